This is an optimization exercise on Yosys and OpenROAD, whose aim is small area, a short achievable clock period and few clock cycles, not a production implementation. RTL that was checked went through simulation tests only; none was proved equivalent to the original. Order is by start time. A run may have started before the one above it ended, and the first run may already hold edits. Some runs may be left out. An edit can pass the tests and still lose a function that they never use. Only the layout flow was run in run 3; the RTL was not checked for function there. Power figures rest on the tool's default switching activity, not on a simulated workload.

`flow/run.sh`:
```
#!/bin/bash
# synth_recipe.tcl (not shown) runs the flow's synth.tcl, then flattens the netlist and writes it again
# the make line also repeats each setting of config.mk as NAME=value (left out here)
make -C /OpenROAD-flow-scripts/flow DESIGN_CONFIG=/design/flow/config.mk WORK_HOME=/design/flow/orfs CLKGATE_MAP_FILE= SYNTH_SCRIPT=/design/flow/synth_recipe.tcl finish
```
`flow/config.mk`:
```
export PLATFORM = sky130hd
export DESIGN_NAME = periodic_job_timer_table_core
export DESIGN_NICKNAME = periodic_job_timer_table_core
export VERILOG_FILES = /design/flow/design.v
export SDC_FILE = /design/flow/constraint.sdc
export NUM_CORES = 4
export LEC_CHECK = 0
export CAP_MARGIN = 20
export CORE_MARGIN = 2
export CORE_UTILIZATION = 40
export PLACE_DENSITY = 0.6
export SLEW_MARGIN = 20
```
`flow/constraint.sdc`:
```
create_clock -name core_clock -period 9.0 [get_ports {clk}]
set_input_delay 1.8000 -clock core_clock [delete_from_list [all_inputs] [get_ports {clk}]]
set_output_delay 1.8000 -clock core_clock [all_outputs]
set_load 0.01 [all_outputs]
```
`flow/design.v`:
```
`timescale 1ns / 1ps
package pjt_pkg;
    localparam int SLOTS = 12;
    localparam int SW = $clog2(SLOTS);
    localparam logic [7:0] MIN_INTERVAL_RST = 8'd5;
    typedef enum logic [2:0] {
        OP_ADD = 3'd0, OP_TICK = 3'd1, OP_DEL = 3'd2,
        OP_RUN = 3'd3, OP_DONE = 3'd4, OP_QUERY = 3'd5
    } op_t;
    typedef enum logic [3:0] {
        K_ADDED = 4'd0, K_FULL = 4'd1, K_FIRED = 4'd2, K_EXPIRED = 4'd3,
        K_TICK = 4'd4, K_REMOVED = 4'd5, K_RUNST = 4'd6, K_COMPLETED = 4'd7,
        K_INFO = 4'd8, K_EMPTY = 4'd9, K_STALE = 4'd10
    } kind_t;
    typedef struct packed {
        logic       latch;       
        logic       exec;        
        logic       scan_init;   
        logic       scan_step;   
        logic       emit_tick;   
        logic       out_pop;     
    } cmd_t;
    typedef struct packed {
        logic       scan_done;
        logic       out_full;
    } stat_t;
endpackage
`timescale 1ns / 1ps
module pjt_ctrl (
    input  logic           clk,
    input  logic           rst_n,
    input  logic           in_valid,
    output logic           in_ready,
    input  logic [2:0]     opcode,
    output logic           out_valid,
    input  logic           out_ready,
    output pjt_pkg::cmd_t  cmd,
    input  pjt_pkg::stat_t stat
);
    typedef enum logic [4:0] {
        S_IDLE = 5'b00001, S_EXEC = 5'b00010, S_INIT = 5'b00100,
        S_SCAN = 5'b01000, S_TICK = 5'b10000
    } state_t;
    state_t state_reg, state_next;
    logic   pop;
    assign out_valid = stat.out_full;
    assign pop       = out_valid && out_ready;
    logic room;
    assign room = !stat.out_full || out_ready;
    assign in_ready = (state_reg == S_IDLE);
    always_comb
    begin
        state_next = state_reg;
        cmd = '0;
        cmd.out_pop = pop;
        case (state_reg)
            S_IDLE:
                if (in_valid)
                begin
                    cmd.latch = 1'b1;
                    if (opcode == pjt_pkg::OP_TICK)
                        state_next = S_INIT;
                    else if (opcode <= pjt_pkg::OP_QUERY)
                        state_next = S_EXEC;
                end
            S_EXEC:
                if (room)
                begin
                    cmd.exec = 1'b1;
                    state_next = S_IDLE;
                end
            S_INIT:
            begin
                cmd.scan_init = 1'b1;
                state_next = S_SCAN;
            end
            S_SCAN:
                if (stat.scan_done)
                    state_next = S_TICK;
                else if (room)
                    cmd.scan_step = 1'b1;
            S_TICK:
                if (room)
                begin
                    cmd.emit_tick = 1'b1;
                    state_next = S_IDLE;
                end
            default: state_next = S_IDLE;
        endcase
    end
    always_ff @(posedge clk or negedge rst_n)
    begin
        if (!rst_n)
        begin
            state_reg <= S_IDLE;
        end
        else
        begin
            state_reg <= state_next;
        end
    end
endmodule
`timescale 1ns / 1ps
module pjt_datapath (
    input  logic                 clk,
    input  logic                 rst_n,
    input  pjt_pkg::cmd_t        cmd,
    output pjt_pkg::stat_t       stat,
    input  logic [7:0]           min_interval,
    input  logic [2:0]           opcode,
    input  logic [23:0]          interval_s,
    input  logic [23:0]          ttl_s,
    input  logic                 is_global,
    input  logic [15:0]          command_tag,
    input  logic [23:0]          target_id,
    input  logic                 delete_all,
    input  logic                 run_enable,
    input  logic [3:0]           slot_index,
    input  logic signed [31:0]   return_code,
    output logic [3:0]           kind,
    output logic [3:0]           slot,
    output logic [23:0]          job_id,
    output logic [15:0]          command_out,
    output logic                 global_flag,
    output logic [31:0]          count,
    output logic [23:0]          interval_out,
    output logic [31:0]          remaining_s,
    output logic signed [31:0]   last_code,
    output logic                 running,
    output logic                 persist_changed,
    output logic                 last
);
    localparam int SL = pjt_pkg::SLOTS;
    localparam int SW = pjt_pkg::SW;
    logic [2:0]  op_reg;
    logic [23:0] intv_reg, ttl_reg, tgt_reg;
    logic        glob_reg, all_reg, ren_reg;
    logic [15:0] cmdtag_reg;
    logic [3:0]  idx_reg;
    logic [31:0] code_reg;
    logic [31:0] now_reg;
    logic [23:0] nid_reg;
    logic        run_reg;
    logic [SL-1:0] used_reg;
    logic [23:0] s_id  [SL];
    logic [23:0] s_iv  [SL];
    logic [31:0] s_due [SL];
    logic [31:0] s_exp [SL];
    logic        s_gl  [SL];
    logic [31:0] s_runs[SL];
    logic [31:0] s_code[SL];
    logic [15:0] s_cmd [SL];
    logic [SW-1:0] ptr_reg;
    logic          scan_reg;
    logic        full_reg;
    logic          free_found;
    logic [SW-1:0] free_idx;
    always_comb
    begin
        free_found = 1'b0;
        free_idx   = '0;
        for (int i = SL - 1; i >= 0; i--)
        begin
            if (!used_reg[i])
            begin
                free_found = 1'b1;
                free_idx   = SW'(i);
            end
        end
    end
    logic idx_ok;
    logic [SW-1:0] idx;
    assign idx_ok = ({28'd0, idx_reg} < SL) && used_reg[idx_reg[SW-1:0]];
    assign idx    = idx_reg[SW-1:0];
    logic [23:0] every;
    always_comb
    begin
        every = intv_reg;
        if (intv_reg != 24'd0 && intv_reg < {16'd0, min_interval})
            every = {16'd0, min_interval};
    end
    logic [SL-1:0] del_hit;
    logic [5:0]    del_n;
    logic          del_touch;
    always_comb
    begin
        del_n = '0;
        del_touch = 1'b0;
        for (int i = 0; i < SL; i++)
        begin
            del_hit[i] = used_reg[i] && (all_reg || s_id[i] == tgt_reg);
            del_n = del_n + 6'(del_hit[i]);
            del_touch = del_touch | (del_hit[i] & s_gl[i]);
        end
    end
    logic [23:0] nid_inc;
    assign nid_inc = nid_reg + 24'd1;
    logic [31:0] p_exp, p_due;
    logic [23:0] p_iv;
    logic p_used, p_expired, p_fire;
    assign p_used    = used_reg[ptr_reg];
    assign p_exp     = s_exp[ptr_reg];
    assign p_due     = s_due[ptr_reg];
    assign p_iv      = s_iv[ptr_reg];
    assign p_expired = (p_exp != 32'd0) && (now_reg > p_exp);
    assign p_fire    = now_reg >= p_due;
    assign stat.scan_done   = !scan_reg;
    assign stat.out_full    = full_reg;
    assign running          = run_reg;
    logic          push;
    logic [3:0]    pk;
    logic [3:0]    ps;
    logic          pslot;
    logic [SW-1:0] psi;
    logic [31:0]   pcount, prem;
    logic          ppers, plast;
    always_comb
    begin
        push = 1'b0; pk = pjt_pkg::K_TICK; ps = '0; pslot = 1'b0; psi = '0;
        pcount = '0; prem = '0; ppers = 1'b0; plast = 1'b1;
        if (cmd.exec)
        begin
            push = 1'b1;
            case (op_reg)
                pjt_pkg::OP_ADD:
                begin
                    if (free_found)
                    begin
                        pk = pjt_pkg::K_ADDED; pslot = 1'b1; psi = free_idx;
                        ps = 4'(free_idx); ppers = glob_reg;
                    end
                    else
                        pk = pjt_pkg::K_FULL;
                end
                pjt_pkg::OP_DEL:
                begin
                    pk = pjt_pkg::K_REMOVED; pcount = 32'(del_n); ppers = del_touch;
                end
                pjt_pkg::OP_RUN: pk = pjt_pkg::K_RUNST;
                pjt_pkg::OP_DONE:
                begin
                    ps = idx_reg;
                    if (idx_ok)
                    begin
                        pk = pjt_pkg::K_COMPLETED; pslot = 1'b1; psi = idx;
                        ppers = (s_iv[idx] == 24'd0) & s_gl[idx];
                    end
                    else
                        pk = pjt_pkg::K_STALE;
                end
                pjt_pkg::OP_QUERY:
                begin
                    ps = idx_reg;
                    if (idx_ok)
                    begin
                        pk = pjt_pkg::K_INFO; pslot = 1'b1; psi = idx;
                        if (s_exp[idx] != 32'd0 && s_exp[idx] > now_reg)
                            prem = s_exp[idx] - now_reg;
                    end
                    else
                        pk = pjt_pkg::K_EMPTY;
                end
                default: push = 1'b0;
            endcase
        end
        else if (cmd.scan_step && p_used && (p_expired || p_fire))
        begin
            push = 1'b1; pslot = 1'b1; psi = ptr_reg; ps = 4'(ptr_reg); plast = 1'b0;
            if (p_expired)
            begin
                pk = pjt_pkg::K_EXPIRED; ppers = s_gl[ptr_reg];
            end
            else
                pk = pjt_pkg::K_FIRED;
        end
        else if (cmd.emit_tick)
            push = 1'b1;
    end
    always_ff @(posedge clk)
    begin
        if (push)
        begin
            kind <= pk; slot <= ps; remaining_s <= prem; last <= plast;
            persist_changed <= ppers;
            count <= pcount;
            job_id <= '0; command_out <= '0; global_flag <= 1'b0;
            interval_out <= '0; last_code <= '0;
            if (pslot)
            begin
                if (cmd.exec && op_reg == pjt_pkg::OP_ADD)
                begin
                    job_id <= nid_reg; command_out <= cmdtag_reg;
                    global_flag <= glob_reg; interval_out <= every;
                end
                else
                begin
                    job_id <= s_id[psi]; command_out <= s_cmd[psi];
                    global_flag <= s_gl[psi]; interval_out <= s_iv[psi];
                    count <= s_runs[psi] + 32'(cmd.exec);
                    last_code <= cmd.exec ? code_reg : s_code[psi];
                    if (cmd.exec && op_reg == pjt_pkg::OP_QUERY)
                    begin
                        count <= s_runs[psi];
                        last_code <= s_code[psi];
                    end
                end
            end
        end
    end
    always_ff @(posedge clk or negedge rst_n)
    begin
        if (!rst_n)
        begin
            full_reg <= 1'b0;
        end
        else
        begin
            if (push)
                full_reg <= 1'b1;
            else if (cmd.out_pop)
                full_reg <= 1'b0;
        end
    end
    always_ff @(posedge clk)
    begin
        if (cmd.latch)
        begin
            op_reg <= opcode; intv_reg <= interval_s; ttl_reg <= ttl_s;
            glob_reg <= is_global; cmdtag_reg <= command_tag; tgt_reg <= target_id;
            all_reg <= delete_all; ren_reg <= run_enable; idx_reg <= slot_index;
            code_reg <= return_code;
        end
        if (cmd.exec && op_reg == pjt_pkg::OP_ADD && free_found)
        begin
            s_id[free_idx]  <= nid_reg;
            s_iv[free_idx]  <= every;
            s_due[free_idx] <= now_reg + ((every != 24'd0) ? {8'd0, every} : 32'd1);
            s_exp[free_idx] <= (ttl_reg != 24'd0) ? now_reg + {8'd0, ttl_reg} : 32'd0;
            s_gl[free_idx]  <= glob_reg;
            s_runs[free_idx] <= '0;
            s_code[free_idx] <= '0;
            s_cmd[free_idx] <= cmdtag_reg;
        end
        if (cmd.exec && op_reg == pjt_pkg::OP_DONE && idx_ok)
        begin
            s_runs[idx] <= s_runs[idx] + 32'd1;
            s_code[idx] <= code_reg;
        end
        if (cmd.scan_step && p_used && !p_expired && p_fire)
            s_due[ptr_reg] <= now_reg + ((p_iv != 24'd0) ? {8'd0, p_iv} : 32'd1);
    end
    always_ff @(posedge clk or negedge rst_n)
    begin
        if (!rst_n)
        begin
            now_reg <= '0; nid_reg <= 24'd1; run_reg <= 1'b1; used_reg <= '0;
            ptr_reg <= '0; scan_reg <= 1'b0;
        end
        else
        begin
            if (cmd.exec)
            begin
                case (op_reg)
                    pjt_pkg::OP_ADD:
                        if (free_found)
                        begin
                            used_reg[free_idx] <= 1'b1;
                            nid_reg <= (nid_inc == 24'd0) ? 24'd1 : nid_inc;
                        end
                    pjt_pkg::OP_DEL: used_reg <= used_reg & ~del_hit;
                    pjt_pkg::OP_RUN: run_reg <= ren_reg;
                    pjt_pkg::OP_DONE:
                        if (idx_ok && s_iv[idx] == 24'd0)
                            used_reg[idx] <= 1'b0;
                    default: ;
                endcase
            end
            if (cmd.scan_init)
            begin
                now_reg <= now_reg + 32'd1;
                ptr_reg <= '0;
                scan_reg <= run_reg;
            end
            else if (cmd.scan_step)
            begin
                if (p_used && p_expired)
                    used_reg[ptr_reg] <= 1'b0;
                if (ptr_reg == SW'(SL - 1))
                    scan_reg <= 1'b0;
                else
                    ptr_reg <= ptr_reg + SW'(1);
            end
        end
    end
endmodule
`timescale 1ns / 1ps
module periodic_job_timer_table_core (
    input  logic                 clk,
    input  logic                 rst_n,
    input  logic                 cfg_valid,
    output logic                 cfg_ready,
    input  logic [7:0]           cfg_data,
    input  logic                 in_valid,
    output logic                 in_ready,
    input  logic [2:0]           opcode,
    input  logic [23:0]          interval_s,
    input  logic [23:0]          ttl_s,
    input  logic                 is_global,
    input  logic [15:0]          command_tag,
    input  logic [23:0]          target_id,
    input  logic                 delete_all,
    input  logic                 run_enable,
    input  logic [3:0]           slot_index,
    input  logic signed [31:0]   return_code,
    output logic                 out_valid,
    input  logic                 out_ready,
    output logic [3:0]           kind,
    output logic [3:0]           slot,
    output logic [23:0]          job_id,
    output logic [15:0]          command_out,
    output logic                 global_flag,
    output logic [31:0]          count,
    output logic [23:0]          interval_out,
    output logic [31:0]          remaining_s,
    output logic signed [31:0]   last_code,
    output logic                 running,
    output logic                 persist_changed,
    output logic                 last
);
    logic [7:0] min_interval_reg;
    pjt_pkg::cmd_t  cmd;
    pjt_pkg::stat_t stat;
    assign cfg_ready = 1'b1;
    always_ff @(posedge clk or negedge rst_n)
    begin
        if (!rst_n)
            min_interval_reg <= pjt_pkg::MIN_INTERVAL_RST;
        else if (cfg_valid)
            min_interval_reg <= cfg_data;
    end
    pjt_ctrl u_ctrl (
        .clk(clk), .rst_n(rst_n), .in_valid(in_valid), .in_ready(in_ready),
        .opcode(opcode), .out_valid(out_valid), .out_ready(out_ready),
        .cmd(cmd), .stat(stat)
    );
    pjt_datapath u_dp (
        .clk(clk), .rst_n(rst_n), .cmd(cmd), .stat(stat),
        .min_interval(min_interval_reg),
        .opcode(opcode), .interval_s(interval_s), .ttl_s(ttl_s),
        .is_global(is_global), .command_tag(command_tag), .target_id(target_id),
        .delete_all(delete_all), .run_enable(run_enable), .slot_index(slot_index),
        .return_code(return_code),
        .kind(kind), .slot(slot), .job_id(job_id), .command_out(command_out),
        .global_flag(global_flag), .count(count), .interval_out(interval_out),
        .remaining_s(remaining_s), .last_code(last_code), .running(running),
        .persist_changed(persist_changed), .last(last)
    );
endmodule
```
==> flow_metrics.tcl, run 1 <==
set metrics [dict create \
    p_seq_share_pct 42.2 \
    clk_latency_ps 930 \
    layout_commonest_cell "edfxtp_1" \
    critical_path.most_common_cell "a21oi_1" \
    regArea_mm2 0.0810 \
    switching_power_mw 10.8 \
    dieArea_mm2 0.321 \
    tightest_slew_ps 1150 \
    vias 86200 \
    worstSetupStartpointType "register" \
    ant_nets 0 \
    fp.dieW_um 566 \
    htreeDepth 5 \
    end_kind "register" \
    initial_utilization_pct 40.2 \
    setup_viol 0 \
    layout_common_cells "2621 x edfxtp_1, 1723 x nand2_1, 518 x nand3_1" \
    max_slew_margin_pct 22.8 \
    crit_type "reg2reg" \
    layout_min_cycle_time_ps 8490 \
    timing.final.hold_violations 0 \
    dp_hpwl_mm 254 \
    fill_cells 27500 \
    fmax_mhz 118 \
    multi_input_area_mm2 0.0430 \
    port_buffers 316 \
    syn_avg_cell_area_um2 13.4 \
    maxCapViolCount 0 \
    ys_ff_latch 2713 \
    synth_enable_flop_cells 2621 \
    via_per_inst 6.11 \
    p_comb_share_pct 22.8 \
    route.detailed.drc 0 \
    critPathMaxFanout 24 \
    grt_max_degree 176 \
    crit_slowest_cell "dfrtp_4" \
    cts-buffers-inserted 303 \
    rows 206 \
    final_nets 10000 \
    io_pins 318 \
    grt_use_total_pct 24.9 \
    internal_power_mw 25.1 \
    syn_area_mm2 0.127 \
    layout.cells.non_filler 14100 \
    status "complete, no violations" \
    clk_pin_slew_worst_paths_ps 60 \
    drt_pass1_iterations 7 \
    coreArea_mm2 0.315 \
    wirelength_mm 412 \
    drv_slew 0 \
    ys_types 89 \
    slowest_delay_ps 790 \
    ys.flop_type "edfxtp_1" \
    worst_ep_required_time_ps 9650 \
    clkPwrFrac_pct 35.0 \
    p_leak_nw 49.2 \
    rsz0062_at_grt "no" \
    ctsHoldBuffers 0 \
    cts_setup_buffers 0 \
    routedWlPerCell_um 29.2 \
    die_y_um 566 \
    drt_iter0_drc 11400 \
    arrival_ps 9140 \
    gr-total-overflow 0 \
    clockRootBuffer "clkbuf_16" \
    skew_ps 104 \
    grt_pass1_vias 84700 \
    seq_area_frac_synth_pct 64.0 \
    grt_pass1_wl_mm 594 \
    yosys_warnings 3 \
    netSwitchingFraction_pct 30.0 \
    power_density_mw_per_mm2 247 \
    ys_async_sr_fraction_pct 3.24 \
    drive_gt1_share_pct 13.2 \
    areaGrowthSynthToFinish_pct 14.8 \
    place_congestion 0.942 \
    antenna_found_initial 24 \
    ir_worst_vdd_mv 0.155 \
    cts_tree "built" \
    tns_ps 0 \
    cts.sinks 2713 \
    placedCellCount 13600 \
    period_share_pct 94.3 \
    clockBufferDepth 4 \
    hold_path_class "reg2reg" \
    syn_inst 9426 \
]
## critical path: cells and delay by family (launching register included)
kind            cells  cell delay (ps)
compound gates     19             4090
simple gates        4              610
mux                 2              790
buf+inv             3              570
xor+xnor            1              400
flops               1              790
fa+ha+maj           3              970
## cells in the mapped netlist, types with 14 or more instances
library cell / n / share of area [%]
edfxtp_1: 2621 / 62
nand2_1: 1724 / 5.1
nand3_1: 519 / 2.1
a21oi_1: 451 / 1.8
mux4_2: 440 / 7.8
clkbuf_1: 398 / 1.2
nor2_1: 385 / 1.1
xnor2_1: 323 / 2.2
mux2i_1: 202 / 1.6
a311oi_1: 187 / 1.3
ha_1: 173 / 1.7
and3_1: 172 / 0.85
o21ai_0: 156 / 0.62
xor2_1: 150 / 1.0
inv_1: 121 / 0.36
nand4_1: 121 / 0.60
nor3_1: 121 / 0.48
nor4_1: 121 / 0.60
buf_1: 103 / 0.31
dfrtp_1: 83 / 1.6
a31oi_1: 76 / 0.38
buf_2: 75 / 0.30
mux2_2: 71 / 0.63
and2_1: 58 / 0.29
a211oi_1: 47 / 0.28
a21o_1: 44 / 0.26
nor2b_1: 44 / 0.22
o211ai_1: 42 / 0.25
a22o_1: 37 / 0.26
o22ai_1: 28 / 0.14
nand2b_1: 25 / 0.12
a311o_1: 16 / 0.13
or4_1: 16 / 0.095
or2_2: 15 / 0.074
or3_1: 15 / 0.074
a221oi_1: 14 / 0.097
o21a_1: 14 / 0.083
## repair_timing
action,CTS,global route
resized for setup,0,3
setup endpoints to repair,0,36
hold endpoints to repair,0,0
## cell type report
| cell class | count | area share, % |
|---|---|---|
| Antenna cell | 4 | 0.00689 |
| Clock buffer | 377 | 5.49 |
| Clock inverter | 174 | 1.36 |
| Inverter | 123 | 0.321 |
| Multi-Input combinational cell | 5995 | 29.6 |
| Sequential cell | 2713 | 55.8 |
| Tap cell | 4160 | 3.58 |
| Timing Repair Buffer | 571 | 3.86 |
## metal layers
metal	vias to the layer above	wire (µm)	track usage, %
li1	36500	-	-
met4	14	20200	11.1
met5	-	90	0
met1	44000	164000	34.1
met2	4902	188000	38.8
met3	866	40100	4.61
## power groups by stage
stage	sequential, mW	combinational, mW	clock (mW)
6_report	15.1	8.18	12.5
3_3_place_gp	15.4	8.00	0
2_1_floorplan	15.0	5.48	0
4_1_cts	15.1	8.10	12.7
5_1_grt	15.2	8.70	13.2
3_5_place_dp	15.4	8.07	0
## logic make-up (layout without fill, tap and decap cells)
logic type / after synthesis / after routing / synth area share [%]
AND/OR/NAND/NOR: 3383 / 3383 / 12.0
flip-flops: 2713 / 2713 / 64.0
AO/OA/AOI/OAI: 1233 / 1233 / 6.39
buffers and inverters: 721 / 1245 / 2.31
multiplexers: 718 / 718 / 10.1
XOR/XNOR: 473 / 473 / 3.27
adder cells (fa/ha/maj): 183 / 183 / 1.87
other: 2 / 9 / 0.00594
## per-stage QoR
stage / util [%] / worst slack, ps / power [mW] / hold WS, ps / instance area, µm²
floorplan: - / 5.17 / 20.5 / 456 / 127000
finish: 46.2 / 513 / 35.9 / 480 / 145000
global route: 46.2 / 21.2 / 37.1 / 499 / 145000
CTS: 46.1 / 525 / 35.9 / 484 / 145000
global placement: 43.0 / 647 / 23.4 / 464 / 135000
detailed placement: 43.0 / 570 / 23.5 / 470 / 135000
## path summary, 6_finish.rpt
kind,start,to,slack (ps),cells after the start
worst max-delay path,u_dp.ptr_reg[0],u_dp.s_due[4][24],510,32
worst min-delay path,u_dp.ren_reg,u_dp.run_reg,480,1
worst max register to register,u_dp.ptr_reg[0],u_dp.s_due[4][24],510,32
worst min register to register,u_dp.ren_reg,u_dp.run_reg,480,1
max in group asynchronous,rst_n,u_dp.ptr_reg[0],6480,2
min in group asynchronous,rst_n,min_interval_reg[4],1000,1
Testbench counts, summed over its fixed seeds: cycles 39,320.
==> run 2, diff against run 1 <==
==> flow/design.v (replaced) <==
`timescale 1ns / 1ps
package pjt_pkg;
    localparam int SLOTS = 12;
    localparam int SW = $clog2(SLOTS);
    localparam logic [7:0] MIN_INTERVAL_RST = 8'd5;
    typedef enum logic [2:0] {
        OP_ADD = 3'd0, OP_TICK = 3'd1, OP_DEL = 3'd2,
        OP_RUN = 3'd3, OP_DONE = 3'd4, OP_QUERY = 3'd5
    } op_t;
    typedef enum logic [3:0] {
        K_ADDED = 4'd0, K_FULL = 4'd1, K_FIRED = 4'd2, K_EXPIRED = 4'd3,
        K_TICK = 4'd4, K_REMOVED = 4'd5, K_RUNST = 4'd6, K_COMPLETED = 4'd7,
        K_INFO = 4'd8, K_EMPTY = 4'd9, K_STALE = 4'd10
    } kind_t;
    typedef struct packed {
        logic [2:0]  op;
        logic [23:0] a;
        logic [23:0] b;
        logic [15:0] c;
        logic        f;
    } req_t;
endpackage
`timescale 1ns / 1ps
module pjt_ctrl (
    input  logic                 clk,
    input  logic                 rst_n,
    input  logic                 in_valid,
    output logic                 in_ready,
    input  logic [2:0]           opcode,
    input  logic [23:0]          interval_s,
    input  logic [23:0]          ttl_s,
    input  logic                 is_global,
    input  logic [15:0]          command_tag,
    input  logic [23:0]          target_id,
    input  logic                 delete_all,
    input  logic                 run_enable,
    input  logic [3:0]           slot_index,
    input  logic [31:0]          return_code,
    input  logic                 take,       
    output logic                 r_valid,
    output pjt_pkg::req_t        r
);
    pjt_pkg::req_t pk, s;
    logic s_valid;
    logic is_del, is_done, is_run, is_idx;
    assign is_del  = (opcode == pjt_pkg::OP_DEL);
    assign is_done = (opcode == pjt_pkg::OP_DONE);
    assign is_run  = (opcode == pjt_pkg::OP_RUN);
    assign is_idx  = is_done || (opcode == pjt_pkg::OP_QUERY);
    always_comb
    begin
        pk.op = opcode;
        pk.a  = is_del ? target_id : (is_done ? return_code[23:0] : interval_s);
        pk.b  = {ttl_s[23:8], is_done ? return_code[31:24] : ttl_s[7:0]};
        pk.c  = {command_tag[15:4], is_idx ? slot_index : command_tag[3:0]};
        pk.f  = is_del ? delete_all : (is_run ? run_enable : is_global);
    end
    assign in_ready = !s_valid;
    logic acc, r_free;
    assign acc    = in_valid && !s_valid;
    assign r_free = !r_valid || take;
    always_ff @(posedge clk or negedge rst_n)
    begin
        if (!rst_n)
        begin
            r_valid <= 1'b0;
            s_valid <= 1'b0;
        end
        else if (r_free)
        begin
            r_valid <= s_valid || acc;
            s_valid <= 1'b0;
        end
        else if (acc)
            s_valid <= 1'b1;
    end
    always_ff @(posedge clk)
    begin
        if (r_free)
            r <= s_valid ? s : pk;
        if (!r_free && acc)
            s <= pk;
    end
endmodule
`timescale 1ns / 1ps
module pjt_datapath (
    input  logic                 clk,
    input  logic                 rst_n,
    input  logic                 r_valid,
    input  pjt_pkg::req_t        r,
    output logic                 take,
    input  logic [7:0]           min_interval,
    output logic                 out_valid,
    input  logic                 out_ready,
    output logic [3:0]           kind,
    output logic [3:0]           slot,
    output logic [23:0]          job_id,
    output logic [15:0]          command_out,
    output logic                 global_flag,
    output logic [31:0]          count,
    output logic [23:0]          interval_out,
    output logic [31:0]          remaining_s,
    output logic signed [31:0]   last_code,
    output logic                 running,
    output logic                 persist_changed,
    output logic                 last
);
    localparam int SL = pjt_pkg::SLOTS;
    logic [SL-1:0]       used;
    logic [SL-1:0][23:0] s_id;
    logic [SL-1:0][23:0] s_iv;
    logic [SL-1:0][31:0] s_due;
    logic [SL-1:0][31:0] s_exp;
    logic [SL-1:0]       s_gl;
    logic [SL-1:0][31:0] s_runs;
    logic [SL-1:0][31:0] s_code;
    logic [SL-1:0][15:0] s_cmd;
    logic [31:0] now, now_p1;
    logic [23:0] nid;
    logic        run;
    logic          busy;
    logic [SL-1:0] pend, pend_e;
    logic          upd_v;
    logic [SL-1:0] upd_oh;
    logic [23:0]   upd_d;
    logic room, go;
    assign room = !out_valid || out_ready;
    assign take = room && !busy && r_valid;
    assign go   = room && (busy || r_valid);
    logic op_add, op_tick, op_del, op_run, op_done, op_query;
    assign op_add   = (r.op == pjt_pkg::OP_ADD);
    assign op_tick  = (r.op == pjt_pkg::OP_TICK);
    assign op_del   = (r.op == pjt_pkg::OP_DEL);
    assign op_run   = (r.op == pjt_pkg::OP_RUN);
    assign op_done  = (r.op == pjt_pkg::OP_DONE);
    assign op_query = (r.op == pjt_pkg::OP_QUERY);
    logic [32:0] due_sum;
    assign due_sum = {1'b0, now} + {9'd0, upd_d};
    always_ff @(posedge clk)
    begin
        for (int i = 0; i < SL; i++)
            if (upd_v && upd_oh[i])
                s_due[i] <= due_sum[31:0];
    end
    logic [SL-1:0] cmp_e, cmp_f, m_e, m_f, cand, cand_e, low;
    logic          any, sel_e;
    logic          fwd_f;
    assign fwd_f = (upd_d == 24'd1) || (due_sum[32] && !(&now));
    always_comb
    begin
        for (int i = 0; i < SL; i++)
        begin
            cmp_e[i] = (s_exp[i] != 32'd0) && (now_p1 > s_exp[i]);
            cmp_f[i] = (upd_v && upd_oh[i]) ? fwd_f : (now_p1 >= s_due[i]);
        end
        m_e    = {SL{run}} & used & cmp_e;
        m_f    = {SL{run}} & used & ~cmp_e & cmp_f;
        cand   = busy ? pend : (m_e | m_f);
        cand_e = busy ? pend_e : m_e;
        low    = cand & (~cand + SL'(1));
        any    = |cand;
        sel_e  = |(low & cand_e);
    end
    logic [SL-1:0] idx_oh, sel;
    logic          idx_ok;
    logic [3:0]    idx;
    assign idx = r.c[3:0];
    always_comb
        for (int i = 0; i < SL; i++)
            idx_oh[i] = (idx == 4'(i));
    assign idx_ok = |(idx_oh & used);
    assign sel    = (busy || op_tick) ? low : idx_oh;
    logic [23:0] m_id, m_iv;
    logic [15:0] m_cmd;
    logic        m_gl;
    logic [31:0] m_runs, m_code, m_exp, d_runs;
    logic [3:0]  m_slot;
    always_comb
    begin
        m_id = '0; m_iv = '0; m_cmd = '0; m_gl = 1'b0; m_runs = '0; m_code = '0;
        m_exp = '0; d_runs = '0; m_slot = '0;
        for (int i = 0; i < SL; i++)
        begin
            m_id   = m_id   | ({24{sel[i]}} & s_id[i]);
            m_iv   = m_iv   | ({24{sel[i]}} & s_iv[i]);
            m_cmd  = m_cmd  | ({16{sel[i]}} & s_cmd[i]);
            m_gl   = m_gl   | (sel[i] & s_gl[i]);
            m_runs = m_runs | ({32{sel[i]}} & s_runs[i]);
            m_code = m_code | ({32{sel[i]}} & s_code[i]);
            m_slot = m_slot | ({4{low[i]}} & 4'(i));
            m_exp  = m_exp  | ({32{idx_oh[i]}} & s_exp[i]);
            d_runs = d_runs | ({32{idx_oh[i]}} & s_runs[i]);
        end
    end
    logic [31:0] d_inc;
    assign d_inc = d_runs + 32'd1;
    logic m_iv_z;
    assign m_iv_z = (m_iv == 24'd0);
    logic [SL-1:0] free_oh;
    logic          free_found;
    logic [3:0]    free_slot;
    always_comb
    begin
        free_oh    = ~used & (used + SL'(1));
        free_found = !(&used);
        free_slot  = '0;
        for (int i = 0; i < SL; i++)
            free_slot = free_slot | ({4{free_oh[i]}} & 4'(i));
    end
    logic [23:0] every;
    assign every = (r.a != 24'd0 && r.a < {16'd0, min_interval}) ? {16'd0, min_interval} : r.a;
    logic [31:0] exp_new;
    assign exp_new = (r.b != 24'd0) ? now + {8'd0, r.b} : 32'd0;
    logic [23:0] nid_inc;
    assign nid_inc = nid + 24'd1;
    logic [SL-1:0] del_hit;
    logic [3:0]    del_n;
    always_comb
    begin
        del_n = '0;
        for (int i = 0; i < SL; i++)
        begin
            del_hit[i] = used[i] && (r.f || s_id[i] == r.a);
            del_n = del_n + 4'(del_hit[i]);
        end
    end
    logic [31:0] rem;
    assign rem = (m_exp != 32'd0 && m_exp > now) ? m_exp - now : 32'd0;
    logic        emit;
    logic [3:0]  n_kind, n_slot;
    logic [23:0] n_id, n_iv;
    logic [15:0] n_cmd;
    logic        n_gl, n_pch, n_last;
    logic [31:0] n_count, n_rem, n_code;
    always_comb
    begin
        emit = 1'b0;
        n_kind = pjt_pkg::K_TICK; n_slot = '0; n_id = '0; n_iv = '0; n_cmd = '0;
        n_gl = 1'b0; n_pch = 1'b0; n_last = 1'b1; n_count = '0; n_rem = '0; n_code = '0;
        if (busy || op_tick)
        begin
            emit = busy || r_valid;
            if (any)
            begin
                n_kind = sel_e ? pjt_pkg::K_EXPIRED : pjt_pkg::K_FIRED;
                n_slot = m_slot; n_id = m_id; n_cmd = m_cmd; n_gl = m_gl;
                n_count = m_runs; n_iv = m_iv; n_code = m_code;
                n_pch = sel_e & m_gl; n_last = 1'b0;
            end
        end
        else
        begin
            emit = r_valid && (r.op <= pjt_pkg::OP_QUERY);
            case (r.op)
                pjt_pkg::OP_ADD:
                    if (free_found)
                    begin
                        n_kind = pjt_pkg::K_ADDED; n_slot = free_slot; n_id = nid;
                        n_cmd = r.c; n_gl = r.f; n_iv = every; n_pch = r.f;
                    end
                    else
                        n_kind = pjt_pkg::K_FULL;
                pjt_pkg::OP_DEL:
                begin
                    n_kind = pjt_pkg::K_REMOVED; n_count = 32'(del_n);
                    n_pch = |(del_hit & s_gl);
                end
                pjt_pkg::OP_RUN: n_kind = pjt_pkg::K_RUNST;
                pjt_pkg::OP_DONE:
                begin
                    n_slot = idx;
                    if (idx_ok)
                    begin
                        n_kind = pjt_pkg::K_COMPLETED; n_id = m_id; n_cmd = m_cmd;
                        n_gl = m_gl; n_iv = m_iv; n_count = d_inc;
                        n_code = {r.b[7:0], r.a}; n_pch = m_iv_z & m_gl;
                    end
                    else
                        n_kind = pjt_pkg::K_STALE;
                end
                pjt_pkg::OP_QUERY:
                begin
                    n_slot = idx;
                    if (idx_ok)
                    begin
                        n_kind = pjt_pkg::K_INFO; n_id = m_id; n_cmd = m_cmd;
                        n_gl = m_gl; n_iv = m_iv; n_count = m_runs; n_code = m_code;
                        n_rem = rem;
                    end
                    else
                        n_kind = pjt_pkg::K_EMPTY;
                end
                default: ;
            endcase
        end
    end
    assign running = run;
    always_ff @(posedge clk)
    begin
        if (room && emit)
        begin
            kind <= n_kind; slot <= n_slot; job_id <= n_id; command_out <= n_cmd;
            global_flag <= n_gl; count <= n_count; interval_out <= n_iv;
            remaining_s <= n_rem; last_code <= n_code; persist_changed <= n_pch;
            last <= n_last;
        end
    end
    logic tick_go, add_go, done_go;
    assign tick_go = take && op_tick;
    assign add_go  = take && op_add && free_found;
    assign done_go = take && op_done && idx_ok;
    always_ff @(posedge clk or negedge rst_n)
    begin
        if (!rst_n)
        begin
            out_valid <= 1'b0;
            used <= '0; now <= '0; now_p1 <= 32'd1; nid <= 24'd1; run <= 1'b1;
            busy <= 1'b0; pend <= '0; pend_e <= '0; upd_v <= 1'b0; upd_oh <= '0;
        end
        else
        begin
            if (room)
                out_valid <= emit;
            upd_v <= 1'b0;
            if (go && (busy || op_tick) && any && !sel_e)
            begin
                upd_v <= 1'b1; upd_oh <= low;
            end
            if (busy && room)
            begin
                pend <= pend & ~low;
                if (!any)
                    busy <= 1'b0;
            end
            if (tick_go)
            begin
                now <= now_p1; now_p1 <= now_p1 + 32'd1;
                used <= used & ~m_e;
                busy <= any;
                pend <= (m_e | m_f) & ~low;
                pend_e <= m_e;
            end
            if (add_go)
            begin
                used <= used | free_oh;
                nid <= (nid_inc == 24'd0) ? 24'd1 : nid_inc;
                upd_v <= 1'b1; upd_oh <= free_oh;
            end
            if (take && op_del)
                used <= used & ~del_hit;
            if (take && op_run)
                run <= r.f;
            if (done_go && m_iv_z)
                used <= used & ~idx_oh;
        end
    end
    always_ff @(posedge clk)
    begin
        if (add_go)
            upd_d <= (every != 24'd0) ? every : 24'd1;
        else if (go && (busy || op_tick))
            upd_d <= m_iv_z ? 24'd1 : m_iv;
    end
    always_ff @(posedge clk)
    begin
        for (int i = 0; i < SL; i++)
        begin
            if (add_go && free_oh[i])
            begin
                s_id[i] <= nid; s_iv[i] <= every; s_exp[i] <= exp_new;
                s_gl[i] <= r.f; s_cmd[i] <= r.c;
            end
            if ((add_go && free_oh[i]) || (done_go && idx_oh[i]))
            begin
                s_runs[i] <= add_go ? 32'd0 : d_inc;
                s_code[i] <= add_go ? 32'd0 : {r.b[7:0], r.a};
            end
        end
    end
endmodule
`timescale 1ns / 1ps
module periodic_job_timer_table_core (
    input  logic                 clk,
    input  logic                 rst_n,
    input  logic                 cfg_valid,
    output logic                 cfg_ready,
    input  logic [7:0]           cfg_data,
    input  logic                 in_valid,
    output logic                 in_ready,
    input  logic [2:0]           opcode,
    input  logic [23:0]          interval_s,
    input  logic [23:0]          ttl_s,
    input  logic                 is_global,
    input  logic [15:0]          command_tag,
    input  logic [23:0]          target_id,
    input  logic                 delete_all,
    input  logic                 run_enable,
    input  logic [3:0]           slot_index,
    input  logic signed [31:0]   return_code,
    output logic                 out_valid,
    input  logic                 out_ready,
    output logic [3:0]           kind,
    output logic [3:0]           slot,
    output logic [23:0]          job_id,
    output logic [15:0]          command_out,
    output logic                 global_flag,
    output logic [31:0]          count,
    output logic [23:0]          interval_out,
    output logic [31:0]          remaining_s,
    output logic signed [31:0]   last_code,
    output logic                 running,
    output logic                 persist_changed,
    output logic                 last
);
    logic [7:0] min_interval_reg;
    logic take, r_valid;
    pjt_pkg::req_t r;
    assign cfg_ready = 1'b1;
    always_ff @(posedge clk or negedge rst_n)
    begin
        if (!rst_n)
            min_interval_reg <= pjt_pkg::MIN_INTERVAL_RST;
        else if (cfg_valid)
            min_interval_reg <= cfg_data;
    end
    pjt_ctrl u_ctrl (
        .clk(clk), .rst_n(rst_n), .in_valid(in_valid), .in_ready(in_ready),
        .opcode(opcode), .interval_s(interval_s), .ttl_s(ttl_s),
        .is_global(is_global), .command_tag(command_tag), .target_id(target_id),
        .delete_all(delete_all), .run_enable(run_enable), .slot_index(slot_index),
        .return_code(return_code), .take(take), .r_valid(r_valid), .r(r)
    );
    pjt_datapath u_dp (
        .clk(clk), .rst_n(rst_n), .r_valid(r_valid), .r(r), .take(take),
        .min_interval(min_interval_reg),
        .out_valid(out_valid), .out_ready(out_ready),
        .kind(kind), .slot(slot), .job_id(job_id), .command_out(command_out),
        .global_flag(global_flag), .count(count), .interval_out(interval_out),
        .remaining_s(remaining_s), .last_code(last_code), .running(running),
        .persist_changed(persist_changed), .last(last)
    );
endmodule
==> flow_metrics.tcl, run 2 <==
set metrics [dict create \
    tightest_slew_ps 1360 \
    period_share_pct 88.1 \
    ant_nets 0 \
    coreArea_mm2 0.333 \
    ys_ff_latch 2797 \
    final_nets 11700 \
    synth_commonest_cells "2647 x edfxtp_1, 875 x inv_1, 862 x ha_1" \
    cts_tree "built" \
    status "complete, no violations" \
    place_congestion 1.05 \
    layout_min_cycle_time_ps 7930 \
    syn_avg_cell_area_um2 13.2 \
    dp_hpwl_mm 363 \
    synthXorXnorAreaFrac_pct 2.95 \
    rsz0062_at_grt "no" \
    regArea_mm2 0.0833 \
    ir_worst_vdd_mv 0.262 \
    rows 212 \
    worstSetupStartpointType "register" \
    power_density_mw_per_mm2 332 \
    critPathMaxFanout 106 \
    syn_inst 10100 \
    crit_type "reg2reg" \
    critical_path.most_common_cell "nand4_1" \
    tns_ps 0 \
    ys_types 96 \
    synthMuxAreaShare_pct 1.03 \
    maxCapViolCount 0 \
    htreeDepth 5 \
    ys.flop_type "edfxtp_1" \
    routedWlPerCell_um 35.1 \
    fill_cells 29400 \
    cts_setup_buffers 0 \
    dieArea_mm2 0.339 \
    drt_iter0_drc 16000 \
    drt_pass1_iterations 13 \
    synth_top_cell_by_area "edfxtp_1" \
    syn_area_mm2 0.134 \
    multi_input_area_mm2 0.0462 \
    synthAdderAreaFrac_pct 8.21 \
    via_per_inst 6.46 \
    ctsHoldBuffers 0 \
    p_total_mw 51.4 \
    die_y_um 582 \
    setup_viol 0 \
    yosysTopAreaCellShare_pct 59.4 \
    crit_chain "buf_4 -> ha_1 -> nand4_1 -> nor2_1 -> nand2_1 -> o21bai_1 -> a31o_2 -> o31ai_2 -> buf_4 -> o21ai_1 -> nand3b_1 -> buf_12 -> a221o_1 -> a211oi_1 -> nand4_1 -> nor2b_1 -> nand4_1 -> or4_1 -> or4_4 -> o31ai_1" \
    synth-compound-area-share_pct 13.9 \
    hold_path_class "reg2reg" \
    layout_commonest_cell "edfxtp_1" \
    grt_pass1_wl_mm 744 \
    gr-total-overflow 0 \
    rr_worst_depth 20 \
    areaGrowthSynthToFinish_pct 15.8 \
    wirelength_mm 538 \
    clockBufferDepth 4 \
    final_cell_area_mm2 0.155 \
    grt_use_total_pct 30.8 \
    skew_ps 91.6 \
    crit_slowest_cell "dfrtp_1" \
    grt_max_degree 108 \
    grt_pass1_vias 95800 \
    synth_area_leaders "edfxtp_1 59%, ha_1 8.1%, dfrtp_1 2.7%" \
    holdWs_ps 477 \
    drv_slew 0 \
    port_buffers 316 \
    end_kind "register" \
    initial_utilization_pct 40.1 \
    max_slew_margin_pct 8.33 \
    cts_resized 0 \
    fp.dieW_um 582 \
    drive_gt1_share_pct 10.2 \
    io_pins 318 \
    slowest_delay_ps 630 \
    clk_latency_ps 980 \
    antenna_found_initial 37 \
    clk_pin_slew_worst_paths_ps 60 \
    p_leak_nw 58.2 \
    placed_area_mm2 0.145 \
    arrival_ps 8640 \
    yosys_warnings 3 \
    clockRootBuffer "clkbuf_16" \
    timing.final.hold_violations 0 \
    worst_ep_required_time_ps 9720 \
    synth_comb_area_leader "compound AO/OA/AOI/OAI gates" \
    layout_common_cells "2647 x edfxtp_1, 868 x inv_1, 862 x ha_1" \
    ys_async_sr_fraction_pct 5.36 \
    synth_enable_flop_cells 2647 \
    synth-simple-area-share_pct 7.88 \
    yosysMostFrequentCell "edfxtp_1" \
    cts-buffers-inserted 313 \
    route.detailed.drc 0 \
    hold_depth 2 \
    cts.sinks 2797 \
    fmax_mhz 126 \
    seq_area_frac_synth_pct 62.2 \
    vias 99200 \
]
[run 2: changes by cell type after synthesis, sizes merged, moves of 292 or more]
cell,delta
a221oi,+292
a22oi,+365
mux4,-439
inv,+753
ha,+689
nand2,-1170
[run 2: layout make-up]
| type | instances | share of cell area [%] |
|---|---|---|
| tap | 4387 | 3.54 |
| inverter | 877 | 2.14 |
| timing repair buffer | 702 | 4.21 |
| multi-input combinational | 5990 | 29.8 |
| antenna | 19 | 0.0307 |
| clock buffer | 388 | 5.41 |
| sequential | 2797 | 53.7 |
| clock inverter | 179 | 1.13 |
[run 2: report_power, final]
group          switching (mW)  internal [mW]
combinational            13.5           5.69
clock                    5.51           7.41
sequential               1.09           18.2
total                    20.1           31.3
[run 2: worst paths after layout]
path	from	slack (ps)	endpoint
worst max-delay path	u_dp.now_p1[31]	1070	u_dp.persist_changed
worst min-delay path	u_dp.pend_e[0]	480	u_dp.pend_e[0]
worst max register to register	u_dp.now_p1[31]	1070	u_dp.persist_changed
worst min register to register	u_dp.pend_e[0]	480	u_dp.pend_e[0]
max in group asynchronous	rst_n	6360	u_dp.now[29]
min in group asynchronous	rst_n	910	u_dp.nid[4]
[run 2: routing by layer]
metal  global-route usage (%)  wire length [µm]
met1                     40.6            206000
met2                     47.0            236000
met3                     6.84             60100
met4                     17.5             36200
met5                        0               297
[run 2: kinds of logic after synthesis]
| group | count (synthesis) |
|---|---|
| AND/OR/NAND/NOR | 2061 |
| XOR/XNOR | 451 |
| multiplexers | 125 |
| other | 1 |
| flip-flops | 2797 |
| AO/OA/AOI/OAI | 2480 |
| buffers and inverters | 1346 |
| adder cells (fa/ha/maj) | 872 |
[run 2: per-stage QoR]
stage | setup slack, ps | utilization, % | std cells
after global placement | 1590 | 43.4 | 14800
after floorplan | -1010 | - | 10100
after detailed placement | 1460 | 43.4 | 14800
after global routing | 841 | 46.5 | 15300
final | 1070 | 46.5 | 15300
after CTS | 1430 | 46.5 | 15300
[run 2: critical path, delay by kind of cell, from the launching register on]
| family | cells | cell delay (ps) |
|---|---|---|
| adders and majority gates | 1 | 270 |
| DFF | 1 | 630 |
| and+or+nand+nor | 9 | 3540 |
| buffers and inverters | 3 | 1040 |
| AOI/OAI and AO/OA | 7 | 2100 |
Testbench counts for the RTL of run 2, summed over its fixed seeds: cycles 9,435.
==> run 3, diff against run 2 <==
--- a/flow/design.v
+++ b/flow/design.v
@@ -21,2 +21,65 @@
     } req_t;
+    typedef struct packed {
+        logic        add, tick, del, run, done, query;
+        logic [31:0] a;
+        logic [31:0] b;
+        logic [15:0] c;
+        logic        f;
+    } ereq_t;
+    function automatic logic cmp32(input logic [31:0] a, input logic [31:0] b,
+                                   input logic ge);
+        logic [31:0] gt, lt;
+        gt = a & ~b;
+        lt = ~a & b;
+        for (int l = 0; l < 5; l++)
+            for (int i = 0; i < 32; i++)
+                if (i % (2 << l) == 0)
+                begin
+                    gt[i] = gt[i + (1 << l)] | (~lt[i + (1 << l)] & gt[i]);
+                    lt[i] = lt[i + (1 << l)] | (~gt[i + (1 << l)] & lt[i]);
+                end
+        cmp32 = ge ? !lt[0] : gt[0];
+    endfunction
+    function automatic logic gt24(input logic [23:0] a, input logic [23:0] b);
+        gt24 = cmp32({8'd0, a}, {8'd0, b}, 1'b0);
+    endfunction
+    function automatic logic [32:0] add32(input logic [31:0] a, input logic [31:0] b,
+                                          input logic ci);
+        logic [31:0] g, p, gg, pp, c;
+        g = a & b;
+        p = a ^ b;
+        gg = g;
+        pp = p;
+        gg[0] = g[0] | (p[0] & ci);
+        for (int l = 0; l < 5; l++)
+            for (int i = 31; i >= 0; i--)
+                if (i >= (1 << l))
+                begin
+                    gg[i] = gg[i] | (pp[i] & gg[i - (1 << l)]);
+                    pp[i] = pp[i] & pp[i - (1 << l)];
+                end
+        c = {gg[30:0], ci};
+        add32 = {gg[31], p ^ c};
+    endfunction
+    function automatic logic [31:0] inc32(input logic [31:0] a);
+        logic [31:0] r;
+        for (int i = 0; i < 32; i++)
+            r[i] = a[i] ^ (&(a | ~((32'd1 << i) - 32'd1)));
+        inc32 = r;
+    endfunction
+    function automatic logic [11:0] lowest12(input logic [11:0] v);
+        logic [11:0] r;
+        for (int i = 0; i < 12; i++)
+            r[i] = v[i] & ~(|(v & ((12'd1 << i) - 12'd1)));
+        lowest12 = r;
+    endfunction
+    function automatic logic [2:0] ones4(input logic [3:0] v);
+        case (v)
+            4'b0000: ones4 = 3'd0;
+            4'b0001, 4'b0010, 4'b0100, 4'b1000: ones4 = 3'd1;
+            4'b0111, 4'b1011, 4'b1101, 4'b1110: ones4 = 3'd3;
+            4'b1111: ones4 = 3'd4;
+            default: ones4 = 3'd2;
+        endcase
+    endfunction
 endpackage
@@ -38,5 +101,8 @@
     input  logic [31:0]          return_code,
-    input  logic                 take,       
-    output logic                 r_valid,
-    output pjt_pkg::req_t        r
+    input  logic                 r_free,     
+    output logic                 n_valid,    
+    output pjt_pkg::req_t        n_req,
+    output logic [23:0]          n_ivl,      
+    output logic [23:0]          n_tgt,      
+    output logic [3:0]           n_idx       
 );
@@ -58,5 +124,7 @@
     assign in_ready = !s_valid;
-    logic acc, r_free;
-    assign acc    = in_valid && !s_valid;
-    assign r_free = !r_valid || take;
+    assign n_valid  = s_valid || in_valid;
+    assign n_req    = s_valid ? s : pk;
+    assign n_ivl    = s_valid ? s.a : interval_s;
+    assign n_tgt    = s_valid ? s.a : target_id;
+    assign n_idx    = s_valid ? s.c[3:0] : slot_index;
     always_ff @(posedge clk or negedge rst_n)
@@ -64,12 +132,6 @@
         if (!rst_n)
-        begin
-            r_valid <= 1'b0;
             s_valid <= 1'b0;
-        end
         else if (r_free)
-        begin
-            r_valid <= s_valid || acc;
             s_valid <= 1'b0;
-        end
-        else if (acc)
+        else if (in_valid)
             s_valid <= 1'b1;
@@ -78,5 +140,3 @@
     begin
-        if (r_free)
-            r <= s_valid ? s : pk;
-        if (!r_free && acc)
+        if (!r_free && !s_valid && in_valid)
             s <= pk;
@@ -88,5 +148,8 @@
     input  logic                 rst_n,
-    input  logic                 r_valid,
-    input  pjt_pkg::req_t        r,
-    output logic                 take,
+    input  logic                 n_valid,
+    input  pjt_pkg::req_t        n_req,
+    input  logic [23:0]          n_ivl,
+    input  logic [23:0]          n_tgt,
+    input  logic [3:0]           n_idx,
+    output logic                 r_free,
     input  logic [7:0]           min_interval,
@@ -114,2 +177,3 @@
     logic [SL-1:0]       s_gl;
+    logic [SL-1:0]       s_ivz;      
     logic [SL-1:0][31:0] s_runs;
@@ -120,2 +184,4 @@
     logic        run;
+    logic          r_valid;
+    pjt_pkg::ereq_t r;
     logic          busy;
@@ -125,15 +191,9 @@
     logic [23:0]   upd_d;
-    logic room, go;
-    assign room = !out_valid || out_ready;
-    assign take = room && !busy && r_valid;
-    assign go   = room && (busy || r_valid);
-    logic op_add, op_tick, op_del, op_run, op_done, op_query;
-    assign op_add   = (r.op == pjt_pkg::OP_ADD);
-    assign op_tick  = (r.op == pjt_pkg::OP_TICK);
-    assign op_del   = (r.op == pjt_pkg::OP_DEL);
-    assign op_run   = (r.op == pjt_pkg::OP_RUN);
-    assign op_done  = (r.op == pjt_pkg::OP_DONE);
-    assign op_query = (r.op == pjt_pkg::OP_QUERY);
+    logic room, take, go;
+    assign room   = !out_valid || out_ready;
+    assign take   = room && !busy && r_valid;
+    assign go     = room && (busy || r_valid);
+    assign r_free = !r_valid || take;
     logic [32:0] due_sum;
-    assign due_sum = {1'b0, now} + {9'd0, upd_d};
+    assign due_sum = pjt_pkg::add32(now, {8'd0, upd_d}, 1'b0);
     always_ff @(posedge clk)
@@ -147,3 +207,4 @@
     logic          fwd_f;
-    assign fwd_f = (upd_d == 24'd1) || (due_sum[32] && !(&now));
+    assign fwd_f = (upd_d == 24'd1) ||
+                   ((&now[31:24]) && pjt_pkg::gt24(upd_d, ~now[23:0]) && !(&now[23:0]));
     always_comb
@@ -152,4 +213,4 @@
         begin
-            cmp_e[i] = (s_exp[i] != 32'd0) && (now_p1 > s_exp[i]);
-            cmp_f[i] = (upd_v && upd_oh[i]) ? fwd_f : (now_p1 >= s_due[i]);
+            cmp_e[i] = (s_exp[i] != 32'd0) && pjt_pkg::cmp32(now_p1, s_exp[i], 1'b0);
+            cmp_f[i] = (upd_v && upd_oh[i]) ? fwd_f : pjt_pkg::cmp32(now_p1, s_due[i], 1'b1);
         end
@@ -159,3 +220,3 @@
         cand_e = busy ? pend_e : m_e;
-        low    = cand & (~cand + SL'(1));
+        low    = pjt_pkg::lowest12(cand);
         any    = |cand;
@@ -163,2 +224,3 @@
     end
+    logic          tmode;
     logic [SL-1:0] idx_oh, sel;
@@ -166,8 +228,7 @@
     logic [3:0]    idx;
-    assign idx = r.c[3:0];
-    always_comb
-        for (int i = 0; i < SL; i++)
-            idx_oh[i] = (idx == 4'(i));
+    assign tmode  = busy || r.tick;
+    assign idx    = r.c[15:12];
+    assign idx_oh = r.c[SL-1:0];
     assign idx_ok = |(idx_oh & used);
-    assign sel    = (busy || op_tick) ? low : idx_oh;
+    assign sel    = tmode ? low : ((r.done || r.query) ? (idx_oh & used) : '0);
     logic [23:0] m_id, m_iv;
@@ -175,3 +236,3 @@
     logic        m_gl;
-    logic [31:0] m_runs, m_code, m_exp, d_runs;
+    logic [31:0] m_runs, m_code;
     logic [3:0]  m_slot;
@@ -180,3 +241,3 @@
         m_id = '0; m_iv = '0; m_cmd = '0; m_gl = 1'b0; m_runs = '0; m_code = '0;
-        m_exp = '0; d_runs = '0; m_slot = '0;
+        m_slot = '0;
         for (int i = 0; i < SL; i++)
@@ -190,10 +251,11 @@
             m_slot = m_slot | ({4{low[i]}} & 4'(i));
-            m_exp  = m_exp  | ({32{idx_oh[i]}} & s_exp[i]);
-            d_runs = d_runs | ({32{idx_oh[i]}} & s_runs[i]);
         end
     end
-    logic [31:0] d_inc;
-    assign d_inc = d_runs + 32'd1;
     logic m_iv_z;
-    assign m_iv_z = (m_iv == 24'd0);
+    assign m_iv_z = |(sel & s_ivz);
+    logic [31:0] d_inc;
+    logic        d_iv_z, d_pch;
+    assign d_inc  = pjt_pkg::inc32(r.b);
+    assign d_iv_z = |(idx_oh & s_ivz);
+    assign d_pch  = |(idx_oh & used & s_ivz & s_gl);
     logic [SL-1:0] free_oh;
@@ -203,3 +265,3 @@
     begin
-        free_oh    = ~used & (used + SL'(1));
+        free_oh    = pjt_pkg::lowest12(~used);
         free_found = !(&used);
@@ -210,20 +272,30 @@
     logic [23:0] every;
-    assign every = (r.a != 24'd0 && r.a < {16'd0, min_interval}) ? {16'd0, min_interval} : r.a;
+    assign every = r.a[23:0];
+    logic [32:0] exp_sum;
     logic [31:0] exp_new;
-    assign exp_new = (r.b != 24'd0) ? now + {8'd0, r.b} : 32'd0;
+    assign exp_sum = pjt_pkg::add32(now, {8'd0, r.b[23:0]}, 1'b0);
+    assign exp_new = (r.b[23:0] != 24'd0) ? exp_sum[31:0] : 32'd0;
+    logic [31:0] nid_inc32;
     logic [23:0] nid_inc;
-    assign nid_inc = nid + 24'd1;
+    assign nid_inc32 = pjt_pkg::inc32({8'd0, nid});
+    assign nid_inc = nid_inc32[23:0];
     logic [SL-1:0] del_hit;
     logic [3:0]    del_n;
-    always_comb
-    begin
-        del_n = '0;
-        for (int i = 0; i < SL; i++)
-        begin
-            del_hit[i] = used[i] && (r.f || s_id[i] == r.a);
-            del_n = del_n + 4'(del_hit[i]);
-        end
-    end
+    logic          del_pch;
+    assign del_hit = used & ({SL{r.f}} | r.b[SL-1:0]);
+    assign del_n   = 4'(pjt_pkg::ones4(del_hit[3:0])) + 4'(pjt_pkg::ones4(del_hit[7:4])) +
+                     4'(pjt_pkg::ones4(del_hit[11:8]));
+    assign del_pch = |(del_hit & s_gl);
+    logic [32:0] rem_sum;
     logic [31:0] rem;
-    assign rem = (m_exp != 32'd0 && m_exp > now) ? m_exp - now : 32'd0;
+    assign rem_sum = pjt_pkg::add32(r.a, ~now, 1'b1);
+    assign rem = (r.a != 32'd0 && rem_sum[32]) ? rem_sum[31:0] : 32'd0;
+    logic add_ok, e_del, e_done, e_query, add_go, done_go, tick_go;
+    assign add_ok  = !busy && r.add && free_found;
+    assign e_del   = !busy && r.del;
+    assign e_done  = !busy && r.done;
+    assign e_query = !busy && r.query;
+    assign tick_go = take && r.tick;
+    assign add_go  = take && r.add && free_found;
+    assign done_go = take && r.done && idx_ok;
     logic        emit;
@@ -236,61 +308,30 @@
     begin
-        emit = 1'b0;
-        n_kind = pjt_pkg::K_TICK; n_slot = '0; n_id = '0; n_iv = '0; n_cmd = '0;
-        n_gl = 1'b0; n_pch = 1'b0; n_last = 1'b1; n_count = '0; n_rem = '0; n_code = '0;
-        if (busy || op_tick)
-        begin
-            emit = busy || r_valid;
-            if (any)
-            begin
-                n_kind = sel_e ? pjt_pkg::K_EXPIRED : pjt_pkg::K_FIRED;
-                n_slot = m_slot; n_id = m_id; n_cmd = m_cmd; n_gl = m_gl;
-                n_count = m_runs; n_iv = m_iv; n_code = m_code;
-                n_pch = sel_e & m_gl; n_last = 1'b0;
-            end
-        end
+        emit = busy || (r_valid && (r.add || r.tick || r.del || r.run || r.done || r.query));
+        if (tmode)
+            n_kind = !any ? pjt_pkg::K_TICK : (sel_e ? pjt_pkg::K_EXPIRED : pjt_pkg::K_FIRED);
+        else if (r.add)
+            n_kind = free_found ? pjt_pkg::K_ADDED : pjt_pkg::K_FULL;
+        else if (r.del)
+            n_kind = pjt_pkg::K_REMOVED;
+        else if (r.run)
+            n_kind = pjt_pkg::K_RUNST;
+        else if (r.done)
+            n_kind = idx_ok ? pjt_pkg::K_COMPLETED : pjt_pkg::K_STALE;
         else
-        begin
-            emit = r_valid && (r.op <= pjt_pkg::OP_QUERY);
-            case (r.op)
-                pjt_pkg::OP_ADD:
-                    if (free_found)
-                    begin
-                        n_kind = pjt_pkg::K_ADDED; n_slot = free_slot; n_id = nid;
-                        n_cmd = r.c; n_gl = r.f; n_iv = every; n_pch = r.f;
-                    end
-                    else
-                        n_kind = pjt_pkg::K_FULL;
-                pjt_pkg::OP_DEL:
-                begin
-                    n_kind = pjt_pkg::K_REMOVED; n_count = 32'(del_n);
-                    n_pch = |(del_hit & s_gl);
-                end
-                pjt_pkg::OP_RUN: n_kind = pjt_pkg::K_RUNST;
-                pjt_pkg::OP_DONE:
-                begin
-                    n_slot = idx;
-                    if (idx_ok)
-                    begin
-                        n_kind = pjt_pkg::K_COMPLETED; n_id = m_id; n_cmd = m_cmd;
-                        n_gl = m_gl; n_iv = m_iv; n_count = d_inc;
-                        n_code = {r.b[7:0], r.a}; n_pch = m_iv_z & m_gl;
-                    end
-                    else
-                        n_kind = pjt_pkg::K_STALE;
-                end
-                pjt_pkg::OP_QUERY:
-                begin
-                    n_slot = idx;
-                    if (idx_ok)
-                    begin
-                        n_kind = pjt_pkg::K_INFO; n_id = m_id; n_cmd = m_cmd;
-                        n_gl = m_gl; n_iv = m_iv; n_count = m_runs; n_code = m_code;
-                        n_rem = rem;
-                    end
-                    else
-                        n_kind = pjt_pkg::K_EMPTY;
-                end
-                default: ;
-            endcase
-        end
+            n_kind = idx_ok ? pjt_pkg::K_INFO : pjt_pkg::K_EMPTY;
+        n_slot  = (tmode ? m_slot : 4'd0) | ((e_done || e_query) ? idx : 4'd0) |
+                  (add_ok ? free_slot : 4'd0);
+        n_id    = m_id | (add_ok ? nid : 24'd0);
+        n_cmd   = m_cmd | (add_ok ? r.c : 16'd0);
+        n_gl    = m_gl | (add_ok & r.f);
+        n_iv    = m_iv | (add_ok ? every : 24'd0);
+        n_count = ((tmode || e_query) ? m_runs : 32'd0) |
+                  ((e_done && idx_ok) ? d_inc : 32'd0) |
+                  (e_del ? {28'd0, del_n} : 32'd0);
+        n_code  = ((tmode || e_query) ? m_code : 32'd0) |
+                  ((e_done && idx_ok) ? r.a : 32'd0);
+        n_rem   = (e_query && idx_ok) ? rem : 32'd0;
+        n_pch   = (tmode & sel_e & m_gl) | (add_ok & r.f) | (e_del & del_pch) |
+                  (e_done & d_pch);
+        n_last  = !(tmode && any);
     end
@@ -307,6 +348,50 @@
     end
-    logic tick_go, add_go, done_go;
-    assign tick_go = take && op_tick;
-    assign add_go  = take && op_add && free_found;
-    assign done_go = take && op_done && idx_ok;
+    pjt_pkg::ereq_t nr;
+    logic [SL-1:0]  n_idx_oh;
+    logic [31:0]    n_exp_raw, n_runs_raw;
+    logic           n_hit_add, n_hit_done;
+    always_comb
+    begin
+        for (int i = 0; i < SL; i++)
+            n_idx_oh[i] = (n_idx == 4'(i));
+        n_exp_raw = '0;
+        n_runs_raw = '0;
+        for (int i = 0; i < SL; i++)
+        begin
+            n_exp_raw  = n_exp_raw  | ({32{n_idx_oh[i]}} & s_exp[i]);
+            n_runs_raw = n_runs_raw | ({32{n_idx_oh[i]}} & s_runs[i]);
+        end
+        n_hit_add  = add_go && |(free_oh & n_idx_oh);
+        n_hit_done = done_go && |(idx_oh & n_idx_oh);
+        nr.add   = (n_req.op == pjt_pkg::OP_ADD);
+        nr.tick  = (n_req.op == pjt_pkg::OP_TICK);
+        nr.del   = (n_req.op == pjt_pkg::OP_DEL);
+        nr.run   = (n_req.op == pjt_pkg::OP_RUN);
+        nr.done  = (n_req.op == pjt_pkg::OP_DONE);
+        nr.query = (n_req.op == pjt_pkg::OP_QUERY);
+        nr.f     = n_req.f;
+        nr.c     = n_req.c;
+        nr.a     = {8'd0, n_req.a};
+        nr.b     = {8'd0, n_req.b};
+        if (nr.add)
+        begin
+            if (n_ivl != 24'd0 && !pjt_pkg::cmp32({8'd0, n_ivl}, {24'd0, min_interval}, 1'b1))
+                nr.a = {16'd0, min_interval};
+        end
+        else if (nr.del)
+        begin
+            nr.b = '0;
+            for (int i = 0; i < SL; i++)
+                nr.b[i] = (add_go && free_oh[i]) ? (n_tgt == nid) : (s_id[i] == n_tgt);
+        end
+        else if (nr.done || nr.query)
+        begin
+            nr.c = {n_idx, n_idx_oh};
+            nr.a = nr.done ? {n_req.b[7:0], n_req.a} : (n_hit_add ? exp_new : n_exp_raw);
+            nr.b = n_hit_add ? 32'd0 : (n_hit_done ? d_inc : n_runs_raw);
+        end
+    end
+    always_ff @(posedge clk)
+        if (r_free)
+            r <= nr;
     always_ff @(posedge clk or negedge rst_n)
@@ -315,3 +400,3 @@
         begin
-            out_valid <= 1'b0;
+            out_valid <= 1'b0; r_valid <= 1'b0;
             used <= '0; now <= '0; now_p1 <= 32'd1; nid <= 24'd1; run <= 1'b1;
@@ -321,2 +406,4 @@
         begin
+            if (r_free)
+                r_valid <= n_valid;
             if (room)
@@ -324,3 +411,3 @@
             upd_v <= 1'b0;
-            if (go && (busy || op_tick) && any && !sel_e)
+            if (go && tmode && any && !sel_e)
             begin
@@ -336,3 +423,3 @@
             begin
-                now <= now_p1; now_p1 <= now_p1 + 32'd1;
+                now <= now_p1; now_p1 <= pjt_pkg::inc32(now_p1);
                 used <= used & ~m_e;
@@ -348,7 +435,7 @@
             end
-            if (take && op_del)
+            if (take && r.del)
                 used <= used & ~del_hit;
-            if (take && op_run)
+            if (take && r.run)
                 run <= r.f;
-            if (done_go && m_iv_z)
+            if (done_go && d_iv_z)
                 used <= used & ~idx_oh;
@@ -360,3 +447,3 @@
             upd_d <= (every != 24'd0) ? every : 24'd1;
-        else if (go && (busy || op_tick))
+        else if (go && tmode)
             upd_d <= m_iv_z ? 24'd1 : m_iv;
@@ -370,3 +457,3 @@
                 s_id[i] <= nid; s_iv[i] <= every; s_exp[i] <= exp_new;
-                s_gl[i] <= r.f; s_cmd[i] <= r.c;
+                s_gl[i] <= r.f; s_cmd[i] <= r.c; s_ivz[i] <= (every == 24'd0);
             end
@@ -375,3 +462,3 @@
                 s_runs[i] <= add_go ? 32'd0 : d_inc;
-                s_code[i] <= add_go ? 32'd0 : {r.b[7:0], r.a};
+                s_code[i] <= add_go ? 32'd0 : r.a;
             end
@@ -415,4 +502,6 @@
     logic [7:0] min_interval_reg;
-    logic take, r_valid;
-    pjt_pkg::req_t r;
+    logic r_free, n_valid;
+    pjt_pkg::req_t n_req;
+    logic [23:0] n_ivl, n_tgt;
+    logic [3:0]  n_idx;
     assign cfg_ready = 1'b1;
@@ -430,6 +519,8 @@
         .delete_all(delete_all), .run_enable(run_enable), .slot_index(slot_index),
-        .return_code(return_code), .take(take), .r_valid(r_valid), .r(r)
+        .return_code(return_code), .r_free(r_free), .n_valid(n_valid), .n_req(n_req),
+        .n_ivl(n_ivl), .n_tgt(n_tgt), .n_idx(n_idx)
     );
     pjt_datapath u_dp (
-        .clk(clk), .rst_n(rst_n), .r_valid(r_valid), .r(r), .take(take),
+        .clk(clk), .rst_n(rst_n), .n_valid(n_valid), .n_req(n_req), .n_ivl(n_ivl),
+        .n_tgt(n_tgt), .n_idx(n_idx), .r_free(r_free),
         .min_interval(min_interval_reg),
--- a/flow/config.mk
+++ b/flow/config.mk
@@ -11,2 +11,3 @@
 export PLACE_DENSITY = 0.6
+export SETUP_SLACK_MARGIN = 5
 export SLEW_MARGIN = 20
==> flow_metrics.tcl, run 3 <==
set metrics [dict create \
    dp_hpwl_mm 444 \
    internal_power_mw 32.1 \
    dieArea_mm2 0.350 \
    period_share_pct 62.7 \
    ant_nets 0 \
    drv_slew 0 \
    port_buffers 316 \
    syn_inst 11000 \
    grt_pass1_wl_mm 968 \
    routedWlPerCell_um 43.7 \
    final_nets 12400 \
    die_y_um 592 \
    synth_commonest_cells "2678 x edfxtp_1, 782 x nand2_1, 476 x a22oi_1" \
    synth_enable_flop_cells 2678 \
    p_leak_nw 59.4 \
    crit_type "reg2reg" \
    tns_ps 0 \
    p_seq_share_pct 35.6 \
    drive_gt1_share_pct 20.5 \
    drt_pass1_iterations 11 \
    htreeDepth 5 \
    ys.flop_type "edfxtp_1" \
    via_per_inst 7.14 \
    gr-total-overflow 0 \
    cts.sinks 2828 \
    p_total_mw 51.9 \
    switching_power_mw 19.8 \
    p_comb_share_pct 38.5 \
    skew_ps 83.5 \
    yosysTopAreaCellShare_pct 58.2 \
    max_slew_margin_pct 15.8 \
    power_density_mw_per_mm2 297 \
    clk_latency_ps 1020 \
    ys_async_sr_fraction_pct 5.30 \
    route.detailed.drc 0 \
    critPathMaxFanout 22 \
    yosysMostFrequentCell "edfxtp_1" \
    fp.dieW_um 592 \
    setup_viol 0 \
    initial_utilization_pct 40.2 \
    cts_tree "built" \
    clockRootBuffer "clkbuf_16" \
    ctsHoldBuffers 0 \
    layout_commonest_cell "edfxtp_1" \
    areaGrowthSynthToFinish_pct 26.5 \
    maxCapViolCount 0 \
    fill_cells 28900 \
    syn_avg_cell_area_um2 12.5 \
    clkPwrFrac_pct 25.9 \
    vias 121000 \
    synth_area_leaders "edfxtp_1 58%, maj3_1 2.8%, a221oi_1 2.7%" \
    ys_ff_latch 2828 \
    cts-buffers-inserted 322 \
    grt_use_total_pct 40.4 \
    place_congestion 1.09 \
    io_pins 318 \
    ys_types 115 \
    drt_iter0_drc 23100 \
    clockBufferDepth 4 \
    grt_pass1_vias 111000 \
    synth_top_cell_by_area "edfxtp_1" \
    status "complete, no violations" \
    grt_max_degree 88 \
    coreArea_mm2 0.344 \
    wirelength_mm 741 \
    seq_area_frac_synth_pct 60.9 \
    netSwitchingFraction_pct 38.2 \
    rsz0062_at_grt "yes" \
    yosys_warnings 3 \
    rows 215 \
    fmax_mhz 177 \
    worstSetupStartpointType "register" \
    hold_path_class "reg2reg" \
    tightest_slew_ps 1250 \
    clk_pin_slew_worst_paths_ps 60 \
    arrival_ps 6350 \
    end_kind "register" \
    ir_worst_vdd_mv 0.243 \
    layout_min_cycle_time_ps 5640 \
    antenna_found_initial 88 \
    worst_ep_required_time_ps 9700 \
    timing.final.hold_violations 0 \
    layout_common_cells "2678 x edfxtp_1, 726 x nand2_1, 592 x buf_4" \
    syn_area_mm2 0.138 \
]
run 3: worst paths after layout:
path	from	to	slack (ps)	cells after the start
worst max-delay path	u_dp.upd_d[0]	u_dp.count[12]	3360	21
worst min-delay path	u_dp.pend_e[6]	u_dp.pend_e[6]	480	2
worst max register to register	u_dp.upd_d[0]	u_dp.count[12]	3360	21
worst min register to register	u_dp.pend_e[6]	u_dp.pend_e[6]	480	2
max in group asynchronous	rst_n	u_ctrl.s_valid	6060	3
min in group asynchronous	rst_n	u_dp.now_p1[26]	920	1
run 3: repair_timing:
item                                     CTS  global route
pin swaps                                229           319
hold endpoints to repair                   0             0
gates cloned                             119            26
gates resized for setup                  984           537
setup buffers                            407           165
endpoints found under the setup margin  3177          1583
run 3: routing by layer:
layer | share of wire (%) | GRT usage (%) | vias to the layer above | wire length, µm
met4 | 8.9 | 29.0 | 66 | 66200
li1 | - | - | 46300 | -
met1 | 35 | 50.7 | 60300 | 260000
met2 | 41 | 56.9 | 11600 | 301000
met3 | 15 | 15.4 | 2955 | 114000
met5 | 0.17 | 0.988 | - | 1240
run 3: layout make-up:
cell class                 count  area (µm²)  share of cell area [%]
sequential                  2828       84200                    48.2
multi-input combinational   7167       54900                    31.4
timing repair buffer        1434       17800                    10.2
clock buffer                 391        8510                    4.87
tap                         4557        5700                    3.26
clock inverter               194        2020                    1.16
inverter                     344        1410                   0.807
antenna                       60         150                  0.0859
timing repair inverter         4        25.0                  0.0143
run 3: critical path: stages (launching register included):
cell and delay, ps:
edfxtp_1 620, ha_2 320, fa_2 210, nor2b_4 150
o21ai_2 50, o211ai_1 120, a211o_1 320, a211oi_4 120
buf_6 160, o22a_4 210, buf_4 130, or3_1 380
a41o_1 410, nand3_2 210, nor4_4 70, buf_4 170
buf_4 140, buf_12 180, a222oi_1 880, nand3_1 190
a21oi_1 160, a21oi_1 90
run 3: cell families after synthesis:
logic type / count (synthesis) / share of synthesized area (%)
simple gates: 2825 / 10.4
flops: 2828 / 60.9
other cells: 1 / 0.00271
compound gates: 3145 / 17.1
mux: 154 / 1.20
xor+xnor: 464 / 2.94
fa+ha+maj: 548 / 4.27
buf+inv: 1056 / 3.13
run 3: through the flow:
stage / area [µm²] / hold slack (ps) / setup slack (ps) / cells / util (%)
detailed placement: 149000 / 464 / 1040 / 15600 / 43.3
floorplan: 138000 / 439 / 644 / 11000 / -
global placement: 149000 / 463 / 646 / 15600 / 43.2
global route: 175000 / 503 / 3450 / 16900 / 50.8
finish: 175000 / 478 / 3360 / 17000 / 50.9
CTS: 170000 / 479 / 3770 / 16700 / 49.6
run 3: power by group through the flow:
stage,logic [mW],clock network [mW],registers [mW]
2_1_floorplan,7.11,0,18.1
3_3_place_gp,14.0,0,18.9
3_5_place_dp,14.2,0,18.8
4_1_cts,17.6,13.4,18.4
5_1_grt,20.0,13.9,18.5
6_report,20.0,13.4,18.5
==> run 4, diff against run 3 <==
--- a/flow/design.v
+++ b/flow/design.v
@@ -75,10 +75,8 @@
     endfunction
-    function automatic logic [2:0] ones4(input logic [3:0] v);
-        case (v)
-            4'b0000: ones4 = 3'd0;
-            4'b0001, 4'b0010, 4'b0100, 4'b1000: ones4 = 3'd1;
-            4'b0111, 4'b1011, 4'b1101, 4'b1110: ones4 = 3'd3;
-            4'b1111: ones4 = 3'd4;
-            default: ones4 = 3'd2;
-        endcase
+    function automatic logic [2:0] ones6(input logic [5:0] v);
+        logic [2:0] n;
+        n = '0;
+        for (int i = 0; i < 6; i++)
+            n = n + 3'(v[i]);
+        ones6 = n;
     endfunction
@@ -104,3 +102,2 @@
     output pjt_pkg::req_t        n_req,
-    output logic [23:0]          n_ivl,      
     output logic [23:0]          n_tgt,      
@@ -126,3 +123,2 @@
     assign n_req    = s_valid ? s : pk;
-    assign n_ivl    = s_valid ? s.a : interval_s;
     assign n_tgt    = s_valid ? s.a : target_id;
@@ -150,3 +146,2 @@
     input  pjt_pkg::req_t        n_req,
-    input  logic [23:0]          n_ivl,
     input  logic [23:0]          n_tgt,
@@ -178,2 +173,3 @@
     logic [SL-1:0]       s_ivz;      
+    logic [SL-1:0]       s_le1;      
     logic [SL-1:0][31:0] s_runs;
@@ -191,6 +187,7 @@
     logic [23:0]   upd_d;
-    logic room, take, go;
+    logic          upd_d1;     
+    logic room, take, go, tick_go;
     assign room   = !out_valid || out_ready;
-    assign take   = room && !busy && r_valid;
-    assign go     = room && (busy || r_valid);
+    assign take   = room && !busy && r_valid && (!r.tick || !wrap_stall);
+    assign go     = room && (busy || take);
     assign r_free = !r_valid || take;
@@ -204,14 +201,37 @@
     end
-    logic [SL-1:0] cmp_e, cmp_f, m_e, m_f, cand, cand_e, low;
-    logic          any, sel_e;
-    logic          fwd_f;
-    assign fwd_f = (upd_d == 24'd1) ||
-                   ((&now[31:24]) && pjt_pkg::gt24(upd_d, ~now[23:0]) && !(&now[23:0]));
+    logic [SL-1:0] xe, xf, xe_n, xf_n;
+    logic          wrap_stall, now_hi_ff;    
+    logic [31:0]   now_p2;
+    logic          p1_nz, p2_nz, xe_add, xf_upd;
+    logic [SL-1:0] add_spec, done_spec;
+    assign wrap_stall = upd_v && now_hi_ff;
+    assign add_spec   = {SL{r_valid && r.add && !busy}} & free_oh;
+    assign done_spec  = {SL{r_valid && r.done && !busy}} & idx_oh & used;
+    assign p1_nz      = (now_p1 != 32'd0);
+    assign p2_nz      = (now_p2 != 32'd0);
+    assign xe_add     = exp_sum[32] && (exp_sum[31:0] != 32'd0) && !(&now);
+    logic d_le2, p2_wrap;
+    assign d_le2      = (upd_d[23:2] == 22'd0) && !(&upd_d[1:0]);
+    assign p2_wrap    = (now_p2[31:1] == 31'd0);
+    assign xf_upd     = tick_go ? (p2_wrap ? (due_sum[32] && d_le2) : (due_sum[32] || d_le2)) :
+                                  (upd_d1 || (due_sum[32] && p1_nz));
     always_comb
-    begin
         for (int i = 0; i < SL; i++)
         begin
-            cmp_e[i] = (s_exp[i] != 32'd0) && pjt_pkg::cmp32(now_p1, s_exp[i], 1'b0);
-            cmp_f[i] = (upd_v && upd_oh[i]) ? fwd_f : pjt_pkg::cmp32(now_p1, s_due[i], 1'b1);
+            xe_n[i] = add_spec[i] ? xe_add :
+                      tick_go ? ((xe[i] || (p1_nz && now_p1 == s_exp[i])) && p2_nz) : xe[i];
+            xf_n[i] = (upd_v && upd_oh[i]) ? xf_upd :
+                      tick_go ? ((now_p2 == s_due[i]) || (xf[i] && p2_nz)) : xf[i];
         end
+    always_ff @(posedge clk)
+    begin
+        xe <= xe_n;
+        xf <= xf_n;
+    end
+    logic [SL-1:0] cmp_e, cmp_f, m_e, m_f, cand, cand_e, low;
+    logic          any, sel_e;
+    always_comb
+    begin
+        cmp_e  = xe;
+        cmp_f  = (upd_v ? ({SL{upd_d1}} & upd_oh) : '0) | (~(upd_v ? upd_oh : '0) & xf);
         m_e    = {SL{run}} & used & cmp_e;
@@ -272,3 +292,6 @@
     logic [23:0] every;
-    assign every = r.a[23:0];
+    logic        add_le1;
+    assign add_le1 = (r.a[23:1] == 23'd0) && (!r.a[0] || min_interval[7:1] == 7'd0);
+    assign every = (r.a[23:0] != 24'd0 && r.a[23:8] == 16'd0 && r.a[7:0] < min_interval) ?
+                   {16'd0, min_interval} : r.a[23:0];
     logic [32:0] exp_sum;
@@ -284,5 +307,4 @@
     logic          del_pch;
-    assign del_hit = used & ({SL{r.f}} | r.b[SL-1:0]);
-    assign del_n   = 4'(pjt_pkg::ones4(del_hit[3:0])) + 4'(pjt_pkg::ones4(del_hit[7:4])) +
-                     4'(pjt_pkg::ones4(del_hit[11:8]));
+    assign del_hit = r.b[SL-1:0];
+    assign del_n   = 4'(pjt_pkg::ones6(del_hit[5:0])) + 4'(pjt_pkg::ones6(del_hit[11:6]));
     assign del_pch = |(del_hit & s_gl);
@@ -292,3 +314,3 @@
     assign rem = (r.a != 32'd0 && rem_sum[32]) ? rem_sum[31:0] : 32'd0;
-    logic add_ok, e_del, e_done, e_query, add_go, done_go, tick_go;
+    logic add_ok, e_del, e_done, e_query, add_go, done_go;
     assign add_ok  = !busy && r.add && free_found;
@@ -308,3 +330,3 @@
     begin
-        emit = busy || (r_valid && (r.add || r.tick || r.del || r.run || r.done || r.query));
+        emit = busy || (take && (r.add || r.tick || r.del || r.run || r.done || r.query));
         if (tmode)
@@ -348,2 +370,18 @@
     end
+    logic [SL-1:0] used_pre;
+    always_comb
+    begin
+        used_pre = used;
+        if (r_valid && !busy)
+        begin
+            if (r.tick)
+                used_pre = used & ~m_e;
+            else if (r.add)
+                used_pre = used | free_oh;
+            else if (r.del)
+                used_pre = used & ~del_hit;
+            else if (r.done && d_iv_z)
+                used_pre = used & ~idx_oh;
+        end
+    end
     pjt_pkg::ereq_t nr;
@@ -363,4 +401,4 @@
         end
-        n_hit_add  = add_go && |(free_oh & n_idx_oh);
-        n_hit_done = done_go && |(idx_oh & n_idx_oh);
+        n_hit_add  = |(add_spec & n_idx_oh);
+        n_hit_done = |(done_spec & n_idx_oh);
         nr.add   = (n_req.op == pjt_pkg::OP_ADD);
@@ -375,8 +413,3 @@
         nr.b     = {8'd0, n_req.b};
-        if (nr.add)
-        begin
-            if (n_ivl != 24'd0 && !pjt_pkg::cmp32({8'd0, n_ivl}, {24'd0, min_interval}, 1'b1))
-                nr.a = {16'd0, min_interval};
-        end
-        else if (nr.del)
+        if (nr.del)
         begin
@@ -384,3 +417,4 @@
             for (int i = 0; i < SL; i++)
-                nr.b[i] = (add_go && free_oh[i]) ? (n_tgt == nid) : (s_id[i] == n_tgt);
+                nr.b[i] = used_pre[i] &&
+                          (n_req.f || (add_spec[i] ? (n_tgt == nid) : (s_id[i] == n_tgt)));
         end
@@ -401,3 +435,3 @@
             out_valid <= 1'b0; r_valid <= 1'b0;
-            used <= '0; now <= '0; now_p1 <= 32'd1; nid <= 24'd1; run <= 1'b1;
+            used <= '0; now <= '0; now_p1 <= 32'd1; now_p2 <= 32'd2; now_hi_ff <= 1'b0; nid <= 24'd1; run <= 1'b1;
             busy <= 1'b0; pend <= '0; pend_e <= '0; upd_v <= 1'b0; upd_oh <= '0;
@@ -423,3 +457,4 @@
             begin
-                now <= now_p1; now_p1 <= pjt_pkg::inc32(now_p1);
+                now <= now_p1; now_p1 <= now_p2; now_p2 <= pjt_pkg::inc32(now_p2);
+                now_hi_ff <= &now_p1[31:24];
                 used <= used & ~m_e;
@@ -446,5 +481,11 @@
         if (add_go)
+        begin
             upd_d <= (every != 24'd0) ? every : 24'd1;
+            upd_d1 <= add_le1;
+        end
         else if (go && tmode)
+        begin
             upd_d <= m_iv_z ? 24'd1 : m_iv;
+            upd_d1 <= |(sel & s_le1);
+        end
     end
@@ -454,11 +495,12 @@
         begin
-            if (add_go && free_oh[i])
+            if (add_spec[i])
             begin
                 s_id[i] <= nid; s_iv[i] <= every; s_exp[i] <= exp_new;
-                s_gl[i] <= r.f; s_cmd[i] <= r.c; s_ivz[i] <= (every == 24'd0);
+                s_gl[i] <= r.f; s_cmd[i] <= r.c; s_ivz[i] <= (r.a[23:0] == 24'd0);
+                s_le1[i] <= add_le1;
             end
-            if ((add_go && free_oh[i]) || (done_go && idx_oh[i]))
+            if (add_spec[i] || done_spec[i])
             begin
-                s_runs[i] <= add_go ? 32'd0 : d_inc;
-                s_code[i] <= add_go ? 32'd0 : r.a;
+                s_runs[i] <= r.add ? 32'd0 : d_inc;
+                s_code[i] <= r.add ? 32'd0 : r.a;
             end
@@ -504,3 +546,3 @@
     pjt_pkg::req_t n_req;
-    logic [23:0] n_ivl, n_tgt;
+    logic [23:0] n_tgt;
     logic [3:0]  n_idx;
@@ -520,6 +562,6 @@
         .return_code(return_code), .r_free(r_free), .n_valid(n_valid), .n_req(n_req),
-        .n_ivl(n_ivl), .n_tgt(n_tgt), .n_idx(n_idx)
+        .n_tgt(n_tgt), .n_idx(n_idx)
     );
     pjt_datapath u_dp (
-        .clk(clk), .rst_n(rst_n), .n_valid(n_valid), .n_req(n_req), .n_ivl(n_ivl),
+        .clk(clk), .rst_n(rst_n), .n_valid(n_valid), .n_req(n_req),
         .n_tgt(n_tgt), .n_idx(n_idx), .r_free(r_free),
--- a/flow/config.mk
+++ b/flow/config.mk
@@ -10,3 +10,3 @@
 export CORE_UTILIZATION = 40
-export PLACE_DENSITY = 0.6
+export PLACE_DENSITY = 0.5
 export SETUP_SLACK_MARGIN = 5
==> flow_metrics.tcl, run 4 <==
set metrics [dict create \
    syn_avg_cell_area_um2 13.8 \
    final_nets 10200 \
    htreeDepth 5 \
    hold_depth 2 \
    crit_slowest_cell "xnor2_1" \
    yosysMostFrequentCell "edfxtp_1" \
    critPathBufInv 3 \
    synth_commonest_cells "2715 x edfxtp_1, 791 x nand2_1, 671 x xnor2_1" \
    maxCapViolCount 0 \
    cts-buffers-inserted 328 \
    yosysTopAreaCellShare_pct 63.0 \
    drt_pass1_iterations 8 \
    r2r_slack_ps 4760 \
    layout_common_cells "2715 x edfxtp_1, 770 x nand2_1, 665 x xnor2_1" \
    rows 208 \
    path_delay_family "simple AND/OR/NAND/NOR gates" \
    power_density_mw_per_mm2 310 \
    min-delay-start "u_dp.pend_e[9]" \
    rr_worst_depth 14 \
    ys_ff_latch 2898 \
    critical_path.reg2reg.startpoint "u_dp.r[17]" \
    final_cell_area_mm2 0.154 \
    place_congestion 0.996 \
    layout_commonest_cell "edfxtp_1" \
    tightest_slew_ps 1230 \
    arrival_ps 4910 \
    route.detailed.drc 0 \
    clockBufferDepth 4 \
    timing.final.hold_violations 0 \
    period_share_pct 47.1 \
    dp_hpwl_mm 367 \
    worst_ep_required_time_ps 9670 \
    synth_top_cell_by_area "edfxtp_1" \
    hold_path_class "reg2reg" \
    vias 95100 \
    tns_ps 0 \
    ant_nets 0 \
    clk_pin_slew_worst_paths_ps 60 \
    drive_gt1_share_pct 14.3 \
    p_total_mw 47.6 \
    syn_inst 9398 \
    layout_min_cycle_time_ps 4240 \
    r2r_end "u_dp.xe[7]" \
    synth_enable_flop_cells 2715 \
    synth_area_leaders "edfxtp_1 63%, xnor2_1 4.5%, xor2_1 3.8%" \
    p_leak_nw 50.5 \
    ys_types 109 \
    io_pins 318 \
    wirelength_mm 589 \
    yosys_warnings 3 \
    areaGrowthSynthToFinish_pct 18.8 \
    grt_max_degree 95 \
    routedWlPerCell_um 40.5 \
    ys.flop_type "edfxtp_1" \
    crit_chain "buf_4 -> buf_6 -> ha_4 -> fa_2 -> a211oi_2 -> nor2_1 -> xnor2_1 -> nor4b_2 -> nor4b_4 -> o2111ai_2 -> nor4b_2 -> a41oi_2 -> buf_6 -> o21a_1" \
    crit_type "reg2reg" \
    end_kind "register" \
    seq_area_frac_synth_pct 66.6 \
    hold_end "u_dp.pend_e[9]" \
    gr-total-overflow 0 \
    status "complete, no violations" \
    dieArea_mm2 0.328 \
    worstSetupStartpointType "register" \
    setup_viol 0 \
    ir_worst_vdd_mv 0.241 \
    cts.sinks 2898 \
    die_y_um 573 \
    coreArea_mm2 0.321 \
    port_buffers 316 \
    critPathMaxFanout 6 \
    rsz0062_at_grt "yes" \
    via_per_inst 6.54 \
    ys_async_sr_fraction_pct 6.31 \
    drt_iter0_drc 17200 \
    syn_area_mm2 0.129 \
    cts_tree "built" \
    skew_ps 73.9 \
    drv_slew 0 \
    grt_use_total_pct 34.9 \
    clk_latency_ps 960 \
    initial_utilization_pct 40.2 \
    fmax_mhz 236 \
    placed_area_mm2 0.139 \
    grt_pass1_vias 89200 \
    antenna_found_initial 52 \
    clockRootBuffer "clkbuf_16" \
    max_slew_margin_pct 15.6 \
    grt_pass1_wl_mm 784 \
    slowest_delay_ps 490 \
    fp.dieW_um 573 \
]
==> run 4: cell types whose count changed after synthesis, sizes merged, moves of 88 or more <==
| cell | change |
|---|---|
| a21oi | -147 |
| a221o | -88 |
| a221oi | -241 |
| a222oi | +115 |
| a22o | -201 |
| inv | -191 |
| maj3 | -411 |
| nand2b | -202 |
| nor2 | -200 |
| nor2b | -174 |
| o21ai | -107 |
| xnor2 | +373 |
| xor2 | +396 |
==> run 4: per-stage QoR <==
step	worst slack [ps]	hold WS [ps]	util, %	cells
6_report	4760	481	47.8	14500
4_1_cts	4890	485	47.5	14500
3_3_place_gp	2230	464	43.2	13700
3_5_place_dp	2520	471	43.3	13800
5_1_grt	4770	511	47.8	14500
2_1_floorplan	3700	450	-	9398
==> run 4: tightest hold or removal path, delay by kind of cell (launching register included) <==
kind             cells  cell delay (ps)
flip-flops           1              340
AO/OA/AOI/OAI        1               60
AND/OR/NAND/NOR      1               50
==> run 4: cells by family after synthesis <==
family          after synthesis  share of synthesized area, %
compound gates             2043                          11.8
xor+xnor                   1233                          8.35
fa+ha+maj                   122                          1.24
buf+inv                     786                          2.41
flops                      2898                          66.6
mux                         150                          1.24
other cells                   1                       0.00290
simple gates               2165                          8.38
==> run 4: worst max-delay path by stage <==
stage                  startpoint                   to  slack [ps]  cells after the start
floorplan               out_ready  u_dp.command_out[0]        3700                      5
global route           u_dp.r[17]           u_dp.xe[7]        4770                     14
detailed placement  slot_index[0]           u_dp.r[75]        2520                     10
finish                 u_dp.r[17]           u_dp.xe[7]        4760                     14
CTS                    u_dp.r[17]        u_dp.count[2]        4890                     18
global placement    slot_index[2]           u_dp.r[22]        2230                     11
==> run 4: cell type report <==
cell class                 instances  area, µm²
fill                           28000     168000
sequential                      2898      86100
multi-input combinational       5730      42400
clock buffer                     419       8790
timing repair buffer             856       8650
tap                             4305       5390
clock inverter                   170       1540
inverter                         145        691
antenna                           22       55.1
==> run 4: timing repair <==
| item | CTS | global route |
|---|---|---|
| setup endpoints to repair | 1307 | 750 |
| gates resized for setup | 356 | 136 |
| setup buffers | 117 | 35 |
| gates cloned | 24 | 7 |
| hold buffers | 0 | 0 |
| pin swaps | 64 | 35 |
==> run 4: routing by layer <==
| metal | track usage, % | vias up | wire [µm] |
|---|---|---|---|
| met4 | 20.0 | 12 | 40200 |
| met5 | 0 | - | 86 |
| met1 | 46.7 | 48800 | 227000 |
| met3 | 8.77 | 1369 | 66700 |
| met2 | 51.6 | 6897 | 255000 |
| li1 | - | 38000 | - |
==> run 4: power by group <==
part           switching, mW  internal (mW)  leakage, nW
registers               1.24           18.0         27.0
logic                   10.8           4.42         18.5
clock network           5.69           7.49         5.03
total                   17.7           30.0         50.5
Testbench counts for the RTL of run 4, summed over its fixed seeds: cycles 9,435.
==> run 5, diff against run 4 <==
--- a/flow/design.v
+++ b/flow/design.v
@@ -211,3 +211,6 @@
     assign p2_nz      = (now_p2 != 32'd0);
-    assign xe_add     = exp_sum[32] && (exp_sum[31:0] != 32'd0) && !(&now);
+    logic [31:0] ttl32;
+    assign ttl32      = {8'd0, r.b[23:0]};
+    assign xe_add     = exp_sum[32] && !(&now) &&
+                        ((now ^ ttl32) != {(now[30:0] | ttl32[30:0]), 1'b0});
     logic d_le2, p2_wrap;
@@ -349,5 +352,4 @@
         n_iv    = m_iv | (add_ok ? every : 24'd0);
-        n_count = ((tmode || e_query) ? m_runs : 32'd0) |
-                  ((e_done && idx_ok) ? d_inc : 32'd0) |
-                  (e_del ? {28'd0, del_n} : 32'd0);
+        n_count = e_del ? {28'd0, del_n} :
+                  (((tmode || e_query) ? m_runs : 32'd0) | ((e_done && idx_ok) ? d_inc : 32'd0));
         n_code  = ((tmode || e_query) ? m_code : 32'd0) |
==> flow_metrics.tcl, run 5 <==
set metrics [dict create \
    synth_area_leaders "edfxtp_1 63%, xnor2_1 5.2%, dfrtp_1 3.4%" \
    p_leak_nw 52.1 \
    tightest_slew_ps 1270 \
    maxCapViolCount 0 \
    placed_area_mm2 0.140 \
    port_buffers 316 \
    yosysMostFrequentCell "edfxtp_1" \
    place_ws_ps 2680 \
    htreeDepth 5 \
    syn_avg_cell_area_um2 13.6 \
    gr-total-overflow 0 \
    rr_worst_depth 6 \
    period_share_pct 45.9 \
    synth_enable_flop_cells 2715 \
    drt_pass1_iterations 9 \
    grt_pass1_wl_mm 795 \
    clk_pin_slew_worst_paths_ps 60 \
    drv_slew 0 \
    tns_ps 0 \
    grt_pass1_vias 91000 \
    grt_use_total_pct 35.0 \
    clockBufferDepth 4 \
    rows 209 \
    layout_common_cells "2715 x edfxtp_1, 780 x nand2_1, 755 x xnor2_1" \
    worst_ep_required_time_ps 9560 \
    fmax_mhz 242 \
    via_per_inst 6.47 \
    hold_path_class "reg2reg" \
    cts_tree "built" \
    setup_slack_ps 4870 \
    skew_ps 57.8 \
    hold_end "u_dp.pend_e[11]" \
    cts-buffers-inserted 325 \
    areaGrowthSynthToFinish_pct 19.8 \
    max_slew_margin_pct 14.5 \
    p_total_mw 49.4 \
    synth_commonest_cells "2715 x edfxtp_1, 792 x nand2_1, 770 x xnor2_1" \
    min-delay-start "u_dp.pend_e[11]" \
    p_comb_share_pct 32.8 \
    critPathMaxFanout 58 \
    hold_depth 2 \
    syn_inst 9542 \
    fp.dieW_um 574 \
    crit_start "u_dp.used[1]" \
    crit_type "reg2reg" \
    r2r_slack_ps 4870 \
    yosys_warnings 3 \
    yosysTopAreaCellShare_pct 62.7 \
    timing.final.hold_violations 0 \
    critical_path.reg2reg.startpoint "u_dp.used[1]" \
    ys_types 98 \
    place_congestion 0.994 \
    final_util_pct 48.1 \
    io_pins 318 \
    final_nets 10500 \
    dieArea_mm2 0.330 \
    p_seq_share_pct 39.8 \
    clkPwrFrac_pct 27.3 \
    synth_top_cell_by_area "edfxtp_1" \
    routedWlPerCell_um 40.4 \
    dp_hpwl_mm 371 \
    cts.sinks 2898 \
    route.detailed.drc 0 \
    initial_utilization_pct 40.2 \
    fill_cells 28400 \
    antenna_found_initial 48 \
    ys_ff_latch 2898 \
    syn_area_mm2 0.130 \
    drt_iter0_drc 15700 \
    layout_min_cycle_time_ps 4130 \
    synth-compound-area-share_pct 11.7 \
    setup_viol 0 \
    worstSetupStartpointType "register" \
    layout_commonest_cell "edfxtp_1" \
    synth-simple-area-share_pct 8.53 \
    r2r_end "u_dp.s_iv[87]" \
    multi_input_area_mm2 0.0430 \
    synthXorXnorAreaFrac_pct 8.46 \
    rsz0062_at_grt "yes" \
    final_cell_area_mm2 0.156 \
    die_y_um 574 \
    ys_async_sr_fraction_pct 6.31 \
    regArea_mm2 0.0861 \
    status "complete, no violations" \
    end_kind "register" \
    seq_area_frac_synth_pct 66.2 \
    arrival_ps 4690 \
    synth_comb_area_leader "compound AO/OA/AOI/OAI gates" \
    grt_max_degree 110 \
    netSwitchingFraction_pct 37.8 \
    wirelength_mm 597 \
    synthAdderAreaFrac_pct 1.52 \
    switching_power_mw 18.7 \
    clk_latency_ps 970 \
    clockRootBuffer "clkbuf_16" \
    synthMuxAreaShare_pct 1.07 \
    drive_gt1_share_pct 14.2 \
    ant_nets 0 \
    power_density_mw_per_mm2 317 \
    ir_worst_vdd_mv 0.257 \
    internal_power_mw 30.7 \
    coreArea_mm2 0.324 \
    vias 95600 \
    ys.flop_type "edfxtp_1" \
]
-- run 5: cell count changes after synthesis, sizes merged, moves of 30 or more --
cell / before / now
xnor2: 671 / 770
a222oi: 284 / 180
xor2: 562 / 486
nand4: 329 / 292
ha: 111 / 142
nand3: 197 / 239
o21ai: 359 / 321
a221oi: 186 / 220
a21oi: 203 / 257
a22oi: 435 / 547
a31oi: 78 / 108
nor4: 202 / 238
-- run 5: metal layers --
layer  GRT usage (%)  wire, µm  vias to the layer above
met2            51.9    258000                     6690
met1            46.7    231000                    49100
met3            9.13     68600                     1325
met4            19.5     38800                       20
li1                -         -                    38500
met5               0       158                        -
-- run 5: cells by family (layout without fill, tap and decap cells) --
logic type      count (synthesis)  in the layout
compound gates               2094           2095
xor+xnor                     1256           1256
fa+ha+maj                     152            152
buf+inv                       799           1672
flops                        2898           2898
mux                           130            130
other cells                     1             31
simple gates                 2212           2219
-- run 5: power by group through the flow --
stage / logic (mW) / registers, mW / clock network [mW]
final: 16.2 / 19.7 / 13.5
after global routing: 16.7 / 19.7 / 14.1
after CTS: 15.4 / 19.7 / 13.6
after detailed placement: 14.5 / 20.1 / 0
after global placement: 14.4 / 20.1 / 0
after floorplan: 6.82 / 19.4 / 0
-- run 5: worst max-delay path by stage --
stage	to	slack (ps)	cells past startpoint
after floorplan	u_dp.s_code[160]	2900	3
after global placement	u_dp.r[19]	2650	12
after detailed placement	u_dp.r[19]	2680	12
after CTS	u_dp.r[70]	4960	11
after global routing	u_dp.s_exp[283]	4960	12
final	u_dp.s_iv[87]	4870	6
-- run 5: timing repair --
item                                     CTS  global route
gates cloned                              34             7
pin swaps                                 36            34
endpoints found under the setup margin  2153           750
gates resized for setup                  350           119
hold buffers                               0             0
setup buffers                            113            62
-- run 5: worst max-delay path, stage by stage, from the launching register on --
cell,delay [ps]
dfrtp_1,560
buf_4,320
nand3_1,290
nor2_1,450
nand2_1,550
bufinv_8,880
buf_6,580
-- run 5: layout make-up --
type | count | area share [%]
sequential | 2898 | 55.3
multi-input combinational | 5853 | 27.6
timing repair buffer | 924 | 6.29
clock buffer | 407 | 5.52
tap | 4325 | 3.48
clock inverter | 181 | 1.30
inverter | 158 | 0.444
antenna | 30 | 0.0482
timing repair inverter | 2 | 0.0112
-- run 5: through the flow --
stage,hold WS [ps],instances
after detailed placement,473,13900
final,488,14800
after global placement,465,13900
after global routing,516,14800
after CTS,488,14700
after floorplan,449,9542
Testbench counts for the RTL of run 5, summed over its fixed seeds: cycles 9,435.
==> run 6, diff against run 5 <==
--- a/flow/design.v
+++ b/flow/design.v
@@ -23,2 +23,3 @@
         logic        add, tick, del, run, done, query;
+        logic [11:0] oh;
         logic [31:0] a;
@@ -208,3 +209,3 @@
     assign add_spec   = {SL{r_valid && r.add && !busy}} & free_oh;
-    assign done_spec  = {SL{r_valid && r.done && !busy}} & idx_oh & used;
+    assign done_spec  = {SL{r_valid && r.done && !busy}} & idx_oh;
     assign p1_nz      = (now_p1 != 32'd0);
@@ -253,5 +254,5 @@
     assign idx    = r.c[15:12];
-    assign idx_oh = r.c[SL-1:0];
-    assign idx_ok = |(idx_oh & used);
-    assign sel    = tmode ? low : ((r.done || r.query) ? (idx_oh & used) : '0);
+    assign idx_oh = r.oh;
+    assign idx_ok = |r.oh;
+    assign sel    = tmode ? low : ((r.done || r.query) ? r.oh : '0);
     logic [23:0] m_id, m_iv;
@@ -282,3 +283,3 @@
     assign d_iv_z = |(idx_oh & s_ivz);
-    assign d_pch  = |(idx_oh & used & s_ivz & s_gl);
+    assign d_pch  = |(idx_oh & s_ivz & s_gl);
     logic [SL-1:0] free_oh;
@@ -288,4 +289,4 @@
     begin
-        free_oh    = pjt_pkg::lowest12(~used);
-        free_found = !(&used);
+        free_oh    = r.oh;
+        free_found = |r.oh;
         free_slot  = '0;
@@ -412,2 +413,4 @@
         nr.f     = n_req.f;
+        nr.oh    = nr.add ? pjt_pkg::lowest12(~used_pre) :
+                   ((nr.done || nr.query) ? (n_idx_oh & used_pre) : '0);
         nr.c     = n_req.c;
@@ -424,3 +427,3 @@
         begin
-            nr.c = {n_idx, n_idx_oh};
+            nr.c = {n_idx, 12'd0};
             nr.a = nr.done ? {n_req.b[7:0], n_req.a} : (n_hit_add ? exp_new : n_exp_raw);
--- a/flow/config.mk
+++ b/flow/config.mk
@@ -10,2 +10,5 @@
 export CORE_UTILIZATION = 40
+export CTS_BUF_LIST = sky130_fd_sc_hd__clkbuf_8
+export CTS_CLUSTER_DIAMETER = 50
+export CTS_CLUSTER_SIZE = 14
 export PLACE_DENSITY = 0.5
==> flow_metrics.tcl, run 6 <==
set metrics [dict create \
    status "complete, no violations" \
    hold_depth 2 \
    arrival_ps 5020 \
    drt_iter0_drc 17100 \
    ir_worst_vdd_mv 0.407 \
    p_comb_share_pct 44.0 \
    place_ws_ps 2870 \
    initial_utilization_pct 40.2 \
    syn_avg_cell_area_um2 13.7 \
    final_nets 10500 \
    grt_use_total_pct 34.9 \
    fp.dieW_um 577 \
    yosys_warnings 3 \
    antenna_found_initial 59 \
    vias 97500 \
    fill_cells 29200 \
    ys_async_sr_fraction_pct 6.29 \
    regArea_mm2 0.0865 \
    seq_area_frac_synth_pct 65.9 \
    grt_pass1_wl_mm 801 \
    layout_commonest_cell "edfxtp_1" \
    wirelength_mm 598 \
    yosysMostFrequentCell "edfxtp_1" \
    clockRootBuffer "clkbuf_8" \
    power_density_mw_per_mm2 404 \
    layout.cells.non_filler 14900 \
    clkPwrFrac_pct 18.3 \
    period_share_pct 46.1 \
    gr-total-overflow 0 \
    dp_hpwl_mm 378 \
    synth_commonest_cells "2727 x edfxtp_1, 1031 x xnor2_1, 727 x nand2_1" \
    ant_nets 0 \
    place_congestion 0.992 \
    htreeDepth 5 \
    syn_inst 9614 \
    r2r_slack_ps 4900 \
    layout_min_cycle_time_ps 4150 \
    drive_gt1_share_pct 15.0 \
    dieArea_mm2 0.333 \
    fmax_mhz 241 \
    critPathMaxFanout 31 \
    setup_slack_ps 4850 \
    grt_max_degree 108 \
    via_per_inst 6.56 \
    grt_pass1_vias 92400 \
    worst_ep_required_time_ps 9880 \
    netSwitchingFraction_pct 44.6 \
    timing.final.hold_violations 0 \
    synth_top_cell_by_area "edfxtp_1" \
    clk_pin_slew_worst_paths_ps 90 \
    tns_ps 0 \
    max_slew_margin_pct 14.1 \
    drv_slew 0 \
    clockBufferDepth 4 \
    worstSetupStartpointType "primary input" \
    hold_path_class "reg2reg" \
    internal_power_mw 34.2 \
    maxCapViolCount 0 \
    switching_power_mw 27.5 \
    final_cell_area_mm2 0.153 \
    placed_area_mm2 0.141 \
    syn_area_mm2 0.131 \
    coreArea_mm2 0.327 \
    synth_area_leaders "edfxtp_1 62%, xnor2_1 6.9%, dfrtp_1 3.4%" \
    rows 210 \
    ys_ff_latch 2910 \
    rsz0062_at_grt "yes" \
    route.detailed.drc 0 \
    io_pins 318 \
    p_seq_share_pct 37.7 \
    rr_worst_depth 11 \
    yosysTopAreaCellShare_pct 62.4 \
    critical_path.reg2reg.startpoint "u_dp.busy" \
    ys.flop_type "edfxtp_1" \
    placedCellCount 14000 \
    cts.sinks 2910 \
    cts_tree "built" \
    crit_start "opcode[0]" \
    synth_enable_flop_cells 2727 \
    crit_type "in2reg" \
    endpoint "u_dp.r[65]" \
    r2r_end "u_dp.r[22]" \
    areaGrowthSynthToFinish_pct 16.2 \
    setup_viol 0 \
    end_kind "register" \
    skew_ps 89.3 \
    multi_input_area_mm2 0.0432 \
    drt_pass1_iterations 12 \
    die_y_um 577 \
    layout_common_cells "2727 x edfxtp_1, 1014 x xnor2_1, 721 x nand2_1" \
    p_leak_nw 50.6 \
    tightest_slew_ps 1280 \
    cts-buffers-inserted 363 \
    port_buffers 316 \
    ys_types 109 \
    clk_latency_ps 1170 \
    final_util_pct 46.7 \
    routedWlPerCell_um 40.2 \
]
## run 6: layout make-up
| type | instances | share of cell area [%] |
|---|---|---|
| clock buffer | 370 | 3.34 |
| clock inverter | 290 | 2.16 |
| multi-input combinational | 5888 | 28.3 |
| timing repair buffer | 850 | 5.34 |
| timing repair inverter | 5 | 0.0238 |
| inverter | 164 | 0.466 |
| antenna | 41 | 0.0673 |
| sequential | 2910 | 56.7 |
| tap | 4346 | 3.56 |
## run 6: cell families after synthesis
| group | share of synthesized area, % |
|---|---|
| AOI/OAI and AO/OA | 12.6 |
| xor gates and xnor gates | 8.34 |
| adders and majority gates | 1.51 |
| buffers and inverters | 2.56 |
| DFF | 65.9 |
| muxes | 0.728 |
| other | 0.00286 |
| and+or+nand+nor | 8.34 |
## run 6: metal layers
layer  vias up  track usage (%)  wire [µm]
met5         -                0        242
met4        38             16.8      35100
met2      7237             52.1     258000
li1      38900                -          -
met3      1403             9.48      70900
met1     50000             47.2     234000
## run 6: critical path: stages
cell and delay [ps]:
clkdlybuf4s50_1 450, buf_4 310, mux2_2 770, nand2_1 230, buf_4 450, nand2_1 750
o21ai_0 200
## run 6: repair_timing
action,4_1_cts,5_1_grt
pin swaps,38,28
hold buffers,0,0
setup buffers,103,38
setup endpoints to repair,997,534
resized for setup,287,105
cloned,25,5
## run 6: power groups by stage
stage | registers (mW) | clock network [mW] | logic, mW
floorplan | 22.6 | 0 | 12.6
global placement | 23.6 | 0 | 24.4
detailed placement | 23.6 | 0 | 24.5
CTS | 23.2 | 11.4 | 26.0
global route | 23.4 | 11.9 | 27.8
finish | 23.3 | 11.3 | 27.1
## run 6: stage by stage
step	power (mW)	hold slack, ps
6_report	61.7	486
5_1_grt	63.1	520
4_1_cts	60.5	487
3_5_place_dp	48.2	470
3_3_place_gp	48.0	465
2_1_floorplan	35.2	450
## run 6: how the worst min path moves through the flow
stage                     from  slack (ps)         endpoint
5_1_grt        u_dp.pend_e[11]         520  u_dp.pend_e[11]
2_1_floorplan   u_dp.pend_e[3]         450   u_dp.pend_e[3]
6_report        u_dp.pend_e[3]         490   u_dp.pend_e[3]
4_1_cts         u_dp.pend_e[4]         490   u_dp.pend_e[4]
3_3_place_gp    u_dp.pend_e[4]         460   u_dp.pend_e[4]
3_5_place_dp   u_dp.now_p1[23]         470  u_dp.now_p1[23]
Testbench counts for the RTL of run 6, summed over its fixed seeds: cycles 9,435.
==> run 7, diff against run 6 <==
--- a/flow/design.v
+++ b/flow/design.v
@@ -23,3 +23,2 @@
         logic        add, tick, del, run, done, query;
-        logic [11:0] oh;
         logic [31:0] a;
@@ -209,3 +208,3 @@
     assign add_spec   = {SL{r_valid && r.add && !busy}} & free_oh;
-    assign done_spec  = {SL{r_valid && r.done && !busy}} & idx_oh;
+    assign done_spec  = {SL{r_valid && r.done && !busy}} & idx_oh & used;
     assign p1_nz      = (now_p1 != 32'd0);
@@ -254,5 +253,5 @@
     assign idx    = r.c[15:12];
-    assign idx_oh = r.oh;
-    assign idx_ok = |r.oh;
-    assign sel    = tmode ? low : ((r.done || r.query) ? r.oh : '0);
+    assign idx_oh = r.c[SL-1:0];
+    assign idx_ok = |(idx_oh & used);
+    assign sel    = tmode ? low : ((r.done || r.query) ? (idx_oh & used) : '0);
     logic [23:0] m_id, m_iv;
@@ -283,3 +282,3 @@
     assign d_iv_z = |(idx_oh & s_ivz);
-    assign d_pch  = |(idx_oh & s_ivz & s_gl);
+    assign d_pch  = |(idx_oh & used & s_ivz & s_gl);
     logic [SL-1:0] free_oh;
@@ -289,4 +288,4 @@
     begin
-        free_oh    = r.oh;
-        free_found = |r.oh;
+        free_oh    = pjt_pkg::lowest12(~used);
+        free_found = !(&used);
         free_slot  = '0;
@@ -413,4 +412,2 @@
         nr.f     = n_req.f;
-        nr.oh    = nr.add ? pjt_pkg::lowest12(~used_pre) :
-                   ((nr.done || nr.query) ? (n_idx_oh & used_pre) : '0);
         nr.c     = n_req.c;
@@ -427,3 +424,3 @@
         begin
-            nr.c = {n_idx, 12'd0};
+            nr.c = {n_idx, n_idx_oh};
             nr.a = nr.done ? {n_req.b[7:0], n_req.a} : (n_hit_add ? exp_new : n_exp_raw);
==> flow_metrics.tcl, run 7 <==
set metrics [dict create \
    setup_viol 0 \
    syn_inst 9542 \
    place_ws_ps 2680 \
    tightest_slew_ps 1270 \
    drv_slew 0 \
    via_per_inst 6.44 \
    seq_area_frac_synth_pct 66.2 \
    vias 95100 \
    cts.sinks 2898 \
    worst_ep_required_time_ps 9960 \
    ant_nets 0 \
    crit_type "reg2reg" \
    drt_pass1_iterations 10 \
    clk_latency_ps 1160 \
    synthXorXnorAreaFrac_pct 8.46 \
    clockRootBuffer "clkbuf_8" \
    drive_gt1_share_pct 14.8 \
    coreArea_mm2 0.324 \
    clockBufferDepth 4 \
    holdWs_ps 487 \
    synth_area_leaders "edfxtp_1 63%, xnor2_1 5.2%, dfrtp_1 3.4%" \
    power_density_mw_per_mm2 305 \
    layout_common_cells "2715 x edfxtp_1, 784 x nand2_1, 756 x xnor2_1" \
    ys_async_sr_fraction_pct 6.31 \
    grt_use_total_pct 34.6 \
    areaGrowthSynthToFinish_pct 17.0 \
    drt_iter0_drc 15600 \
    syn_area_mm2 0.130 \
    cts-buffers-inserted 352 \
    maxCapViolCount 0 \
    skew_ps 94.4 \
    tns_ps 0 \
    grt_pass1_vias 90700 \
    fp.dieW_um 574 \
    worstSetupStartpointType "register" \
    synth_comb_area_leader "compound AO/OA/AOI/OAI gates" \
    routedWlPerCell_um 40.1 \
    hold_path_class "reg2reg" \
    yosysMostFrequentCell "edfxtp_1" \
    yosys_warnings 3 \
    rows 209 \
    port_buffers 316 \
    io_pins 318 \
    ctsHoldBuffers 0 \
    setup_slack_ps 4860 \
    synth-compound-area-share_pct 11.7 \
    yosysTopAreaCellShare_pct 62.7 \
    initial_utilization_pct 40.2 \
    layout_min_cycle_time_ps 4140 \
    grt_max_degree 110 \
    dieArea_mm2 0.330 \
    gr-total-overflow 0 \
    synth_enable_flop_cells 2715 \
    status "complete, no violations" \
    end_kind "register" \
    final_nets 10400 \
    timing.final.hold_violations 0 \
    wirelength_mm 593 \
    layout_commonest_cell "edfxtp_1" \
    p_leak_nw 50.6 \
    die_y_um 574 \
    place_congestion 0.994 \
    r2r_slack_ps 4860 \
    ys_types 98 \
    rsz0062_at_grt "yes" \
    fmax_mhz 242 \
    synth_top_cell_by_area "edfxtp_1" \
    max_slew_margin_pct 14.4 \
    synthMuxAreaShare_pct 1.07 \
    ys_ff_latch 2898 \
    route.detailed.drc 0 \
    clk_pin_slew_worst_paths_ps 80 \
    dp_hpwl_mm 371 \
    synth_commonest_cells "2715 x edfxtp_1, 792 x nand2_1, 770 x xnor2_1" \
    cts_tree "built" \
    synthAdderAreaFrac_pct 1.52 \
    antenna_found_initial 52 \
    critPathMaxFanout 11 \
    grt_pass1_wl_mm 788 \
    synth-simple-area-share_pct 8.53 \
    syn_avg_cell_area_um2 13.6 \
    p_total_mw 46.4 \
    ys.flop_type "edfxtp_1" \
    arrival_ps 5100 \
    htreeDepth 5 \
    period_share_pct 46.0 \
    ir_worst_vdd_mv 0.262 \
]
## run 7: layout make-up
type,count,area [µm²]
Tap cell,4325,5410
Fill cell,28900,172000
Clock inverter,279,3050
Sequential cell,2898,86200
Multi-Input combinational cell,5853,42700
Timing Repair inverter,2,17.5
Timing Repair Buffer,884,9090
Inverter,158,683
Clock buffer,355,4890
Antenna cell,23,57.6
## run 7: timing repair
item	in CTS	in global routing
pin swaps	28	28
gates cloned	23	12
setup buffers	100	41
gates resized for setup	336	113
setup endpoints to repair	2091	699
## run 7: metal layers
layer	share of wire, %	vias to the layer above	global-route usage [%]
li1	-	38400	-
met1	39	48700	46.7
met2	43	6758	51.6
met3	11	1288	8.43
met4	6.4	18	18.2
met5	0.020	-	0
## run 7: metrics by stage
stage,cell area [µm²],cells,utilization [%]
2_1_floorplan,130000,9542,-
3_3_place_gp,140000,13900,43.3
3_5_place_dp,140000,13900,43.3
4_1_cts,151000,14700,46.6
5_1_grt,152000,14800,47.0
6_report,152000,14800,47.0
## run 7: critical path: stages, from the launching register on
cell and delay, ps:
dfrtp_1 690, buf_4 380, xnor2_1 160, nand4_1 140
nor4_1 970, nand4_1 290, nor4_2 1150, a21oi_1 60
o21ai_0 130
## run 7: path summary, 6_finish.rpt
check	startpoint	end	cells after the start
min	u_dp.pend_e[7]	u_dp.pend_e[7]	2
max	u_dp.now_p2[11]	u_dp.xf[10]	8
min in group asynchronous	rst_n	min_interval_reg[3]	1
max reg2reg	u_dp.now_p2[11]	u_dp.xf[10]	8
max in group asynchronous	rst_n	u_dp.now_p2[15]	2
min reg2reg	u_dp.pend_e[7]	u_dp.pend_e[7]	2
## run 7: where the power goes
part / total [mW] / internal (mW) / switching, mW
logic: 15.9 / 4.56 / 11.4
registers: 19.7 / 18.2 / 1.47
clock network: 10.8 / 5.07 / 5.73
total: 46.4 / 27.8 / 18.6
## run 7: kinds of logic after synthesis
kind of cell | count (synthesis)
flip-flops | 2898
AND/OR/NAND/NOR | 2212
AO/OA/AOI/OAI | 2094
XOR/XNOR | 1256
buffers and inverters | 799
adder cells (fa/ha/maj) | 152
multiplexers | 130
other | 1
Testbench counts for the RTL of run 7, summed over its fixed seeds: cycles 9,435.

==> afterwards: timing with drivers on the ports <==
The flow's constraints put no driver on any port. The routed layouts listed below were extracted and timed again, unchanged, in two steps. Step 1 assumes that a clkbuf_16 drives the clock port and a buf_2 every other input. Step 2 also shifts input and output timing later by t, the mid clock arrival at the registers, as if the neighbouring blocks saw the same clock. Slacks: ideal ports / drivers / drivers and shift; pairs: ideal ports / drivers.
run	shift t [ns]	setup slack, ns	hold WS [ns]	latest minus earliest clock arrival (ns)
run 1	0.982	0.513 / 0.513 / 0.512	0.480 / 0.480 / 0.480	0.109 / 0.109
run 2	1.051	1.072 / 1.072 / 1.072	0.477 / 0.477 / 0.477	0.092 / 0.092
run 3	1.099	3.357 / 3.357 / 3.357	0.478 / 0.478 / 0.478	0.084 / 0.085
run 4	1.034	4.758 / 4.758 / 3.950	0.481 / 0.481 / 0.481	0.076 / 0.076
run 5	1.054	4.872 / 4.872 / 3.972	0.488 / 0.488 / 0.488	0.059 / 0.059
run 6	1.241	4.855 / 4.892 / 3.709	0.486 / 0.486 / 0.486	0.091 / 0.091
run 7	1.224	4.862 / 4.862 / 3.758	0.487 / 0.487 / 0.487	0.097 / 0.097
After both steps every run listed still meets setup and hold. For run 6, which loses most, drivers alone change the setup slack by +0.037 ns; drivers and shift together by -1.146 ns.
